Source: an optimization exercise on an open RTL-to-GDS flow (aim: small area, a short achievable clock period and few clock cycles). Production flows keep margins and buffers that such runs may drop. Only simulation tests tie the RTL to the original design; equivalence was not proved. Order is by start time. A run may have started before the one above it ended, and the first run may already hold edits. The series may have gaps, and a smaller design here may also do less where the tests do not look. Power figures rest on the tool's default switching activity, not on a simulated workload.

===== flow/run.sh =====
#!/bin/bash
# synth_recipe.tcl (not shown) runs the flow's synth.tcl, then flattens the netlist and writes it again
# the make line also repeats each setting of config.mk as NAME=value (left out here)
make -C /OpenROAD-flow-scripts/flow DESIGN_CONFIG=/design/flow/config.mk WORK_HOME=/design/flow/orfs CLKGATE_MAP_FILE= SYNTH_SCRIPT=/design/flow/synth_recipe.tcl finish

===== flow/config.mk =====
export PLATFORM = sky130hd
export DESIGN_NAME = sha256_msg_feeder
export DESIGN_NICKNAME = sha256_msg_feeder
export VERILOG_FILES = /design/flow/design.v
export SDC_FILE = /design/flow/constraint.sdc
export NUM_CORES = 4
export LEC_CHECK = 0
export CAP_MARGIN = 20
export CORE_AREA = 10 10 470 470
export DIE_AREA = 0 0 480 480
export SLEW_MARGIN = 20

===== flow/constraint.sdc =====
create_clock -name core_clock -period 5.0 [get_ports {clk}]
set_input_delay 1.0000 -clock core_clock [delete_from_list [all_inputs] [get_ports {clk}]]
set_output_delay 1.0000 -clock core_clock [all_outputs]
set_load 0.01 [all_outputs]

===== flow/design.v =====
package frost_pkg;
   localparam int BLOCK_W = 512;
   localparam int DIGEST_W = 256;
   localparam int LEN_W = 64;
   localparam logic [DIGEST_W-1:0] SHA256_IV =
      256'h6a09e667bb67ae853c6ef372a54ff53a510e527f9b05688c1f83d9ab5be0cd19;
   typedef enum logic [2:0] {FILL, PAD, LENBLK, ISSUE, WAIT, DONE} feeder_state_t;
endpackage
module sha256_block_builder
(
   input  logic               clk,
   input  logic               rst,
   input  logic               clr,
   input  logic               wr,
   input  logic               pad,
   input  logic               len_blk,
   input  logic [5:0]         idx,
   input  logic [7:0]         data,
   input  logic [frost_pkg::LEN_W-1:0]   len,
   output logic [frost_pkg::BLOCK_W-1:0] block
);
   always_ff @(posedge clk)
      if (rst || clr) block <= '0;
      else if (len_blk) block <= {{(frost_pkg::BLOCK_W-frost_pkg::LEN_W){1'b0}}, len};
      else if (wr) block[{~idx, 3'b000} +: 8] <= data;
      else if (pad) begin
         block[{~idx, 3'b000} +: 8] <= 8'h80;
         if (idx < 6'd56) block[frost_pkg::LEN_W-1:0] <= len;
      end
endmodule
module sha256_msg_feeder
#(
   parameter logic [frost_pkg::DIGEST_W-1:0] IV = frost_pkg::SHA256_IV
)
(
   input  logic                clk,
   input  logic                rst,
   input  logic [7:0]          s_data,
   input  logic                s_valid,
   input  logic                s_last,
   output logic                s_ready,
   output logic                core_start,
   output logic [frost_pkg::BLOCK_W-1:0]  core_block,
   output logic [frost_pkg::DIGEST_W-1:0] core_hash_in,
   input  logic [frost_pkg::DIGEST_W-1:0] core_hash_out,
   input  logic                core_done,
   output logic [frost_pkg::DIGEST_W-1:0] digest,
   output logic                digest_valid,
   output logic                busy
);
   frost_pkg::feeder_state_t state, state_n;
   logic [6:0] idx;
   logic [frost_pkg::LEN_W-1:0] bits;
   logic [frost_pkg::DIGEST_W-1:0] chain;
   logic fin, need_len, pend_pad, xfer, clr;
   assign s_ready = state == frost_pkg::FILL && !rst;
   assign xfer = s_valid && s_ready;
   assign core_start = state == frost_pkg::ISSUE && !rst;
   assign busy = !rst && !(state == frost_pkg::FILL && bits == '0);
   assign core_hash_in = chain;
   sha256_block_builder u_builder (
      .clk(clk),
      .rst(rst),
      .clr(clr),
      .wr(xfer),
      .pad(state == frost_pkg::PAD),
      .len_blk(state == frost_pkg::LENBLK),
      .idx(idx[5:0]),
      .data(s_data),
      .len(bits),
      .block(core_block)
   );
   always_ff @(posedge clk)
      if (rst) state <= frost_pkg::FILL;
      else state <= state_n;
   always_comb begin
      state_n = state;
      clr = 1'b0;
      case (state)
         frost_pkg::FILL:    state_n = !xfer ? frost_pkg::FILL : (s_last && idx != 7'd63) ? frost_pkg::PAD : (idx == 7'd63) ? frost_pkg::ISSUE : frost_pkg::FILL;
         frost_pkg::PAD:     state_n = frost_pkg::ISSUE;
         frost_pkg::LENBLK:  state_n = frost_pkg::ISSUE;
         frost_pkg::ISSUE:   state_n = frost_pkg::WAIT;
         frost_pkg::WAIT: begin
            state_n = !core_done ? frost_pkg::WAIT : fin ? frost_pkg::DONE : need_len ? frost_pkg::LENBLK : pend_pad ? frost_pkg::PAD : frost_pkg::FILL;
            clr = core_done && !fin && !need_len;
         end
         frost_pkg::DONE: begin
            state_n = frost_pkg::FILL;
            clr = 1'b1;
         end
         default: state_n = frost_pkg::FILL;
      endcase
   end
   always_ff @(posedge clk)
      if (rst) begin
         idx <= '0;
         bits <= '0;
         chain <= IV;
         fin <= 1'b0;
         need_len <= 1'b0;
         pend_pad <= 1'b0;
         digest <= '0;
         digest_valid <= 1'b0;
      end else begin
         digest_valid <= state == frost_pkg::DONE;
         if (xfer) begin
            idx <= idx + 7'd1;
            bits <= bits + 64'd8;
            if (s_last && idx == 7'd63) pend_pad <= 1'b1;
         end
         if (state == frost_pkg::PAD) begin
            fin <= idx < 7'd56;
            need_len <= idx >= 7'd56;
         end
         if (state == frost_pkg::LENBLK) begin
            fin <= 1'b1;
            need_len <= 1'b0;
         end
         if (state == frost_pkg::WAIT && core_done) begin
            chain <= core_hash_out;
            if (!fin && !need_len) begin
               idx <= '0;
               pend_pad <= 1'b0;
            end
         end
         if (state == frost_pkg::DONE) begin
            digest <= chain;
            chain <= IV;
            idx <= '0;
            bits <= '0;
            fin <= 1'b0;
            need_len <= 1'b0;
            pend_pad <= 1'b0;
         end
      end
endmodule

==> results.toml, run 1 <==
[outcome]
status = "finished clean"

[route]
final_antenna_net_count = 0
route.vias.total = 39517
drt_wl_total_um = 235000
met1_length_um = 83500
drc = 0
drt-vias-per-instance = 4.76
first_iter_violations = 3737
highest_layer = "met4"
wl_per_cell_um = 28.3
wl_met3_um = 25300
dr.pass1.iters = 6
wl_met2_um = 114000

[clocking]
insertion_delay_ns = 0.78
h-tree-depth = 3
post_cts_resize_count = 0
cts_tree = "built"
ctsRootBufferMaster = "clkbuf_16"
holdBufCountCts = 0
postCtsSetupBuffers = 0
cts_buffers = 120
ctsLongestPathBuffers = 3
cts.sinks = 1099
clkTransAtPathRegs_ns = 0.07

[timing]
fin_tns_setup_ns = 0
rsz0062_at_grt = "no"
fmax_ghz = 0.221
period_minus_slack_ns = 4.52
drv_slew = 0
relSlewSlack = 0.287
setup_viol = 0
finClkSkew_ns = 0.0316
hold_viol_final = 0
worst-slew-pin-transition_ns = 1.07
layout_worst_path_cycle_share = 0.904

[worst_hold_path]
min_path_type = "flip-flop to flip-flop"

[finish]
nets = 5675
postLayoutCoreUtil = 0.284
drive_above_1_share = 0.0775
area_growth_pct = 52.6
final_cell_mix = "clkdlybuf4s50_1 (1294), dfxtp_1 (1099), nand2_1 (649)"
layout_commonest_cell = "clkdlybuf4s50_1"
fin_area_um2 = 59700

[logic_synthesis]
async_reset_ff_frac = 0
synth_area_leader_cell = "dfxtp_1"
synth-edff-count = 0
postSynthCellCount = 4218
synth.net_count = 4491
netlist_area_um2 = 39100
synthFlopType = "dfxtp_1"
synth_top_cell_area_share = 0.562
ys_ff_latch = 1099
synthTopCellsByArea = "dfxtp_1 (56%), nand2_1 (6.2%), a22o_1 (5.8%)"
synthDistinctLibCells = 79
avgSynthCellArea_um2 = 9.27
yosysSeqAreaShare = 0.562
yosysWarnings = 2

[critical_path]
startpoint_type = "flip-flop"
end_kind = "flip-flop"
required_ns = 5.64
cp_max_fo = 16
cp_data_arrival_time_ns = 5.16
critPathKind = "flip-flop to flip-flop"

[grt]
grt_pass1_vias = 37661
grt_remaining_overflow = 0
grt.total_usage = 0.191
grt_max_degree = 179
grt_first_pass_wirelength_um = 317000
antenna_found_initial = 11

[placed_design]
dp_hpwl_um = 180000
place_congestion = 0.913
post_dp_cell_area_um2 = 55500
port_buffers = 1296

[pwr]
p_sw_mw = 5.22
p_clk_frac = 0.468
seq_power_share = 0.447
p_per_area_nw_per_um2 = 336
p_leak_nw = 20.9
finalPower_mw = 20.1
ir_drop_v = 0.000383
combPwrFrac = 0.085
p_int_mw = 14.9
netSwitchingFraction = 0.260

[floorplan]
die_h_um = 480
dieWidth_um = 480
core_um2 = 210000
ios = 1297
rows = 168
die-area_um2 = 230000
initial_core_util = 0.186

[job]
cap_violations = 0
-- cells by family after synthesis --
logic type,share of synthesized area
multiplexers,0.00384
XOR/XNOR,0.0105
flip-flops,0.562
adder cells (fa/ha/maj),0.00128
AO/OA/AOI/OAI,0.213
buffers and inverters,0.0385
AND/OR/NAND/NOR,0.170
-- critical path, cell delays in order, from the launching register on --
cell and delay [ns]:
dfxtp_1 0.69, ha_1 0.69, xor2_1 0.62, nand2_1 0.64, a21oi_2 0.89, nand2_1 0.51
a22oi_1 0.29, nor2_1 0.06
-- metal layers --
| metal | global-route usage | vias to the layer above |
|---|---|---|
| met5 | 0 | - |
| met4 | 0.0810 | 0 |
| met3 | 0.0727 | 390 |
| met2 | 0.332 | 2106 |
| met1 | 0.206 | 19486 |
| li1 | - | 17535 |
-- synth_stat cells (4+ instances only) --
library cell / n
inv_1: 11
xor2_1: 20
clkbuf_1: 308
ha_1: 4
a221o_1: 7
buf_2: 27
nor3_1: 48
a22o_1: 258
a31oi_1: 4
a22oi_1: 267
and4_1: 5
nand2b_1: 8
nand2_1: 651
and3_1: 24
nand3_1: 239
o211ai_1: 8
a221oi_1: 17
nor4_1: 22
mux2i_1: 15
a211oi_1: 11
a311oi_1: 11
o21ai_0: 63
nor2b_1: 10
a21oi_1: 283
xnor2_1: 27
buf_1: 24
o22ai_1: 27
or4_1: 8
a32o_1: 100
dfxtp_1: 1099
or2_2: 4
o221ai_1: 28
nand4_1: 29
o21a_1: 6
a21oi_2: 10
nor2_1: 445
a21o_1: 7
a32oi_1: 6
o31ai_1: 4
or3_1: 17
-- power by group through the flow --
stage	clock, mW	combinational, mW	sequential (mW)
floorplan	0	0.709	9.14
detailed placement	0	1.72	9.17
CTS	9.57	1.72	8.98
global route	9.89	1.80	8.98
finish	9.39	1.71	8.98
global placement	0	1.70	9.17
-- metrics by stage --
| step | hold WS (ns) | setup WS [ns] | instances |
|---|---|---|---|
| floorplan | 0.437 | 2.23 | 4218 |
| global placement | 0.443 | 0.329 | 8083 |
| detailed placement | 0.450 | 0.337 | 8085 |
| CTS | 0.461 | 0.324 | 8305 |
| global route | 0.470 | 0.337 | 8309 |
| finish | 0.459 | 0.481 | 8310 |
-- flip-flops by register name, indices dropped and copies added (netlist names), 3 cells and up --
register,cells
digest,256
chain,256
bits,61
state,3
u_builder.block,512
idx,7
-- worst paths after layout --
kind	startpoint	to	slack, ns	depth (start not counted)
worst max-delay path	idx[0]	u_builder.block[281]	0.48	7
worst min-delay path	u_builder.block[29]	u_builder.block[29]	0.46	1
worst min register to register	u_builder.block[29]	u_builder.block[29]	0.46	1
worst max register to register	idx[0]	u_builder.block[281]	0.48	7
-- area by class of cell --
class / instances / area, µm²
Clock buffer: 163 / 3470
Inverter: 11 / 41.3
Clock inverter: 57 / 662
Multi-Input combinational cell: 2740 / 15800
Fill cell: 21844 / 150000
Tap cell: 2805 / 3510
Sequential cell: 1099 / 22000
Antenna cell: 5 / 12.5
Timing Repair Buffer: 1430 / 14100
Testbench counts, summed over its fixed seeds: cycles 112,588.
==> run 2, diff against run 1 <==
==> flow/design.v (replaced) <==
package frost_pkg;
   localparam int BLOCK_W = 512;
   localparam int DIGEST_W = 256;
   localparam int LEN_W = 16;
   localparam logic [DIGEST_W-1:0] SHA256_IV =
      256'h6a09e667bb67ae853c6ef372a54ff53a510e527f9b05688c1f83d9ab5be0cd19;
   typedef enum logic [1:0] {DATA = 2'd0, PAD = 2'd1, ZERO = 2'd2} fill_state_t;
endpackage
module sha256_block_builder
(
   input  logic                          clk,
   input  logic                          shift,
   input  logic [7:0]                    data,
   input  logic                          load,
   output logic [frost_pkg::BLOCK_W-1:0] block
);
   logic [frost_pkg::BLOCK_W-1:0] fill;
   always_ff @(posedge clk)
      if (shift) fill <= {fill[frost_pkg::BLOCK_W-9:0], data};
   always_ff @(posedge clk)
      if (load) block <= fill;
endmodule
module sha256_msg_feeder
#(
   parameter logic [frost_pkg::DIGEST_W-1:0] IV = frost_pkg::SHA256_IV
)
(
   input  logic                clk,
   input  logic                rst,
   input  logic [7:0]          s_data,
   input  logic                s_valid,
   input  logic                s_last,
   output logic                s_ready,
   output logic                core_start,
   output logic [frost_pkg::BLOCK_W-1:0]  core_block,
   output logic [frost_pkg::DIGEST_W-1:0] core_hash_in,
   input  logic [frost_pkg::DIGEST_W-1:0] core_hash_out,
   input  logic                core_done,
   output logic [frost_pkg::DIGEST_W-1:0] digest,
   output logic                digest_valid,
   output logic                busy
);
   frost_pkg::fill_state_t fst, fst_n;
   logic [6:0] fcnt;                        
   logic [frost_pkg::LEN_W-1:0] len;        
   logic fresh;                             
   logic len_here;                          
   logic f_first, f_last;                   
   logic c_first, c_last;                   
   logic rdy_r, start_r, inflight, dv_r, busy_r;
   logic [1:0] ocnt;                        
   logic [frost_pkg::DIGEST_W-1:0] chain;
   logic [7:0] fb;
   logic acc, shift, xfer, done, dv_n, end_msg;
   logic [1:0] ocnt_n;
   logic [5:0] pos;
   assign s_ready = rdy_r && !rst;
   assign core_start = start_r && !rst;
   assign busy = busy_r && !rst;
   assign digest_valid = dv_r;
   assign digest = chain;
   assign core_hash_in = c_first ? IV : chain;
   assign pos = fcnt[5:0];
   assign acc = s_valid && rdy_r;
   assign shift = !fcnt[6] && (fst != frost_pkg::DATA || s_valid);
   assign done = core_done && inflight;
   assign xfer = fcnt[6] && ((!inflight && !start_r) || done);
   assign end_msg = shift && fst == frost_pkg::ZERO && len_here && pos == 6'd63;
   assign dv_n = done && c_last;
   always_comb begin
      fb = 8'h00;
      case (fst)
         frost_pkg::DATA: fb = s_data;
         frost_pkg::PAD:  fb = 8'h80;
         default:
            if (len_here)
               case (pos)
                  6'd61: fb = {5'b0, len[15:13]};
                  6'd62: fb = len[12:5];
                  6'd63: fb = {len[4:0], 3'b000};
                  default: fb = 8'h00;
               endcase
      endcase
   end
   always_comb begin
      fst_n = fst;
      case (fst)
         frost_pkg::DATA: if (acc && s_last) fst_n = frost_pkg::PAD;
         frost_pkg::PAD:  if (shift) fst_n = frost_pkg::ZERO;
         default:         if (end_msg) fst_n = frost_pkg::DATA;
      endcase
   end
   assign ocnt_n = ocnt + {1'b0, acc && fresh} - {1'b0, dv_r};
   sha256_block_builder u_builder (
      .clk(clk),
      .shift(shift),
      .data(fb),
      .load(xfer),
      .block(core_block)
   );
   always_ff @(posedge clk)
      if (rst) begin
         fst <= frost_pkg::DATA;
         fcnt <= '0;
         len <= '0;
         fresh <= 1'b1;
         len_here <= 1'b0;
         rdy_r <= 1'b1;
         start_r <= 1'b0;
         inflight <= 1'b0;
         dv_r <= 1'b0;
         ocnt <= '0;
         busy_r <= 1'b0;
      end else begin
         fst <= fst_n;
         if (xfer) fcnt <= '0;
         else if (shift) fcnt <= fcnt + 7'd1;
         if (acc) begin
            len <= len + 1'b1;
            fresh <= 1'b0;
         end
         if (end_msg) begin
            len <= '0;
            fresh <= 1'b1;
         end
         if (fst == frost_pkg::PAD && shift) len_here <= pos < 6'd56 || pos == 6'd63;
         else if (shift && pos == 6'd63) len_here <= 1'b1;
         rdy_r <= fst_n == frost_pkg::DATA && !(xfer ? 1'b0 : (shift ? fcnt == 7'd63 : fcnt[6]));
         start_r <= xfer;
         if (start_r) inflight <= 1'b1;
         else if (done) inflight <= 1'b0;
         dv_r <= dv_n;
         ocnt <= ocnt_n;
         busy_r <= ocnt_n != {1'b0, dv_n};
      end
   always_ff @(posedge clk) begin
      if (shift && pos == 6'd0) f_first <= fst == frost_pkg::DATA && fresh;
      if (shift && pos == 6'd63) f_last <= fst == frost_pkg::ZERO && len_here;
      if (xfer) begin
         c_first <= f_first;
         c_last <= f_last;
      end
      if (done) chain <= core_hash_out;
   end
endmodule
==> run 2 against run 1 <==
Effect of this change: sequential power increased by 51%; non-clock buffer count decreased by 88; core utilization increased by 1.9 points; clock skew increased by 0.013 ns; fmax increased by 1.4%; critical path type is now flip-flop to output pin; critical path depth decreased by 4; wire length decreased by 3.0%.
==> results.toml, run 2 <==
[timing]
period_minus_slack_ns = 4.46
drv_slew = 0
finClkSkew_ns = 0.0446
layout_worst_path_cycle_share = 0.891
worst-slew-pin-transition_ns = 1.03
hold_viol_final = 0
fmax_ghz = 0.224
finalWorstSetupSlack_ns = 0.544
setup_viol = 0
relSlewSlack = 0.310
holdWs_ns = 0.419
rsz0062_at_grt = "no"

[grt]
grtUsageMet1 = 0.166
use_met3 = 0.0693
top_usage_layer = "met2"
antenna_found_initial = 91
met2_usage = 0.338
grt_remaining_overflow = 0
grt.total_usage = 0.188
grt_pass1_vias = 23851
grt_max_degree = 155
grt_first_pass_wirelength_um = 275000

[logic_synthesis]
avgSynthCellArea_um2 = 23.6
synth_area_leader_cell = "edfxtp_1"
synth_common_cells = "edfxtp_1 (1284), or2_2 (136), nor2b_1 (124)"
yosysSeqAreaShare = 0.933
synthDistinctLibCells = 38
synth_top_cell_area_share = 0.917
synthTopCellsByArea = "edfxtp_1 (92%), or2_2 (2.0%), nor2b_1 (1.8%)"
synth.net_count = 2055
netlist_area_um2 = 42100
async_reset_ff_frac = 0
yosysWarnings = 2
synthFlopType = "edfxtp_1"
yosysMostFrequentCell = "edfxtp_1"
synth-edff-count = 1284
postSynthCellCount = 1779
ys_ff_latch = 1318

[placed_design]
dp_hpwl_um = 192000
pre_cts_slack_ns = 1.27
port_buffers = 1296
place_congestion = 0.978

[finish]
nets = 3506
drive_above_1_share = 0.123
area_growth_pct = 51.3
layout_commonest_cell = "clkdlybuf4s50_1"
final_cell_mix = "clkdlybuf4s50_1 (1296), edfxtp_1 (1284), clkbuf_16 (143)"
reg_top3 = "u_builder.block (512), u_builder.fill (512), chain (256)"
postLayoutCoreUtil = 0.303

[critical_path]
critPathKind = "flip-flop to output pin"
end_kind = "output pin"
startpoint_type = "flip-flop"
path_cells = "buf_4 > or2_2 > clkdlybuf4s50_1"
cp_slowest_cell = "edfxtp_1"
cp_data_arrival_time_ns = 3.46
cpPeakStageDelay_ns = 0.96
cp_max_fo = 106
required_ns = 4.00

[clocking]
holdBufCountCts = 0
ctsLongestPathBuffers = 3
insertion_delay_ns = 0.79
postCtsSetupBuffers = 0
post_cts_resize_count = 0
cts.sinks = 1318
cts_buffers = 142
ctsRootBufferMaster = "clkbuf_16"
cts_tree = "built"
h-tree-depth = 4
clkTransAtPathRegs_ns = 0.06

[floorplan]
die-area_um2 = 230000
ios = 1297
dieWidth_um = 480
die_h_um = 480
rows = 168
initial_core_util = 0.200
core_um2 = 210000

[pwr]
finalPower_mw = 24.7
ir_drop_v = 0.000325
p_per_area_nw_per_um2 = 387
p_leak_nw = 20.8

[route]
drt-vias-per-instance = 3.86
final_antenna_net_count = 0
wl_per_cell_um = 36.9
dr.pass1.iters = 5
route.vias.total = 23862
drt_wl_total_um = 228000
drc = 0
first_iter_violations = 2767

[worst_hold_path]
min_path_type = "flip-flop to flip-flop"

[job]
cap_violations = 0

[outcome]
status = "finished clean"
==> run 2: kinds of logic (layout without fill, tap and decap cells) <==
group,after synthesis,count (layout),share of synthesized area
XOR/XNOR,22,22,0.00458
AND/OR/NAND/NOR,352,352,0.0503
other,0,31,0
AO/OA/AOI/OAI,33,33,0.00521
buffers and inverters,47,1609,0.00485
adder cells (fa/ha/maj),7,7,0.00208
flip-flops,1318,1318,0.933
==> run 2: power breakdown <==
group          switching, mW  internal [mW]
registers              0.491           13.2
clock network           4.52           5.97
logic                  0.280          0.237
==> run 2: final cells by class <==
class / count / area (µm²)
repair buffers: 1342 / 13500
fillers: 20420 / 146000
clock buffers: 171 / 3680
clock inverters: 84 / 957
well taps: 2805 / 3510
diodes: 31 / 77.6
flip-flops and latches: 1318 / 39200
multi-input cells: 414 / 2630
inverters: 12 / 48.8
==> run 2: per-stage QoR <==
stage / instance area (µm²) / setup TNS [ns] / std cells
2_1_floorplan: 42100 / -5096.44 / 1779
3_3_place_gp: 58900 / 0 / 5891
3_5_place_dp: 58900 / 0 / 5891
4_1_cts: 63500 / 0 / 6146
5_1_grt: 63600 / 0 / 6165
6_report: 63600 / 0 / 6177
==> run 2: worst paths after layout <==
check	slack, ns	startpoint	endpoint	cells after the start
worst min register to register	0.42	u_builder.fill[504]	u_builder.block[504]	0
worst max register to register	2.26	inflight	u_builder.block[422]	6
worst max-delay path	0.54	c_first	core_hash_in[145]	3
worst min-delay path	0.42	u_builder.fill[504]	u_builder.block[504]	0
==> run 2: worst max-delay path, delay by kind of cell, from the launching register on <==
kind / cells / cell delay (ns)
simple gates: 1 / 0.24
flops: 1 / 0.96
buf+inv: 2 / 1.35
==> run 2: routing by layer <==
metal,up-vias,wire (µm),share of wire
met3,408,20800,0.091
met4,18,21700,0.095
met5,-,114,0.00050
li1,9786,-,-
met1,12069,67300,0.30
met2,1581,118000,0.52
Testbench counts for the RTL of run 2, summed over its fixed seeds: cycles 62,965.
==> run 3, diff against run 2 <==
--- a/flow/design.v
+++ b/flow/design.v
@@ -46,7 +46,7 @@
    logic fresh;                             
    logic len_here;                          
    logic f_first, f_last;                   
-   logic c_first, c_last;                   
+   logic c_last;                            
    logic rdy_r, start_r, inflight, dv_r, busy_r;
    logic [1:0] ocnt;                        
    logic [frost_pkg::DIGEST_W-1:0] chain;
@@ -59,12 +59,12 @@
    assign busy = busy_r && !rst;
    assign digest_valid = dv_r;
    assign digest = chain;
-   assign core_hash_in = c_first ? IV : chain;
+   assign core_hash_in = chain;
    assign pos = fcnt[5:0];
    assign acc = s_valid && rdy_r;
    assign shift = !fcnt[6] && (fst != frost_pkg::DATA || s_valid);
    assign done = core_done && inflight;
-   assign xfer = fcnt[6] && ((!inflight && !start_r) || done);
+   assign xfer = fcnt[6] && !start_r && (inflight ? done && !f_first : 1'b1);
    assign end_msg = shift && fst == frost_pkg::ZERO && len_here && pos == 6'd63;
    assign dv_n = done && c_last;
    always_comb begin
@@ -136,10 +136,8 @@
    always_ff @(posedge clk) begin
       if (shift && pos == 6'd0) f_first <= fst == frost_pkg::DATA && fresh;
       if (shift && pos == 6'd63) f_last <= fst == frost_pkg::ZERO && len_here;
-      if (xfer) begin
-         c_first <= f_first;
-         c_last <= f_last;
-      end
+      if (xfer) c_last <= f_last;
       if (done) chain <= core_hash_out;
+      else if (xfer && f_first) chain <= IV;
    end
 endmodule
==> flow/flow/run.sh (new file) <==
#!/bin/bash
# The standard ORFS layout (standard.sh, synthesis unchanged) with three changes:
#  - port buffers are buf_1 instead of the delay cell buffer_ports picks by default;
#  - pins may sit one routing track apart, so the die can be smaller than 1299 pins would
#    otherwise allow (die and core areas are in config.mk);
#  - the clock tree is built from clkbuf_16 with sink clusters of at most 25 and no dummy loads.
# Every tool's output goes to standard.log in the work folder; ORFS's own per-step logs stay
# under orfs/logs/.
set -euo pipefail
cd "$(dirname "$0")/.."
export BUFFER_PORTS_ARGS="-buffer_cell sky130_fd_sc_hd__buf_1"
export PLACE_PINS_ARGS="-min_distance 1 -min_distance_in_tracks"
export CTS_ARGS="-sink_clustering_enable -repair_clock_nets -dont_use_dummy_load -buf_list sky130_fd_sc_hd__clkbuf_16 -sink_clustering_size 25 -sink_clustering_max_diameter 70"
bash standard.sh > standard.log 2>&1
==> flow/standard.sh (new file) <==
#!/bin/bash
# synth_recipe.tcl (not shown) runs the flow's synth.tcl, then flattens the netlist and writes it again
# the make line also repeats each setting of config.mk as NAME=value (left out here)
make -C /OpenROAD-flow-scripts/flow DESIGN_CONFIG=/design/flow/config.mk WORK_HOME=/design/flow/orfs CLKGATE_MAP_FILE= SYNTH_SCRIPT=/design/flow/synth_recipe.tcl "${@:-finish}"
--- a/flow/config.mk
+++ b/flow/config.mk
@@ -6,6 +6,7 @@
 export NUM_CORES = 4
 export LEC_CHECK = 0
 export CAP_MARGIN = 20
-export CORE_AREA = 10 10 470 470
-export DIE_AREA = 0 0 480 480
+export CORE_AREA = 8 8 288 288
+export DIE_AREA = 0 0 296 296
+export SETUP_SLACK_MARGIN = 2.7
 export SLEW_MARGIN = 20
removed: flow/run.sh
==> run 3 against run 2 <==
Effect of this change: still clean; critical path depth shrank 2; clock-buffer cell count shrank 105; first-iteration DRC count shrank 0.83%; synthesized area grew 4.7%; wire length shrank 39%; register-to-register slack gained 0.55 ns; sequential cell count shrank 1; core utilization grew 36 points; clock power shrank 48%; via count shrank 0.67%; synthesized cell count grew 16%; critical path type unchanged; critical endpoint is now digest[64].
==> results.toml, run 3 <==
[route]
drt-vias-per-instance = 5.61
first_iter_violations = 2744
wl_per_cell_um = 32.7
drt_wl_total_um = 138000
dr.pass1.iters = 9
final_antenna_net_count = 0
drc = 0
route.vias.total = 23701

[critical_path]
critPathKind = "flip-flop to output pin"
cpPeakStageDelay_ns = 0.58
end_kind = "output pin"
cp_slowest_cell = "edfxtp_1"
required_ns = 4.00
startpoint_type = "flip-flop"
cp_max_fo = 2
path_cells = "clkbuf_2"
cp_num_buf_inv = 1
cp_data_arrival_time_ns = 1.39
crit_family = "flip-flops"

[floorplan]
initial_core_util = 0.567
rows = 102
dieWidth_um = 296
die-area_um2 = 87600
ios = 1297
die_h_um = 296
core_um2 = 77600

[logic_synthesis]
synth_common_cells = "edfxtp_1 (1283), buf_4 (257), or2_2 (137)"
async_reset_ff_frac = 0
synth.net_count = 2331
synthFlopType = "edfxtp_1"
synth_area_leader_cell = "edfxtp_1"
ys_ff_latch = 1317
postSynthCellCount = 2055
netlist_area_um2 = 44000
avgSynthCellArea_um2 = 21.4
synth-edff-count = 1283
yosysSeqAreaShare = 0.890
synthDistinctLibCells = 43
yosysMostFrequentCell = "edfxtp_1"
synthTopCellsByArea = "edfxtp_1 (87%), buf_4 (4.4%), or2_2 (1.9%)"
yosysWarnings = 2
synth_top_cell_area_share = 0.875

[timing]
worst-slew-pin-transition_ns = 1.09
fin_tns_setup_ns = 0
fmax_ghz = 0.419
drv_slew = 0
hold_viol_final = 0
setup_viol = 0
rsz0062_at_grt = "yes"
layout_worst_path_cycle_share = 0.478
period_minus_slack_ns = 2.39
relSlewSlack = 0.272
finClkSkew_ns = 0.0601

[placed_design]
port_buffers = 1296
post_dp_cell_area_um2 = 48400
dp_hpwl_um = 105000
place_congestion = 1.16
dpl.cell_count = 4103

[finish]
layout_commonest_cell = "edfxtp_1"
fin_cells = 4227
final_cell_mix = "edfxtp_1 (1283), buf_1 (1119), or2_2 (137)"
fin_area_um2 = 51200
nets = 3434
area_growth_pct = 16.2
drive_above_1_share = 0.142
fillCellCount = 5559
reg_top3 = "u_builder.block (512), u_builder.fill (512), chain (256)"

[clocking]
h-tree-depth = 3
cts_buffers = 66
insertion_delay_ns = 0.62
clkTransAtPathRegs_ns = 0.10
holdBufCountCts = 0
cts_tree = "built"
ctsLongestPathBuffers = 3
ctsRootBufferMaster = "clkbuf_16"
cts.sinks = 1317

[grt]
grt_remaining_overflow = 0
grt_first_pass_wirelength_um = 182000
grt_max_degree = 137
grt_pass1_vias = 23304
grt.total_usage = 0.302
antenna_found_initial = 52

[pwr]
finalPower_mw = 18.8
p_leak_nw = 16.9
p_per_area_nw_per_um2 = 368
ir_drop_v = 0.000275

[worst_hold_path]
min_path_type = "flip-flop to flip-flop"

[job]
cap_violations = 0

[outcome]
status = "finished clean"
run 3: cell types whose count changed in the layout (fill, tap and decap cells not counted), moves of 12 or more:
cell | before | now
and3_1 | 1 | 123
buf_1 | 0 | 1119
buf_2 | 0 | 83
buf_4 | 33 | 12
buf_6 | 0 | 50
bufinv_16 | 12 | 0
clkbuf_1 | 28 | 0
clkbuf_16 | 143 | 68
clkbuf_2 | 0 | 46
clkdlybuf4s50_1 | 1296 | 0
clkinv_1 | 18 | 0
clkinv_2 | 25 | 0
nor2b_1 | 124 | 1
run 3: worst paths after layout:
check                               to  slack (ns)                from  depth (start not counted)
setup / recovery            digest[64]        2.61           chain[64]                          1
hold reg to reg     u_builder.fill[97]        0.42  u_builder.fill[89]                          0
setup reg to reg  u_builder.block[145]        2.81             fcnt[6]                          4
hold / removal      u_builder.fill[97]        0.42  u_builder.fill[89]                          0
run 3: metal layers:
layer,vias to the layer above,global-route usage,wire length (µm)
met5,-,0.0150,391
met4,42,0.232,12600
met3,539,0.184,22400
met2,1811,0.410,56400
met1,11621,0.344,46300
li1,9688,-,-
run 3: area by class of cell:
class / instances / area, µm² / share of cell area
multi-input cells: 422 / 2760 / 0.0539
clock buffers: 66 / 1650 / 0.0323
repair buffers: 1338 / 6110 / 0.119
flip-flops and latches: 1317 / 39200 / 0.767
inverters: 13 / 48.8 / 0.000954
diodes: 31 / 77.6 / 0.00152
well taps: 1040 / 1300 / 0.0254
run 3: power by group:
part	switching [mW]	leakage [nW]	internal (mW)
Combinational	0.228	3.82	0.106
Sequential	0.261	12.3	12.8
Clock	3.09	0.814	2.37
Total	3.58	16.9	15.2
run 3: kinds of logic after synthesis:
logic type,synth area share
buffers and inverters,0.0492
and+or+nand+nor,0.0489
DFF,0.890
adders and majority gates,0.00199
AOI/OAI and AO/OA,0.00591
xor gates and xnor gates,0.00358
run 3: repair_timing:
action                     in CTS  in global routing
pin swaps                       1                  2
setup endpoints to repair    1350                400
cloned                          5                  3
setup buffers                  12                  7
gates resized for setup       206                 79
run 3: stage by stage:
stage	utilization	setup WS, ns	hold WS [ns]
floorplan	-	-13.32	0.400
global placement	0.624	1.82	0.401
detailed placement	0.624	1.76	0.405
CTS	0.655	2.59	0.414
global route	0.659	2.60	0.438
finish	0.659	2.61	0.420
Testbench counts for the RTL of run 3, summed over its fixed seeds: cycles 63,007.
==> run 4, diff against run 3 <==
--- a/flow/design.v
+++ b/flow/design.v
@@ -10,15 +10,18 @@
 (
    input  logic                          clk,
    input  logic                          shift,
+   input  logic                          shift_n,
    input  logic [7:0]                    data,
    input  logic                          load,
+   input  logic                          load_n,
    output logic [frost_pkg::BLOCK_W-1:0] block
 );
    logic [frost_pkg::BLOCK_W-1:0] fill;
    always_ff @(posedge clk)
-      if (shift) fill <= {fill[frost_pkg::BLOCK_W-9:0], data};
+      fill <= ({fill[frost_pkg::BLOCK_W-9:0], data} & {frost_pkg::BLOCK_W{shift}})
+            | (fill & {frost_pkg::BLOCK_W{shift_n}});
    always_ff @(posedge clk)
-      if (load) block <= fill;
+      block <= (fill & {frost_pkg::BLOCK_W{load}}) | (block & {frost_pkg::BLOCK_W{load_n}});
 endmodule
 module sha256_msg_feeder
 #(
@@ -51,7 +54,9 @@
    logic [1:0] ocnt;                        
    logic [frost_pkg::DIGEST_W-1:0] chain;
    logic [7:0] fb;
-   logic acc, shift, xfer, done, dv_n, end_msg;
+   logic acc, shift, xfer, done, dv_n, end_msg, ld_iv;
+   logic shift_n, xfer_n, nfull_r, ndata_r, xa_n, xb_n, full_nx, inflight_nx, f_first_nx;
+   logic hold_c, ninfl_r, xc_n;
    logic [1:0] ocnt_n;
    logic [5:0] pos;
    assign s_ready = rdy_r && !rst;
@@ -62,9 +67,16 @@
    assign core_hash_in = chain;
    assign pos = fcnt[5:0];
    assign acc = s_valid && rdy_r;
-   assign shift = !fcnt[6] && (fst != frost_pkg::DATA || s_valid);
    assign done = core_done && inflight;
-   assign xfer = fcnt[6] && !start_r && (inflight ? done && !f_first : 1'b1);
+   assign shift = nfull_r && (ndata_r || s_valid);
+   assign shift_n = fcnt[6] || (fst == frost_pkg::DATA && !s_valid);
+   assign xfer = fcnt[6] && !start_r && (!inflight || (core_done && !f_first));
+   assign xfer_n = xa_n && (xb_n || !core_done);
+   assign hold_c = (ninfl_r || !core_done) && xc_n;
+   assign full_nx = !xfer && (fcnt[6] || (shift && fcnt[5:0] == 6'd63));
+   assign inflight_nx = start_r || (inflight && !done);
+   assign f_first_nx = (shift && pos == 6'd0) ? fst == frost_pkg::DATA && fresh : f_first;
+   assign ld_iv = xfer && f_first;
    assign end_msg = shift && fst == frost_pkg::ZERO && len_here && pos == 6'd63;
    assign dv_n = done && c_last;
    always_comb begin
@@ -94,8 +106,10 @@
    sha256_block_builder u_builder (
       .clk(clk),
       .shift(shift),
+      .shift_n(shift_n),
       .data(fb),
       .load(xfer),
+      .load_n(xfer_n),
       .block(core_block)
    );
    always_ff @(posedge clk)
@@ -111,7 +125,19 @@
          dv_r <= 1'b0;
          ocnt <= '0;
          busy_r <= 1'b0;
+         nfull_r <= 1'b1;
+         ndata_r <= 1'b0;
+         xa_n <= 1'b1;
+         xb_n <= 1'b1;
+         ninfl_r <= 1'b1;
+         xc_n <= 1'b1;
       end else begin
+         ninfl_r <= !inflight_nx;
+         xc_n <= !(full_nx && !xfer && !inflight_nx && f_first_nx);
+         nfull_r <= !full_nx;
+         ndata_r <= fst_n != frost_pkg::DATA;
+         xa_n <= !(full_nx && !xfer && !inflight_nx);
+         xb_n <= !(full_nx && !xfer && inflight_nx && !f_first_nx);
          fst <= fst_n;
          if (xfer) fcnt <= '0;
          else if (shift) fcnt <= fcnt + 7'd1;
@@ -127,17 +153,17 @@
          else if (shift && pos == 6'd63) len_here <= 1'b1;
          rdy_r <= fst_n == frost_pkg::DATA && !(xfer ? 1'b0 : (shift ? fcnt == 7'd63 : fcnt[6]));
          start_r <= xfer;
-         if (start_r) inflight <= 1'b1;
-         else if (done) inflight <= 1'b0;
+         inflight <= inflight_nx;
          dv_r <= dv_n;
          ocnt <= ocnt_n;
          busy_r <= ocnt_n != {1'b0, dv_n};
       end
    always_ff @(posedge clk) begin
-      if (shift && pos == 6'd0) f_first <= fst == frost_pkg::DATA && fresh;
+      f_first <= f_first_nx;
       if (shift && pos == 6'd63) f_last <= fst == frost_pkg::ZERO && len_here;
       if (xfer) c_last <= f_last;
-      if (done) chain <= core_hash_out;
-      else if (xfer && f_first) chain <= IV;
+      chain <= (core_hash_out & {frost_pkg::DIGEST_W{done}})
+             | (IV & {frost_pkg::DIGEST_W{ld_iv}})
+             | (chain & {frost_pkg::DIGEST_W{hold_c}});
    end
 endmodule
==> flow/flow/run.sh (replaced) <==
#!/bin/bash
# The standard ORFS layout (standard.sh, synthesis unchanged) with these changes:
#  - port buffers are buf_1 instead of the delay cell buffer_ports picks by default;
#  - pins may sit one routing track apart, so the die can be smaller than 1299 pins would
#    otherwise allow (die and core areas are in config.mk); rst and the three outputs it
#    gates (s_ready, core_start, busy) are kept together on the die edge;
#  - before resizing, near_pins.tcl moves the cells of those rst-gated output paths next to
#    their pins (detailed placement legalizes them);
#  - the clock tree is built from clkbuf_16 with sink clusters of at most 25 and no dummy loads.
# Every tool's output goes to standard.log in the work folder; ORFS's own per-step logs stay
# under orfs/logs/.
set -euo pipefail
cd "$(dirname "$0")/.."
export BUFFER_PORTS_ARGS="-buffer_cell sky130_fd_sc_hd__buf_1"
export PLACE_PINS_ARGS="-min_distance 1 -min_distance_in_tracks -group_pins {rst s_ready core_start busy}"
export PRE_RESIZE_TCL="$PWD/flow/near_pins.tcl"
export CTS_ARGS="-sink_clustering_enable -repair_clock_nets -dont_use_dummy_load -buf_list sky130_fd_sc_hd__clkbuf_16 -sink_clustering_size 25 -sink_clustering_max_diameter 70"
bash standard.sh > standard.log 2>&1
==> flow/flow/near_pins.tcl (new file) <==
# Pre-resize hook: the outputs gated by rst (s_ready, core_start, busy) each come from a flip-flop
# through one gate and the port buffer. Global placement leaves that chain next to the control
# logic, far from the pins; move each chain (port buffer, gate, flip-flop) and the rst port
# buffer next to their pins. Detailed placement legalizes them afterwards.
set block [ord::get_db_block]
set core [$block getCoreArea]

proc nf_driver {net} {
  if {$net eq "NULL"} { return "NULL" }
  foreach it [$net getITerms] {
    if {[$it isOutputSignal]} { return [$it getInst] }
  }
  return "NULL"
}

proc nf_inputs {inst} {
  set nets {}
  foreach it [$inst getITerms] {
    if {[$it isInputSignal] && [$it getNet] ne "NULL"} {
      set n [$it getNet]
      if {[$n getSigType] eq "SIGNAL"} { lappend nets $n }
    }
  }
  return $nets
}

# a point just inside the core next to a pin
proc nf_target {bterm core} {
  set bb [$bterm getBBox]
  set x [expr {([$bb xMin] + [$bb xMax]) / 2}]
  set y [expr {([$bb yMin] + [$bb yMax]) / 2}]
  set in 4000
  set x [expr {max([$core xMin] + $in, min([$core xMax] - $in, $x))}]
  set y [expr {max([$core yMin] + $in, min([$core yMax] - $in, $y))}]
  return [list $x $y]
}

proc nf_move {inst xy} {
  if {$inst eq "NULL"} { return }
  if {[[$inst getMaster] getType] ne "CORE"} { return }
  $inst setLocation [lindex $xy 0] [lindex $xy 1]
  $inst setPlacementStatus PLACED
  puts "near_pins: moved [$inst getName] ([[$inst getMaster] getName]) to $xy"
}

foreach p {s_ready core_start busy} {
  set bt [$block findBTerm $p]
  if {$bt eq "NULL"} { continue }
  set xy [nf_target $bt $core]
  set obuf [nf_driver [$bt getNet]]
  if {$obuf eq "NULL"} { continue }
  nf_move $obuf $xy
  foreach n [nf_inputs $obuf] {
    set g [nf_driver $n]
    if {$g eq "NULL"} { continue }
    nf_move $g $xy
    foreach n2 [nf_inputs $g] {
      set d [nf_driver $n2]
      if {$d ne "NULL" && [[$d getMaster] isSequential]} { nf_move $d $xy }
    }
  }
}

set bt [$block findBTerm rst]
if {$bt ne "NULL"} {
  set xy [nf_target $bt $core]
  foreach it [[$bt getNet] getITerms] { nf_move [$it getInst] $xy }
}
==> run 4 against run 3 <==
Effect of this change: cell count is 24% higher; core utilization is 3.5 points lower; fmax is 3.7% lower; still clean; critical path type unchanged; register-to-register slack hardly changed; worst hold slack better by 0.016 ns; synthesized cell count is 63% higher; total power is 0.55% lower.
==> results.toml, run 4 <==
[finish]
reg_top3 = "u_builder.block (512), u_builder.fill (512), chain (256)"
nets = 4462
layout_commonest_cell = "dfxtp_1"
postLayoutCoreUtil = 0.624
area_growth_pct = 14.8
drive_above_1_share = 0.152
final_cell_mix = "dfxtp_1 (1227), a22o_1 (1136), buf_1 (876)"

[job]
cap_violations = 0

[clocking]
ctsRootBufferMaster = "clkbuf_16"
ctsLongestPathBuffers = 3
insertion_delay_ns = 0.68
clkTransAtPathRegs_ns = 0.10
cts_buffers = 61
cts.sinks = 1323
h-tree-depth = 2
cts_tree = "built"

[pwr]
p_leak_nw = 19.7
finalPower_mw = 18.7
p_per_area_nw_per_um2 = 387
ir_drop_v = 0.000325

[critical_path]
startpoint_type = "flip-flop"
worstReg2RegStart = "inflight"
rr_endpoint = "chain[77]"
cpPeakStageDelay_ns = 0.62
cp_max_fo = 3
cp_slowest_cell = "dfxtp_1"
cp-startpoint = "chain[226]"
crit_family = "flip-flops"
path_depth = 1
cp_num_buf_inv = 1
cp_data_arrival_time_ns = 1.48
path_cells = "buf_1"
critPathKind = "flip-flop to output pin"
worstRegToRegCells = 3
required_ns = 4.00
crit_end = "digest[226]"
end_kind = "output pin"
r2r_slack_ns = 2.81

[route]
dr.pass1.iters = 8
drt-vias-per-instance = 6.15
route.vias.total = 32346
drc = 0
drt_wl_total_um = 163000
final_antenna_net_count = 0
first_iter_violations = 3547
wl_per_cell_um = 31.1

[logic_synthesis]
yosysSeqAreaShare = 0.629
synthTopCellsByArea = "dfxtp_1 (63%), a22o_1 (24%), buf_4 (4.6%)"
synth_top_cell_area_share = 0.627
netlist_area_um2 = 42200
ys_ff_latch = 1323
yosysMostFrequentCell = "dfxtp_1"
synth_area_leader_cell = "dfxtp_1"
synth_common_cells = "dfxtp_1 (1321), a22o_1 (1136), buf_4 (257)"
synthDistinctLibCells = 45
postSynthCellCount = 3347
synth-edff-count = 2
async_reset_ff_frac = 0
synthFlopType = "dfxtp_1"
avgSynthCellArea_um2 = 12.6
synth.net_count = 3623
yosysWarnings = 2

[timing]
setup_viol = 0
hold_viol_final = 0
period_minus_slack_ns = 2.48
layout_worst_path_cycle_share = 0.496
rsz0062_at_grt = "yes"
relSlewSlack = 0.287
finClkSkew_ns = 0.0536
worst-slew-pin-transition_ns = 1.07
fin_tns_setup_ns = 0
drv_slew = 0
fmax_ghz = 0.403

[floorplan]
dieWidth_um = 296
initial_core_util = 0.543
ios = 1297
die_h_um = 296
rows = 102
die-area_um2 = 87600
core_um2 = 77600

[worst_hold_path]
min_path_type = "flip-flop to flip-flop"

[outcome]
status = "finished clean"

[grt]
grt_max_degree = 155
grt.total_usage = 0.345
grt_first_pass_wirelength_um = 224000
grt_pass1_vias = 29799
grt_remaining_overflow = 0
antenna_found_initial = 37

[placed_design]
dp_hpwl_um = 119000
port_buffers = 1296
place_congestion = 1.18
## run 4: changes by cell type in the layout (fill, tap and decap cells not counted), sizes merged, moves of 7 or more
cell / delta
nand2: -7
or2: -135
and3: -123
clkbuf: +84
buf: -85
a22oi: +11
dfxtp: +1287
a22o: +1135
edfxtp: -1281
a221o: +136
## run 4: timing repair
action / in CTS / in global routing
setup buffers: 3 / 0
hold buffers: 0 / 0
endpoints found under the setup margin: 384 / 246
resized for setup: 391 / 263
## run 4: worst min-delay path by stage
stage,startpoint,end,slack [ns],cells past startpoint
detailed placement,f_last,c_last,0.41,0
global route,f_last,c_last,0.45,0
global placement,f_last,c_last,0.40,0
floorplan,f_last,c_last,0.40,0
finish,f_last,c_last,0.44,0
CTS,f_last,c_last,0.44,0
## run 4: per-layer routing
metal,vias to the layer above,share of wire,track usage
met5,-,0.0016,0.0266
met4,17,0.099,0.281
met3,589,0.13,0.168
met2,1864,0.42,0.486
met1,15705,0.35,0.392
li1,14171,-,-
## run 4: cells by family after synthesis
group | count (synthesis) | share of synthesized area
and+or+nand+nor | 94 | 0.0114
buffers and inverters | 577 | 0.0769
DFF | 1323 | 0.629
muxes | 2 | 0.000504
xor gates and xnor gates | 21 | 0.00436
adders and majority gates | 7 | 0.00208
AOI/OAI and AO/OA | 1323 | 0.276
## run 4: cell type report
cell class / count / area (µm²)
Antenna cell: 35 / 87.6
Clock buffer: 61 / 1530
Fill cell: 6381 / 29200
Inverter: 12 / 45.0
Multi-Input combinational cell: 1447 / 12500
Sequential cell: 1323 / 26700
Tap cell: 1040 / 1300
Timing Repair Buffer: 1341 / 6270
## run 4: per-stage QoR
stage	worst slack (ns)	hold slack, ns	instance area, µm²	cells
after CTS	2.63	0.440	47900	5224
after global placement	2.03	0.403	45800	5160
after global routing	2.35	0.447	48400	5251
final	2.52	0.436	48400	5259
after floorplan	2.64	0.400	42200	3347
after detailed placement	1.93	0.415	45800	5160
## run 4: power by group
part | internal [mW] | total [mW] | switching [mW]
clock network | 2.17 | 5.38 | 3.21
logic | 0.709 | 1.42 | 0.713
registers | 11.2 | 11.9 | 0.687
total | 14.1 | 18.7 | 4.61
Testbench counts for the RTL of run 4, summed over its fixed seeds: cycles 63,007.
==> run 5, diff against run 4 <==
==> flow/flow/run.sh (replaced) <==
#!/bin/bash
# The standard ORFS layout (standard.sh, synthesis unchanged) with these changes:
#  - port buffers are buf_1 instead of the delay cell buffer_ports picks by default;
#  - pins may sit one routing track apart, so the die can be smaller than 1299 pins would
#    otherwise allow (die and core areas are in config.mk); rst and the three outputs it
#    gates (s_ready, core_start, busy) are kept together on the die edge, and so are
#    core_hash_out[i], digest[i] and core_hash_in[i] for each i (all three meet at chain[i]);
#  - before resizing, near_pins.tcl moves the cells of those rst-gated output paths next to
#    their pins (detailed placement legalizes them);
#  - the clock tree is built from clkbuf_16 with sink clusters of at most 25 and no dummy loads.
# Every tool's output goes to standard.log in the work folder; ORFS's own per-step logs stay
# under orfs/logs/.
set -euo pipefail
cd "$(dirname "$0")/.."
export BUFFER_PORTS_ARGS="-buffer_cell sky130_fd_sc_hd__buf_1"
G="-group_pins {rst s_ready core_start busy}"
for i in $(seq 0 255); do G="$G -group_pins {core_hash_out[$i] digest[$i] core_hash_in[$i]}"; done
export PLACE_PINS_ARGS="-min_distance 1 -min_distance_in_tracks $G"
export PRE_RESIZE_TCL="$PWD/flow/near_pins.tcl"
export CTS_ARGS="-sink_clustering_enable -repair_clock_nets -dont_use_dummy_load -buf_list sky130_fd_sc_hd__clkbuf_16 -sink_clustering_size 25 -sink_clustering_max_diameter 70"
bash standard.sh > standard.log 2>&1
==> run 5 against run 4 <==
Effect of this change: combinational power down 9%; first-iteration DRC count down 25%; setup slack better by 0.12 ns; sequential power about the same; sequential share of layout area up 0.65 points; non-clock buffer count down 12; wire length down 16%; synthesized cell count unchanged; clock power down 2%; still clean; die area unchanged; core utilization down 0.99 points; fmax up 5.2%.
==> results.toml, run 5 <==
[outcome]
status = "finished clean"

[route]
drt_wl_total_um = 137000
dr.pass1.iters = 7
first_iter_violations = 2657
final_antenna_net_count = 0
drt-vias-per-instance = 5.89
wl_per_cell_um = 26.2
drc = 0
route.vias.total = 30858

[job]
cap_violations = 0

[grt]
grt_pass1_vias = 28193
grt_first_pass_wirelength_um = 189000
grt_remaining_overflow = 0
grt_max_degree = 213
antenna_found_initial = 27
grt.total_usage = 0.278

[finish]
nets = 4452
final_cell_mix = "dfxtp_1 (1283), a22o_1 (1136), buf_1 (1114)"
reg_top3 = "u_builder.block (512), u_builder.fill (512), chain (256)"
postLayoutCoreUtil = 0.614
fin_cells = 5238
area_growth_pct = 13.0
drive_above_1_share = 0.0800
layout_commonest_cell = "dfxtp_1"

[placed_design]
port_buffers = 1296
place_congestion = 0.979
dpl.cell_count = 5147
dp_hpwl_um = 95300

[timing]
drv_slew = 0
layout_worst_path_cycle_share = 0.471
finClkSkew_ns = 0.0404
rsz0062_at_grt = "yes"
fin_tns_setup_ns = 0
worst-slew-pin-transition_ns = 1.01
setup_viol = 0
relSlewSlack = 0.324
period_minus_slack_ns = 2.36
fmax_ghz = 0.424
hold_viol_final = 0

[clocking]
ctsRootBufferMaster = "clkbuf_16"
clkTransAtPathRegs_ns = 0.10
cts.sinks = 1323
insertion_delay_ns = 0.66
cts_tree = "built"
h-tree-depth = 2
ctsLongestPathBuffers = 3
holdBufCountCts = 0
cts_buffers = 60

[logic_synthesis]
synth.net_count = 3623
avgSynthCellArea_um2 = 12.6
synth_common_cells = "dfxtp_1 (1321), a22o_1 (1136), buf_4 (257)"
yosysMostFrequentCell = "dfxtp_1"
synthFlopType = "dfxtp_1"
netlist_area_um2 = 42200
yosysWarnings = 2
ys_ff_latch = 1323
synthDistinctLibCells = 45
synthTopCellsByArea = "dfxtp_1 (63%), a22o_1 (24%), buf_4 (4.6%)"
synth-edff-count = 2
synth_top_cell_area_share = 0.627
postSynthCellCount = 3347
async_reset_ff_frac = 0
synth_area_leader_cell = "dfxtp_1"
yosysSeqAreaShare = 0.629

[critical_path]
cp_data_arrival_time_ns = 1.36
startpoint_type = "input pin"
required_ns = 4.00
critPathKind = "input pin to output pin"
end_kind = "output pin"
cp_max_fo = 4

[floorplan]
rows = 102
dieWidth_um = 296
die-area_um2 = 87600
core_um2 = 77600
ios = 1297
initial_core_util = 0.543
die_h_um = 296

[pwr]
finalPower_mw = 18.5
ir_drop_v = 0.000315
p_per_area_nw_per_um2 = 388
p_leak_nw = 18.7

[worst_hold_path]
min_path_type = "flip-flop to flip-flop"
## run 5: cell type report
type	instances	area (µm²)
well taps	1040	1300
clock buffers	60	1500
flip-flops and latches	1323	26600
diodes	24	60.1
fillers	6503	30000
multi-input cells	1450	12500
repair buffers	1329	5640
inverters	12	45.0
## run 5: power by group
group	switching (mW)	internal [mW]	total, mW	leakage, nW
Combinational	0.625	0.667	1.29	7.18
Clock	3.15	2.14	5.29	0.740
Sequential	0.661	11.2	11.9	10.7
## run 5: through the flow
stage               setup WS [ns]  hold WS (ns)  cell area (µm²)
finish                       2.64         0.462            47600
global route                 2.64         0.471            47600
CTS                          2.64         0.461            47400
detailed placement           1.95         0.405            45600
global placement             1.96         0.401            45600
floorplan                    2.64         0.400            42200
## run 5: worst paths after layout
| path | to | slack, ns | cells after the start | from |
|---|---|---|---|---|
| worst max-delay path | busy | 2.64 | 3 | rst |
| worst min-delay path | c_last | 0.46 | 0 | f_last |
| worst max register to register | u_builder.fill[403] | 2.81 | 3 | fst[1] |
| worst min register to register | c_last | 0.46 | 0 | f_last |
## run 5: worst max-delay path: stages
cell and delay [ns]:
buf_16 0.12, nor2b_4 0.13, buf_6 0.11
## run 5: routing by layer
layer | vias to the layer above | GRT usage | part of all wire
met4 | 8 | 0.222 | 0.085
met3 | 431 | 0.0918 | 0.10
met2 | 1428 | 0.411 | 0.44
met5 | - | 0.00222 | 0.00039
met1 | 14844 | 0.332 | 0.37
li1 | 14147 | - | -
## run 5: repair_timing
item / in CTS / in global routing
gates cloned: 0 / 4
endpoints found under the setup margin: 220 / 292
setup buffers: 3 / 0
resized for setup: 174 / 76
pin swaps: 0 / 3
## run 5: cells by family (layout without fill, tap and decap cells)
logic type | after synthesis | in the layout | share of synthesized area
other cells | 0 | 24 | 0
mux | 2 | 2 | 0.000504
buf+inv | 577 | 1401 | 0.0769
compound gates | 1323 | 1326 | 0.276
simple gates | 94 | 94 | 0.0114
xor+xnor | 21 | 21 | 0.00436
fa+ha+maj | 7 | 7 | 0.00208
flops | 1323 | 1323 | 0.629
==> run 6, diff against run 5 <==
--- a/flow/design.v
+++ b/flow/design.v
@@ -54,7 +54,7 @@
    logic [1:0] ocnt;                        
    logic [frost_pkg::DIGEST_W-1:0] chain;
    logic [7:0] fb;
-   logic acc, shift, xfer, done, dv_n, end_msg, ld_iv;
+   logic acc, shift, xfer, done, dv_n, end_msg;
    logic shift_n, xfer_n, nfull_r, ndata_r, xa_n, xb_n, full_nx, inflight_nx, f_first_nx;
    logic hold_c, ninfl_r, xc_n;
    logic [1:0] ocnt_n;
@@ -76,7 +76,6 @@
    assign full_nx = !xfer && (fcnt[6] || (shift && fcnt[5:0] == 6'd63));
    assign inflight_nx = start_r || (inflight && !done);
    assign f_first_nx = (shift && pos == 6'd0) ? fst == frost_pkg::DATA && fresh : f_first;
-   assign ld_iv = xfer && f_first;
    assign end_msg = shift && fst == frost_pkg::ZERO && len_here && pos == 6'd63;
    assign dv_n = done && c_last;
    always_comb begin
@@ -162,8 +161,9 @@
       f_first <= f_first_nx;
       if (shift && pos == 6'd63) f_last <= fst == frost_pkg::ZERO && len_here;
       if (xfer) c_last <= f_last;
-      chain <= (core_hash_out & {frost_pkg::DIGEST_W{done}})
-             | (IV & {frost_pkg::DIGEST_W{ld_iv}})
-             | (chain & {frost_pkg::DIGEST_W{hold_c}});
+      chain <= (IV & (core_hash_out | {frost_pkg::DIGEST_W{!done}})
+                   & (chain | {frost_pkg::DIGEST_W{!hold_c}}))
+             | (~IV & ((core_hash_out & {frost_pkg::DIGEST_W{done}})
+                     | (chain & {frost_pkg::DIGEST_W{hold_c}})));
    end
 endmodule
--- a/flow/flow/run.sh
+++ b/flow/flow/run.sh
@@ -6,7 +6,7 @@
 #    gates (s_ready, core_start, busy) are kept together on the die edge, and so are
 #    core_hash_out[i], digest[i] and core_hash_in[i] for each i (all three meet at chain[i]);
 #  - before resizing, near_pins.tcl moves the cells of those rst-gated output paths next to
-#    their pins (detailed placement legalizes them);
+#    their pins and sizes them up (detailed placement legalizes them);
 #  - the clock tree is built from clkbuf_16 with sink clusters of at most 25 and no dummy loads.
 # Every tool's output goes to standard.log in the work folder; ORFS's own per-step logs stay
 # under orfs/logs/.
--- a/flow/flow/near_pins.tcl
+++ b/flow/flow/near_pins.tcl
@@ -66,3 +66,28 @@
   set xy [nf_target $bt $core]
   foreach it [[$bt getNet] getITerms] { nf_move [$it getInst] $xy }
 }
+
+# size the cells of the rst-gated output paths as timing repair would for a tight target
+proc nf_swap {inst cell} {
+  if {$inst eq "NULL"} { return }
+  set m [[ord::get_db] findMaster $cell]
+  if {$m eq "NULL"} { return }
+  $inst swapMaster $m
+  puts "near_pins: [$inst getName] is now $cell"
+}
+foreach p {s_ready core_start busy} {
+  set bt [$block findBTerm $p]
+  if {$bt eq "NULL"} { continue }
+  set obuf [nf_driver [$bt getNet]]
+  if {$obuf eq "NULL"} { continue }
+  nf_swap $obuf sky130_fd_sc_hd__buf_6
+  foreach n [nf_inputs $obuf] {
+    set g [nf_driver $n]
+    if {$g ne "NULL" && [[$g getMaster] getName] eq "sky130_fd_sc_hd__nor2b_1"} { nf_swap $g sky130_fd_sc_hd__nor2b_4 }
+    if {$g ne "NULL" && [[$g getMaster] getName] eq "sky130_fd_sc_hd__nor2b_2"} { nf_swap $g sky130_fd_sc_hd__nor2b_4 }
+  }
+}
+set bt [$block findBTerm rst]
+if {$bt ne "NULL"} {
+  foreach it [[$bt getNet] getITerms] { nf_swap [$it getInst] sky130_fd_sc_hd__buf_12 }
+}
--- a/flow/config.mk
+++ b/flow/config.mk
@@ -6,7 +6,7 @@
 export NUM_CORES = 4
 export LEC_CHECK = 0
 export CAP_MARGIN = 20
-export CORE_AREA = 8 8 288 288
-export DIE_AREA = 0 0 296 296
+export CORE_AREA = 8 8 276 276
+export DIE_AREA = 0 0 284 284
 export SETUP_SLACK_MARGIN = 2.7
 export SLEW_MARGIN = 20
==> run 6 against run 5 <==
Effect of this change: still clean; sequential share of layout area rose by 0.35 points; worst hold slack got worse by 0.031 ns; clock skew fell by 0.0010 ns; fmax barely moved; non-clock buffer count rose by 4; global-route usage rose by 1.6 points; core utilization rose by 4.9 points.
==> results.toml, run 6 <==
[critical_path]
crit_family = "buffers and inverters"
critPathKind = "input pin to output pin"
cp_slowest_cell = "buf_16"
cp_data_arrival_time_ns = 1.36
startpoint_type = "input pin"
path_cells = "buf_16 > nor2b_4 > buf_6"
required_ns = 4.00
cp_num_buf_inv = 2
end_kind = "output pin"
cp_max_fo = 4
cpPeakStageDelay_ns = 0.12

[timing]
finClkSkew_ns = 0.0393
relSlewSlack = 0.415
fmax_ghz = 0.424
rsz0062_at_grt = "yes"
fin_tns_setup_ns = 0
hold_viol_final = 0
layout_worst_path_cycle_share = 0.471
worst-slew-pin-transition_ns = 0.870
period_minus_slack_ns = 2.36
setup_viol = 0
drv_slew = 0
finalWorstSetupSlack_ns = 2.64

[grt]
grt_first_pass_wirelength_um = 189000
grt_pass1_vias = 28927
use_met3 = 0.120
grt_remaining_overflow = 0
antenna_found_initial = 30
grt.total_usage = 0.295
met2_usage = 0.412
top_usage_layer = "met2"
grt_max_degree = 248
grtUsageMet1 = 0.353

[worst_hold_path]
min_path_type = "flip-flop to flip-flop"

[logic_synthesis]
yosysWarnings = 2
synthFlopType = "dfxtp_1"
synth.net_count = 3599
synth-edff-count = 2
yosysMostFrequentCell = "dfxtp_1"
avgSynthCellArea_um2 = 12.7
async_reset_ff_frac = 0
synthTopCellsByArea = "dfxtp_1 (63%), a22o_1 (24%), buf_4 (5.1%)"
synthDistinctLibCells = 42
postSynthCellCount = 3323
netlist_area_um2 = 42100
ys_ff_latch = 1323
synth_common_cells = "dfxtp_1 (1321), a22o_1 (1138), buf_4 (285)"
yosysSeqAreaShare = 0.630
synth_top_cell_area_share = 0.629
synth_area_leader_cell = "dfxtp_1"

[clocking]
ctsRootBufferMaster = "clkbuf_16"
holdBufCountCts = 0
h-tree-depth = 2
clkTransAtPathRegs_ns = 0.09
cts_tree = "built"
cts.sinks = 1323
ctsLongestPathBuffers = 3
cts_buffers = 59
insertion_delay_ns = 0.67

[outcome]
status = "finished clean"

[pwr]
p_sw_mw = 4.36
combPwrFrac = 0.071
p_per_area_nw_per_um2 = 388
p_int_mw = 14.0
p_leak_nw = 18.3
netSwitchingFraction = 0.237
seq_power_share = 0.646
ir_drop_v = 0.000311
p_clk_frac = 0.283

[floorplan]
initial_core_util = 0.590
core_um2 = 71400
dieWidth_um = 284
ios = 1297
die_h_um = 284
rows = 98
die-area_um2 = 80700

[route]
drt_wl_total_um = 128000
drt-vias-per-instance = 5.93
route.vias.total = 30514
wl_per_cell_um = 25.0
drc = 0
final_antenna_net_count = 0
first_iter_violations = 2322
dr.pass1.iters = 7

[finish]
area_growth_pct = 12.4
fin_cells = 5143
fin_area_um2 = 47300
final_cell_mix = "dfxtp_1 (1304), a22o_1 (1138), buf_1 (1129)"
multi_input_area_um2 = 12300
layout_commonest_cell = "dfxtp_1"
fillCellCount = 5655
final-seq-area_um2 = 26500
drive_above_1_share = 0.0710
reg_top3 = "u_builder.block (512), u_builder.fill (512), chain (256)"
nets = 4446
postLayoutCoreUtil = 0.662

[placed_design]
dpl.cell_count = 5049
port_buffers = 1296
dp_hpwl_um = 88900
pre_cts_slack_ns = 1.81
place_congestion = 1.00
post_dp_cell_area_um2 = 45300

[job]
cap_violations = 0
## run 6: cell types whose count changed in the layout (fill, tap and decap cells not counted), sizes merged, moves of 2 or more
cell,before,now
a221o,136,0
o22a,0,136
clkbuf,108,117
buf,1281,1273
nand2,21,15
a22o,1136,1138
bufbuf,0,2
nand3,8,10
nor3b,0,2
o21a,6,4
o31ai,3,1
or4,2,0
## run 6: cell type report
type,instances,area share
clock buffer,59,0.0312
antenna,25,0.00132
multi-input combinational,1442,0.260
tap,950,0.0251
sequential,1323,0.561
timing repair buffer,1333,0.120
inverter,11,0.000873
## run 6: power by group through the flow
stage          registers [mW]  logic (mW)  clock network [mW]
2_1_floorplan            11.9        1.01                   0
3_3_place_gp             12.1        1.23                   0
3_5_place_dp             12.1        1.27                   0
4_1_cts                  11.8        1.29                5.32
5_1_grt                  11.9        1.41                5.69
6_report                 11.8        1.30                5.20
## run 6: layer usage
layer  share of wire  up-vias
met5         0.00039        -
met4           0.091        8
met3            0.10      440
met2            0.42     1420
met1            0.39    14693
li1                -    13953
## run 6: repair_timing
action,CTS,global route
setup buffers,5,1
endpoints found under the setup margin,224,305
resized for setup,123,66
cloned,2,1
pin swaps,2,1
## run 6: logic make-up after synthesis
group / synth area share
buffers and inverters: 0.0794
adders and majority gates: 0.00208
xor gates and xnor gates: 0.00458
DFF: 0.630
AOI/OAI and AO/OA: 0.273
muxes: 0.000506
and+or+nand+nor: 0.0101
## run 6: path summary, 6_finish.rpt
check / from / to / slack (ns) / cells after the start
max: rst / s_ready / 2.64 / 3
min: f_last / c_last / 0.43 / 0
max reg2reg: fcnt[1] / len[2] / 2.95 / 5
min reg2reg: f_last / c_last / 0.43 / 0
## run 6: through the flow
step	hold slack [ns]	total power, mW
floorplan	0.400	12.9
global placement	0.405	13.3
detailed placement	0.405	13.3
CTS	0.435	18.4
global route	0.438	19.0
finish	0.431	18.3
Testbench counts for the RTL of run 6, summed over its fixed seeds: cycles 63,007.
==> run 7, diff against run 6 <==
--- a/flow/design.v
+++ b/flow/design.v
@@ -57,6 +57,7 @@
    logic acc, shift, xfer, done, dv_n, end_msg;
    logic shift_n, xfer_n, nfull_r, ndata_r, xa_n, xb_n, full_nx, inflight_nx, f_first_nx;
    logic hold_c, ninfl_r, xc_n;
+   logic rdy_n, nstart;                     
    logic [1:0] ocnt_n;
    logic [5:0] pos;
    assign s_ready = rdy_r && !rst;
@@ -66,15 +67,15 @@
    assign digest = chain;
    assign core_hash_in = chain;
    assign pos = fcnt[5:0];
-   assign acc = s_valid && rdy_r;
+   assign acc = s_valid && !rdy_n;
    assign done = core_done && inflight;
    assign shift = nfull_r && (ndata_r || s_valid);
    assign shift_n = fcnt[6] || (fst == frost_pkg::DATA && !s_valid);
-   assign xfer = fcnt[6] && !start_r && (!inflight || (core_done && !f_first));
+   assign xfer = fcnt[6] && nstart && (!inflight || (core_done && !f_first));
    assign xfer_n = xa_n && (xb_n || !core_done);
    assign hold_c = (ninfl_r || !core_done) && xc_n;
    assign full_nx = !xfer && (fcnt[6] || (shift && fcnt[5:0] == 6'd63));
-   assign inflight_nx = start_r || (inflight && !done);
+   assign inflight_nx = !nstart || (inflight && !done);
    assign f_first_nx = (shift && pos == 6'd0) ? fst == frost_pkg::DATA && fresh : f_first;
    assign end_msg = shift && fst == frost_pkg::ZERO && len_here && pos == 6'd63;
    assign dv_n = done && c_last;
@@ -119,7 +120,9 @@
          fresh <= 1'b1;
          len_here <= 1'b0;
          rdy_r <= 1'b1;
+         rdy_n <= 1'b0;
          start_r <= 1'b0;
+         nstart <= 1'b1;
          inflight <= 1'b0;
          dv_r <= 1'b0;
          ocnt <= '0;
@@ -151,7 +154,9 @@
          if (fst == frost_pkg::PAD && shift) len_here <= pos < 6'd56 || pos == 6'd63;
          else if (shift && pos == 6'd63) len_here <= 1'b1;
          rdy_r <= fst_n == frost_pkg::DATA && !(xfer ? 1'b0 : (shift ? fcnt == 7'd63 : fcnt[6]));
+         rdy_n <= !(fst_n == frost_pkg::DATA && !(xfer ? 1'b0 : (shift ? fcnt == 7'd63 : fcnt[6])));
          start_r <= xfer;
+         nstart <= !xfer;
          inflight <= inflight_nx;
          dv_r <= dv_n;
          ocnt <= ocnt_n;
==> run 7 against run 6 <==
Effect of this change: combinational power up 46%; synthesized area barely moved; final area up 0.15%; clock-buffer cell count increased by 1; non-clock buffer count down 4; still clean on timing, DRC and antenna; core utilization up 0.10 points.
==> results.toml, run 7 <==
[logic_synthesis]
async_reset_ff_frac = 0
synth.net_count = 3608
synthFlopType = "dfxtp_1"
netlist_area_um2 = 42100
synth_area_leader_cell = "dfxtp_1"
synth-edff-count = 2
synth_top_cell_area_share = 0.629
synthDistinctLibCells = 48
synthTopCellsByArea = "dfxtp_1 (63%), a22o_1 (24%), buf_4 (4.6%)"
postSynthCellCount = 3332
avgSynthCellArea_um2 = 12.6
ys_ff_latch = 1325
yosysSeqAreaShare = 0.631
yosysMostFrequentCell = "dfxtp_1"
synth_common_cells = "dfxtp_1 (1323), a22o_1 (1138), buf_4 (257)"
yosysWarnings = 2

[critical_path]
required_ns = 4.00
cp_max_fo = 4
end_kind = "output pin"
worstRegToRegCells = 3
startpoint_type = "input pin"
rr_endpoint = "u_builder.fill[54]"
r2r_slack_ns = 2.94
critPathKind = "input pin to output pin"
cp_data_arrival_time_ns = 1.33
worstReg2RegStart = "fst[0]"

[grt]
antenna_found_initial = 39
grt_first_pass_wirelength_um = 190000
grt_max_degree = 197
grt.total_usage = 0.296
grt_pass1_vias = 29139
grt_remaining_overflow = 0

[route]
wl_per_cell_um = 25.2
dr.pass1.iters = 5
first_iter_violations = 2575
drc = 0
final_antenna_net_count = 0
drt_wl_total_um = 130000
route.vias.total = 30608
drt-vias-per-instance = 5.93

[clocking]
cts.sinks = 1325
cts_tree = "built"
clkTransAtPathRegs_ns = 0.09
cts_buffers = 60
ctsLongestPathBuffers = 3
insertion_delay_ns = 0.65
h-tree-depth = 2
ctsRootBufferMaster = "clkbuf_16"

[placed_design]
dp_hpwl_um = 91400
place_congestion = 1.04
port_buffers = 1296
dpl.cell_count = 5058

[outcome]
status = "finished clean"

[finish]
drive_above_1_share = 0.0685
layout_commonest_cell = "dfxtp_1"
nets = 4453
area_growth_pct = 12.5
postLayoutCoreUtil = 0.663
reg_top3 = "u_builder.block (512), u_builder.fill (512), chain (256)"
final_cell_mix = "dfxtp_1 (1303), buf_1 (1145), a22o_1 (1138)"
fin_cells = 5161

[job]
cap_violations = 0

[floorplan]
core_um2 = 71400
ios = 1297
die_h_um = 284
die-area_um2 = 80700
rows = 98
dieWidth_um = 284
initial_core_util = 0.590

[timing]
finClkSkew_ns = 0.0251
fmax_ghz = 0.430
drv_slew = 0
relSlewSlack = 0.362
hold_viol_final = 0
period_minus_slack_ns = 2.33
setup_viol = 0
fin_tns_setup_ns = 0
layout_worst_path_cycle_share = 0.466
worst-slew-pin-transition_ns = 0.958
rsz0062_at_grt = "yes"

[pwr]
ir_drop_v = 0.000449
p_per_area_nw_per_um2 = 416
p_leak_nw = 18.3

[worst_hold_path]
min_from = "f_last"
whs_path_depth = 0
min_path_type = "flip-flop to flip-flop"
whs_endpoint = "c_last"
run 7: cell types whose count changed after synthesis, moves of 3 or more:
cell / change
nand3_1: -5
inv_1: +3
buf_2: +36
nand2_1: -3
buf_4: -28
clkbuf_1: -6
run 7: what timing repair did:
item	CTS	global route
endpoints found under the setup margin	692	938
setup buffers	1	2
pin swaps	1	3
cloned	1	3
hold buffers	0	0
gates resized for setup	107	68
run 7: logic make-up (layout without fill, tap and decap cells):
group / Yosys count / count (layout) / synth area share
other: 0 / 36 / 0
XOR/XNOR: 22 / 22 / 0.00458
buffers and inverters: 564 / 1404 / 0.0782
AO/OA/AOI/OAI: 1320 / 1323 / 0.272
multiplexers: 3 / 3 / 0.000832
adder cells (fa/ha/maj): 7 / 7 / 0.00208
AND/OR/NAND/NOR: 91 / 91 / 0.0116
flip-flops: 1325 / 1325 / 0.631
run 7: per-layer routing:
layer / up-vias / wire length, µm / GRT usage
met4: 6 / 10900 / 0.234
met2: 1406 / 55800 / 0.428
li1: 14014 / - / -
met5: - / 41 / 0
met3: 423 / 13400 / 0.122
met1: 14759 / 50000 / 0.346
run 7: cell type report:
cell class	count	area (µm²)
Timing Repair Buffer	1329	5560
Clock buffer	60	1500
Sequential cell	1325	26600
Fill cell	5695	24000
Antenna cell	36	90.1
Multi-Input combinational cell	1446	12400
Inverter	15	56.3
Tap cell	950	1190
run 7: through the flow:
stage | instance area [µm²] | total power [mW] | hold slack [ns] | setup WS [ns]
detailed placement | 45400 | 14.7 | 0.408 | 1.77
finish | 47300 | 19.7 | 0.432 | 2.67
CTS | 47100 | 19.8 | 0.432 | 2.51
floorplan | 42100 | 14.1 | 0.400 | 2.60
global placement | 45400 | 14.6 | 0.410 | 1.80
global route | 47300 | 20.5 | 0.453 | 2.65
run 7: worst max-delay path by stage:
stage	startpoint	endpoint	slack [ns]
after floorplan	s_valid	busy_r	2.60
after global placement	s_valid	u_builder.fill[427]	1.80
after detailed placement	s_valid	busy_r	1.77
after CTS	s_valid	busy_r	2.51
after global routing	s_valid	busy_r	2.65
final	rst	core_start	2.67
run 7: critical path, cell delays in order:
cell     delay, ns
buf_16        0.12
nor2b_4       0.10
buf_6         0.11
run 7: where the power goes:
part / switching [mW] / leakage (nW) / internal, mW
registers: 0.971 / 10.8 / 11.6
logic: 0.901 / 6.80 / 0.994
clock network: 3.09 / 0.740 / 2.14
total: 4.96 / 18.3 / 14.8
Testbench counts for the RTL of run 7, summed over its fixed seeds: cycles 63,007.
==> run 8, diff against run 7 <==
--- a/flow/config.mk
+++ b/flow/config.mk
@@ -8,5 +8,5 @@
 export CAP_MARGIN = 20
 export CORE_AREA = 8 8 276 276
 export DIE_AREA = 0 0 284 284
-export SETUP_SLACK_MARGIN = 2.7
+export SETUP_SLACK_MARGIN = 2.65
 export SLEW_MARGIN = 20
==> run 8 against run 7 <==
Effect of this change: synthesized cell count stayed put; core utilization is 0.27 points lower; first-iteration DRC count is 5.2% higher; cell count is 0.16% lower; synthesized area stayed put; wire length is 0.43% lower; setup slack worse by 0.010 ns; largest cell class unchanged; combinational power hardly changed; critical path type is now flip-flop to output pin; sequential power hardly changed; clock skew is 0.0033 ns higher; clock power hardly changed; non-clock buffer count is 3 lower.
==> results.toml, run 8 <==
[floorplan]
rows = 98
die_h_um = 284
core_um2 = 71400
dieWidth_um = 284
ios = 1297
die-area_um2 = 80700
initial_core_util = 0.590

[logic_synthesis]
yosysWarnings = 2
avgSynthCellArea_um2 = 12.6
postSynthCellCount = 3332
ys_ff_latch = 1325
async_reset_ff_frac = 0
yosysMostFrequentCell = "dfxtp_1"
netlist_area_um2 = 42100
synthDistinctLibCells = 48
synth.net_count = 3608
synthTopCellsByArea = "dfxtp_1 (63%), a22o_1 (24%), buf_4 (4.6%)"
synth-edff-count = 2
synthFlopType = "dfxtp_1"
synth_top_cell_area_share = 0.629
synth_area_leader_cell = "dfxtp_1"
synth_common_cells = "dfxtp_1 (1323), a22o_1 (1138), buf_4 (257)"
yosysSeqAreaShare = 0.631

[critical_path]
startpoint_type = "flip-flop"
path_cells = "buf_1"
cp_data_arrival_time_ns = 1.34
end_kind = "output pin"
worstRegToRegCells = 3
worstReg2RegStart = "ndata_r"
cp_slowest_cell = "dfxtp_1"
r2r_slack_ns = 2.88
cp_max_fo = 3
required_ns = 4.00
rr_endpoint = "u_builder.fill[73]"
critPathKind = "flip-flop to output pin"
crit_family = "flip-flops"
cpPeakStageDelay_ns = 0.48
cp_num_buf_inv = 1

[clocking]
ctsRootBufferMaster = "clkbuf_16"
cts_buffers = 60
clkTransAtPathRegs_ns = 0.09
holdBufCountCts = 0
cts_tree = "built"
ctsLongestPathBuffers = 3
insertion_delay_ns = 0.66
cts.sinks = 1325
h-tree-depth = 2

[placed_design]
port_buffers = 1296
place_congestion = 1.00
dp_hpwl_um = 91100
post_dp_cell_area_um2 = 45500
pre_cts_slack_ns = 1.64

[route]
wl_per_cell_um = 25.2
first_iter_violations = 2709
drt_wl_total_um = 130000
drt-vias-per-instance = 5.92
route.vias.total = 30517
final_antenna_net_count = 0
drc = 0
dr.pass1.iters = 5

[timing]
drv_slew = 0
finClkSkew_ns = 0.0283
fmax_ghz = 0.428
hold_viol_final = 0
layout_worst_path_cycle_share = 0.468
finalWorstSetupSlack_ns = 2.66
setup_viol = 0
rsz0062_at_grt = "no"
fin_tns_setup_ns = 0
relSlewSlack = 0.304
period_minus_slack_ns = 2.34
worst-slew-pin-transition_ns = 1.04

[pwr]
ir_drop_v = 0.000314
p_per_area_nw_per_um2 = 419
p_leak_nw = 17.9

[grt]
grt_max_degree = 199
antenna_found_initial = 33
grt.total_usage = 0.298
grt_remaining_overflow = 0
grt_pass1_vias = 29012
grt_first_pass_wirelength_um = 191000

[finish]
nets = 4448
drive_above_1_share = 0.0381
layout_commonest_cell = "dfxtp_1"
reg_top3 = "u_builder.block (512), u_builder.fill (512), chain (256)"
fin_area_um2 = 47200
final_cell_mix = "dfxtp_1 (1321), buf_1 (1249), a22o_1 (1138)"
area_growth_pct = 12.0

[job]
cap_violations = 0

[outcome]
status = "finished clean"

[worst_hold_path]
whs_endpoint = "c_last"
min_path_type = "flip-flop to flip-flop"
whs_path_depth = 0
min_from = "f_last"
-- run 8: cell counts after synthesis --
Identical to the previous run, type by type.
-- run 8: kinds of logic after synthesis --
group / count (synthesis) / share of synthesized area
adder cells (fa/ha/maj): 7 / 0.00208
XOR/XNOR: 22 / 0.00458
multiplexers: 3 / 0.000832
buffers and inverters: 564 / 0.0782
AND/OR/NAND/NOR: 91 / 0.0116
flip-flops: 1325 / 0.631
AO/OA/AOI/OAI: 1320 / 0.272
-- run 8: cell type report --
class                      instances  area, µm²
antenna                           33       82.6
clock buffer                      60       1500
fill                            5536      24200
inverter                          15       56.3
multi-input combinational       1444      12400
sequential                      1325      26500
tap                              950       1190
timing repair buffer            1326       5410
-- run 8: stage by stage --
stage	util	total power, mW	hold slack, ns	instances
2_1_floorplan	-	14.1	0.400	3332
3_3_place_gp	0.636	14.6	0.422	5057
3_5_place_dp	0.637	14.7	0.419	5058
4_1_cts	0.659	19.8	0.459	5120
5_1_grt	0.661	20.5	0.466	5150
6_report	0.661	19.7	0.450	5153
-- run 8: worst max-delay path by stage --
stage	startpoint	end	slack [ns]	cells past startpoint
detailed placement	s_valid	busy_r	1.64	8
finish	chain[233]	core_hash_in[233]	2.66	1
global placement	s_valid	len[11]	1.84	6
CTS	u_builder.block[339]	core_block[339]	2.65	1
floorplan	s_valid	busy_r	2.60	10
global route	chain[233]	core_hash_in[233]	2.65	1
-- run 8: what timing repair did --
action / in CTS / in global routing
hold endpoints to repair: 0 / 0
setup endpoints to repair: 370 / 21
resized for setup: 28 / 21
pin swaps: 1 / 1
setup buffers: 1 / 0
cloned: 1 / 0
-- run 8: layer usage --
metal	global-route usage	vias up	routed length (µm)
met2	0.415	1399	54300
met1	0.353	14717	50000
met4	0.258	4	12200
met5	0	-	23
met3	0.120	423	13100
li1	-	13974	-
-- run 8: power breakdown --
group / switching, mW / leakage (nW) / internal, mW / total [mW]
Combinational: 0.906 / 6.38 / 0.994 / 1.90
Clock: 3.09 / 0.740 / 2.14 / 5.23
Sequential: 0.991 / 10.8 / 11.6 / 12.6

-- re-timing with driven ports --
The results above use ideal ports. As a check the final layouts listed here were re-extracted and re-timed, cells and wires unchanged.
Step 1: set_driving_cell puts a clkbuf_16 on clk and a buf_2 on each other input, an assumption about the parent block.
Step 2 adds t to the input delays and takes it off the output delays; t is the mean of the earliest and latest rising clock arrival at the registers after step 1. Input paths then give back, and output paths get back, about the clock's delay inside the block.
Three values: ideal ports, drivers, drivers and shift; two values: the first two.
| run | shift t [ns] | slack for setup (ns) | cell pins on the clock port's net |
|---|---|---|---|
| run 1 | 0.857 | 0.481 / 0.444 / 0.481 | 1 |
| run 2 | 0.853 | 0.544 / 0.465 / 1.134 | 1 |
| run 3 | 0.654 | 2.612 / 2.545 / 2.072 | 1 |
| run 4 | 0.723 | 2.520 / 2.449 / 2.058 | 1 |
| run 5 | 0.707 | 2.643 / 2.570 / 1.952 | 1 |
| run 6 | 0.716 | 2.643 / 2.569 / 2.003 | 1 |
| run 7 | 0.704 | 2.672 / 2.605 / 1.979 | 1 |
| run 8 | 0.709 | 2.662 / 2.594 / 2.017 | 1 |
After both steps setup and hold are still met in every run listed. The setup slack of run 7, which loses most, moves by -0.067 ns with the drivers and by -0.693 ns with both steps.
